Source: an optimization exercise on an open RTL-to-GDS flow (aim: a short achievable clock period and few clock cycles). Production flows keep margins and buffers that such runs may drop. Where RTL was checked, it was by simulation tests only, not by an equivalence proof against the original. The runs stand in the order in which they began. Some may have run side by side, so a run need not build on the results above it, and the first need not be the original design. Some runs may be left out. An edit can pass the tests and still lose a function that they never use. The RTL of run 4 was laid out without a check of its function.

File: flow/run.sh
#!/bin/bash
# synth_recipe.tcl (not shown) runs the flow's synth.tcl, then flattens the netlist and writes it again
# the make line also repeats each setting of config.mk as NAME=value (left out here)
make -C /OpenROAD-flow-scripts/flow DESIGN_CONFIG=/design/flow/config.mk WORK_HOME=/design/flow/orfs CLKGATE_MAP_FILE= SYNTH_SCRIPT=/design/flow/synth_recipe.tcl finish
File: flow/config.mk
export PLATFORM = sky130hd
export DESIGN_NAME = risc16_top
export DESIGN_NICKNAME = risc16_top
export VERILOG_FILES = /design/flow/design.v
export SDC_FILE = /design/flow/constraint.sdc
export NUM_CORES = 4
export LEC_CHECK = 0
export CAP_MARGIN = 20
export CORE_MARGIN = 2
export CORE_UTILIZATION = 40
export SLEW_MARGIN = 20
File: flow/constraint.sdc
create_clock -name core_clock -period 8.0 [get_ports {clk}]
set_input_delay 1.6000 -clock core_clock [delete_from_list [all_inputs] [get_ports {clk}]]
set_output_delay 1.6000 -clock core_clock [all_outputs]
set_load 0.01 [all_outputs]
File: flow/design.v
package isa_pkg;
    localparam int WORD_W   = 16;
    localparam int REG_AW   = 4;
    localparam int MEM_AW   = 8;
    localparam int IMM_W    = 8;
    localparam int NUM_REGS = 16;
    localparam int OPC_LSB = 12;
    localparam int RD_LSB  = 8;
    localparam int RP_LSB  = 4;
    localparam int RQ_LSB  = 0;
    typedef logic [WORD_W-1:0] word_t;      
    typedef logic [REG_AW-1:0] reg_addr_t;
    typedef logic [MEM_AW-1:0] mem_addr_t;  
    typedef logic [IMM_W-1:0]  imm_t;
    typedef enum logic [3:0] {
        ADD = 4'd0,  SUB = 4'd1,  AND = 4'd2,  OR  = 4'd3,
        XOR = 4'd4,  NOT = 4'd5,  SLA = 4'd6,  SRA = 4'd7,
        LI  = 4'd8,  LW  = 4'd9,  SW  = 4'd10, BIZ = 4'd11,
        BNZ = 4'd12, JAL = 4'd13, JMP = 4'd14, JR  = 4'd15
    } opcode_e;
    typedef enum logic [2:0] {
        ALU_ADD = 3'd0,
        ALU_SUB = 3'd1,
        ALU_AND = 3'd2,
        ALU_OR  = 3'd3,
        ALU_XOR = 3'd4,
        ALU_NOT = 3'd5,
        ALU_SLA = 3'd6,
        ALU_SRA = 3'd7
    } alu_op_e;
endpackage
package ctrl_pkg;
    typedef enum logic [1:0] {
        S_FETCH   = 2'd0,
        S_DECODE  = 2'd1,
        S_EXECUTE = 2'd2
    } state_e;
    typedef enum logic [1:0] {
        PC_HOLD = 2'd0,
        PC_INC  = 2'd1,
        PC_REL  = 2'd2,  
        PC_ABS  = 2'd3   
    } pc_op_e;
    typedef enum logic [1:0] {
        WB_ALU  = 2'd0,
        WB_MEM  = 2'd1,
        WB_IMM  = 2'd2,
        WB_LINK = 2'd3
    } wb_sel_e;
endpackage
module alu
(
    input isa_pkg::word_t   a_i,
    input isa_pkg::word_t   b_i,
    input isa_pkg::alu_op_e op_i,
    output isa_pkg::word_t   y_o
);
    always_comb begin
        case (op_i)
            isa_pkg::ALU_ADD: y_o = a_i + b_i;
            isa_pkg::ALU_SUB: y_o = a_i - b_i;
            isa_pkg::ALU_AND: y_o = a_i & b_i;
            isa_pkg::ALU_OR:  y_o = a_i | b_i;
            isa_pkg::ALU_XOR: y_o = a_i ^ b_i;
            isa_pkg::ALU_NOT: y_o = ~a_i;
            isa_pkg::ALU_SLA: y_o = a_i << 1;
            isa_pkg::ALU_SRA: y_o = a_i >> 1;  
            default: y_o = '0;
        endcase
    end
endmodule
module reg_file
(
    input  logic      clk,
    input  logic      rst,
    input  logic      we_i,
    input isa_pkg::reg_addr_t wr_addr_i,
    input isa_pkg::word_t     wr_data_i,
    input isa_pkg::reg_addr_t p_addr_i,
    input isa_pkg::reg_addr_t q_addr_i,
    output isa_pkg::word_t     p_data_o,
    output isa_pkg::word_t     q_data_o
);
    isa_pkg::word_t regs_q [isa_pkg::NUM_REGS];
    always_ff @(posedge clk or posedge rst) begin
        if (rst) begin
            for (int i = 0; i < isa_pkg::NUM_REGS; i++) begin
                regs_q[i] <= '0;
            end
        end else if (we_i) begin
            regs_q[wr_addr_i] <= wr_data_i;
        end
    end
    assign p_data_o = regs_q[p_addr_i];
    assign q_data_o = regs_q[q_addr_i];
endmodule
module program_counter
(
    input  logic      clk,
    input  logic      rst,
    input ctrl_pkg::pc_op_e    pc_op_i,
    input isa_pkg::imm_t      offset_i,
    input isa_pkg::mem_addr_t target_i,
    output isa_pkg::mem_addr_t pc_o
);
    always_ff @(posedge clk or posedge rst) begin
        if (rst) begin
            pc_o <= '0;
        end else begin
            case (pc_op_i)
                ctrl_pkg::PC_INC: begin
                    pc_o <= pc_o + isa_pkg::mem_addr_t'(1);
                end
                ctrl_pkg::PC_REL: begin
                    pc_o <= pc_o + isa_pkg::mem_addr_t'(offset_i) - isa_pkg::mem_addr_t'(1);
                end
                ctrl_pkg::PC_ABS: begin
                    pc_o <= target_i;
                end
                default: pc_o <= pc_o;
            endcase
        end
    end
endmodule
module core_control
(
    input  logic      clk,
    input  logic      rst,
    input isa_pkg::word_t     instr_i,
    output ctrl_pkg::pc_op_e    pc_op_o,
    output isa_pkg::reg_addr_t ctrl_wr_addr,
    output isa_pkg::reg_addr_t ctrl_p_addr,
    output isa_pkg::reg_addr_t ctrl_q_addr,
    output logic      ctrl_rf_we,
    output logic      ctrl_operand_ld,  
    output isa_pkg::alu_op_e   ctrl_alu_op,
    output ctrl_pkg::wb_sel_e   ctrl_wb_sel,
    output isa_pkg::imm_t      ctrl_imm,
    output logic      ctrl_mem_sel,     
    output logic      ctrl_mem_wr,
    input  logic      ctrl_p_zero
);
    ctrl_pkg::state_e    state_q;
    ctrl_pkg::state_e    state_d;
    isa_pkg::word_t     ir_q;
    isa_pkg::opcode_e   opcode;
    isa_pkg::reg_addr_t rd;
    isa_pkg::reg_addr_t rp;
    isa_pkg::reg_addr_t rq;
    logic      p_is_rd;
    always_ff @(posedge clk or posedge rst) begin
        if (rst) begin
            state_q <= ctrl_pkg::S_FETCH;
        end else begin
            state_q <= state_d;
        end
    end
    always_ff @(posedge clk) begin
        if (state_q == ctrl_pkg::S_FETCH) begin
            ir_q <= instr_i;
        end
    end
    assign opcode  = isa_pkg::opcode_e'(ir_q[isa_pkg::OPC_LSB +: 4]);
    assign rd      = ir_q[isa_pkg::RD_LSB +: isa_pkg::REG_AW];
    assign rp      = ir_q[isa_pkg::RP_LSB +: isa_pkg::REG_AW];
    assign rq      = ir_q[isa_pkg::RQ_LSB +: isa_pkg::REG_AW];
    assign p_is_rd = (opcode == isa_pkg::SW) || (opcode == isa_pkg::BIZ) || (opcode == isa_pkg::BNZ);  
    always_comb begin
        state_d         = ctrl_pkg::S_FETCH;
        pc_op_o         = ctrl_pkg::PC_HOLD;
        ctrl_wr_addr    = rd;
        ctrl_p_addr     = p_is_rd ? rd : rp;
        ctrl_q_addr     = rq;
        ctrl_rf_we      = 1'b0;
        ctrl_operand_ld = 1'b0;
        ctrl_alu_op     = isa_pkg::alu_op_e'(ir_q[isa_pkg::OPC_LSB +: 3]);
        ctrl_wb_sel     = ctrl_pkg::WB_ALU;
        ctrl_imm        = ir_q[isa_pkg::IMM_W-1:0];
        ctrl_mem_sel    = 1'b0;
        ctrl_mem_wr     = 1'b0;
        case (state_q)
            ctrl_pkg::S_FETCH: begin
                state_d = ctrl_pkg::S_DECODE;
                pc_op_o = ctrl_pkg::PC_INC;
            end
            ctrl_pkg::S_DECODE: begin
                state_d         = ctrl_pkg::S_EXECUTE;
                ctrl_operand_ld = 1'b1;
            end
            ctrl_pkg::S_EXECUTE: begin
                state_d = ctrl_pkg::S_FETCH;
                case (opcode)
                    isa_pkg::ADD, isa_pkg::SUB, isa_pkg::AND, isa_pkg::OR, isa_pkg::XOR, isa_pkg::NOT, isa_pkg::SLA, isa_pkg::SRA: begin
                        ctrl_rf_we  = 1'b1;
                        ctrl_wb_sel = ctrl_pkg::WB_ALU;
                    end
                    isa_pkg::LI: begin
                        ctrl_rf_we  = 1'b1;
                        ctrl_wb_sel = ctrl_pkg::WB_IMM;
                    end
                    isa_pkg::LW: begin
                        ctrl_rf_we   = 1'b1;
                        ctrl_wb_sel  = ctrl_pkg::WB_MEM;
                        ctrl_mem_sel = 1'b1;
                    end
                    isa_pkg::SW: begin
                        ctrl_mem_sel = 1'b1;
                        ctrl_mem_wr  = 1'b1;
                    end
                    isa_pkg::BIZ:     pc_op_o = ctrl_p_zero ? ctrl_pkg::PC_REL : ctrl_pkg::PC_HOLD;
                    isa_pkg::BNZ:     pc_op_o = ctrl_p_zero ? ctrl_pkg::PC_HOLD : ctrl_pkg::PC_REL;
                    isa_pkg::JAL: begin
                        ctrl_rf_we  = 1'b1;
                        ctrl_wb_sel = ctrl_pkg::WB_LINK;  
                        pc_op_o     = ctrl_pkg::PC_REL;
                    end
                    isa_pkg::JMP:     pc_op_o = ctrl_pkg::PC_REL;
                    isa_pkg::JR:      pc_op_o = ctrl_pkg::PC_ABS;
                    default: pc_op_o = ctrl_pkg::PC_HOLD;
                endcase
            end
            default: state_d = ctrl_pkg::S_FETCH;
        endcase
    end
endmodule
module datapath
(
    input  logic      clk,
    input  logic      rst,
    input isa_pkg::reg_addr_t ctrl_wr_addr,
    input isa_pkg::reg_addr_t ctrl_p_addr,
    input isa_pkg::reg_addr_t ctrl_q_addr,
    input  logic      ctrl_rf_we,
    input  logic      ctrl_operand_ld,
    input isa_pkg::alu_op_e   ctrl_alu_op,
    input ctrl_pkg::wb_sel_e   ctrl_wb_sel,
    input isa_pkg::imm_t      ctrl_imm,
    input  logic      ctrl_mem_sel,
    input  logic      ctrl_mem_wr,
    output logic      ctrl_p_zero,
    input isa_pkg::mem_addr_t pc_i,
    input isa_pkg::word_t     mem_rdata_i,
    output isa_pkg::mem_addr_t jr_target_o,
    output isa_pkg::mem_addr_t mem_addr_o,
    output isa_pkg::word_t     mem_wdata_o,
    output logic      mem_wr_o
);
    isa_pkg::word_t p_data;
    isa_pkg::word_t q_data;
    isa_pkg::word_t p_q;
    isa_pkg::word_t q_q;
    isa_pkg::word_t alu_y;
    isa_pkg::word_t wb_data;
    reg_file u_reg_file (
        .clk       (clk),
        .rst       (rst),
        .we_i      (ctrl_rf_we),
        .wr_addr_i (ctrl_wr_addr),
        .wr_data_i (wb_data),
        .p_addr_i  (ctrl_p_addr),
        .q_addr_i  (ctrl_q_addr),
        .p_data_o  (p_data),
        .q_data_o  (q_data)
    );
    always_ff @(posedge clk) begin
        if (ctrl_operand_ld) begin
            p_q <= p_data;
            q_q <= q_data;
        end
    end
    alu u_alu (.a_i(p_q), .b_i(q_q), .op_i(ctrl_alu_op), .y_o(alu_y));
    always_comb begin
        case (ctrl_wb_sel)
            ctrl_pkg::WB_ALU:  wb_data = alu_y;
            ctrl_pkg::WB_MEM:  wb_data = mem_rdata_i;
            ctrl_pkg::WB_IMM:  wb_data = {{(isa_pkg::WORD_W-isa_pkg::IMM_W){ctrl_imm[isa_pkg::IMM_W-1]}}, ctrl_imm};
            ctrl_pkg::WB_LINK: wb_data = isa_pkg::word_t'(pc_i);
            default: wb_data = alu_y;
        endcase
    end
    assign ctrl_p_zero = (p_q == '0);
    assign jr_target_o = p_q[isa_pkg::MEM_AW-1:0];
    assign mem_addr_o  = ctrl_mem_sel ? isa_pkg::mem_addr_t'(ctrl_imm) : pc_i;
    assign mem_wdata_o = p_q;  
    assign mem_wr_o    = ctrl_mem_wr;
endmodule
module risc16_top
(
    input  logic      clk,
    input  logic      rst,
    input isa_pkg::word_t     mem_rdata_i,
    output isa_pkg::mem_addr_t mem_addr_o,
    output isa_pkg::word_t     mem_wdata_o,
    output logic      mem_wr_o
);
    ctrl_pkg::pc_op_e    pc_op;
    isa_pkg::mem_addr_t pc;
    isa_pkg::mem_addr_t jr_target;
    isa_pkg::reg_addr_t ctrl_wr_addr;
    isa_pkg::reg_addr_t ctrl_p_addr;
    isa_pkg::reg_addr_t ctrl_q_addr;
    logic      ctrl_rf_we;
    logic      ctrl_operand_ld;
    isa_pkg::alu_op_e   ctrl_alu_op;
    ctrl_pkg::wb_sel_e   ctrl_wb_sel;
    isa_pkg::imm_t      ctrl_imm;
    logic      ctrl_mem_sel;
    logic      ctrl_mem_wr;
    logic      ctrl_p_zero;
    core_control u_core_control (
        .clk     (clk),
        .rst     (rst),
        .instr_i (mem_rdata_i),  
        .pc_op_o (pc_op),
        .ctrl_wr_addr    (ctrl_wr_addr),
        .ctrl_p_addr     (ctrl_p_addr),
        .ctrl_q_addr     (ctrl_q_addr),
        .ctrl_rf_we      (ctrl_rf_we),
        .ctrl_operand_ld (ctrl_operand_ld),
        .ctrl_alu_op     (ctrl_alu_op),
        .ctrl_wb_sel     (ctrl_wb_sel),
        .ctrl_imm        (ctrl_imm),
        .ctrl_mem_sel    (ctrl_mem_sel),
        .ctrl_mem_wr     (ctrl_mem_wr),
        .ctrl_p_zero     (ctrl_p_zero)
    );
    program_counter u_program_counter (
        .clk      (clk),
        .rst      (rst),
        .pc_op_i  (pc_op),
        .offset_i (ctrl_imm),
        .target_i (jr_target),
        .pc_o     (pc)
    );
    datapath u_datapath (
        .clk         (clk),
        .rst         (rst),
        .ctrl_wr_addr    (ctrl_wr_addr),
        .ctrl_p_addr     (ctrl_p_addr),
        .ctrl_q_addr     (ctrl_q_addr),
        .ctrl_rf_we      (ctrl_rf_we),
        .ctrl_operand_ld (ctrl_operand_ld),
        .ctrl_alu_op     (ctrl_alu_op),
        .ctrl_wb_sel     (ctrl_wb_sel),
        .ctrl_imm        (ctrl_imm),
        .ctrl_mem_sel    (ctrl_mem_sel),
        .ctrl_mem_wr     (ctrl_mem_wr),
        .ctrl_p_zero     (ctrl_p_zero),
        .pc_i        (pc),
        .mem_rdata_i (mem_rdata_i),
        .jr_target_o (jr_target),
        .mem_addr_o  (mem_addr_o),
        .mem_wdata_o (mem_wdata_o),
        .mem_wr_o    (mem_wr_o)
    );
endmodule
==> results_dict.tcl, run 1 <==
set metrics [dict create \
    final_common_cell "nand2_1" \
    finalHoldViolCount 0 \
    syn_area_per_cell_sq_um 9.18 \
    drtIter0Drc 2819 \
    overflow 0 \
    hold_buffers 0 \
    final_cell_mix "nand2_1, dfrtp_1, o21ai_0, nor2_1, a21oi_1" \
    ios 43 \
    cts_buffers 38 \
    htree_levels 2 \
    place_area_sq_mm 0.0209 \
    num-nets-final 2226 \
    synth.distinct_cells 100 \
    hp-class "flop to flop" \
    grt_pass1_vias 17700 \
    track_usage_pct 32.6 \
    max_slew_margin_pct 13.4 \
    outcome "timing/DRC/antenna clean" \
    stdcell_area_sq_mm 0.0222 \
    tns_ns 0 \
    rows 81 \
    grt_max_degree 124 \
    finalCritPeriodShare_pct 70.3 \
    cts_resized 0 \
    worst_pin_slew_ns 1.30 \
    vias 18600 \
    dieHeight_um 226 \
    synth_edf_count 48 \
    antenna_found_initial 1 \
    clk_latency_ns 0.58 \
    setup_violations 0 \
    maxCapViolations 0 \
    yosys_warnings 6 \
    synth_flop_cell "dfrtp_1" \
    synthToLayoutAreaGrowth_pct 12.3 \
    drive_gt1_share_pct 13.8 \
    wl_per_cell_um 29.2 \
    portBuffers 42 \
    dieArea_sq_mm 0.0512 \
    antenna_left 0 \
    viasPerCell 6.53 \
    rsz0062_at_grt "false" \
    critPathArrivalTime_ns 4.03 \
    ys_seq_area_share_pct 41.0 \
    root_buffer "clkbuf_16" \
    slew_viol_final 0 \
    die_w_um 226 \
    cp-start-kind "flop" \
    period_minus_slack_ns 5.63 \
    synth_cells 2152 \
    path_class "flop to primary output" \
    clockBufferDepth 3 \
    core_area_sq_mm 0.0488 \
    synth_seq_cells 314 \
    syn_area_sq_mm 0.0197 \
    skew_ns 0.0199 \
    crit_fanout 19 \
    wl_um 82900 \
    place_hpwl_um 55900 \
    cts_tree "done" \
    dr.pass1.iters 11 \
    synthArstFlopShare_pct 84.7 \
    fmax_mhz 178 \
    grt_pass1_wl_um 121000 \
    required_ns 6.40 \
    drc 0 \
    start_util_pct 40.4 \
    setup.worst_path.end_class "primary output" \
    path_clk_slew_ns 0.06 \
    cts_setup_buffers 0 \
    cts_sinks 314 \
    gp_congestion 1.01 \
]
-- flip-flops by register name, indices dropped and copies added, names as in the netlist --
register and count:
u_datapath.u_reg_file.regs_q 256, u_core_control.state_q 2, u_datapath.p_q 16, u_datapath.q_q 16
u_core_control.ir_q 16, u_program_counter.pc_o 8
-- final timing paths --
path / depth (start not counted) / endpoint / from / slack (ns)
setup / recovery: 5 / mem_addr_o[7] / u_core_control.ir_q[14] / 2.37
hold / removal: 2 / u_datapath.u_reg_file.regs_q[1][7] / u_datapath.u_reg_file.regs_q[1][7] / 0.51
setup reg to reg: 7 / u_datapath.p_q[0] / u_core_control.ir_q[14] / 3.12
hold reg to reg: 2 / u_datapath.u_reg_file.regs_q[1][7] / u_datapath.u_reg_file.regs_q[1][7] / 0.51
max in group asynchronous: 3 / u_datapath.u_reg_file.regs_q[5][14] / rst / 5.28
min in group asynchronous: 2 / u_datapath.u_reg_file.regs_q[10][2] / rst / 1.37
-- cells by family after synthesis --
family / after synthesis / synth area share [%]
compound gates: 689 / 23.8
simple gates: 665 / 15.5
flops: 314 / 41.0
buf+inv: 228 / 5.30
mux: 156 / 8.74
fa+ha+maj: 64 / 4.13
xor+xnor: 36 / 1.60
-- stage by stage --
step	hold slack (ns)	cells	utilization (%)	setup WS, ns
final	0.510	2842	45.4	2.37
after global routing	0.534	2838	45.4	2.16
after CTS	0.510	2838	45.4	2.40
after detailed placement	0.497	2768	42.7	3.01
after global placement	0.489	2768	42.7	3.10
after floorplan	0.463	2152	-	2.89
-- cell usage after synthesis, drive strengths merged (25+ instances only) --
master | n | area (sq um)
nand2 | 313 | 1190
dfrtp | 266 | 6660
o21ai | 233 | 1170
nor2 | 158 | 633
a21oi | 126 | 634
mux2 | 88 | 995
clkbuf | 86 | 323
inv | 71 | 267
buf | 70 | 454
a22oi | 68 | 515
mux2i | 64 | 641
nand3 | 64 | 320
ha | 62 | 776
edfxtp | 48 | 1440
a31oi | 40 | 250
nor3 | 37 | 190
a221oi | 31 | 290
xnor2 | 31 | 272
a211oi | 26 | 278
a22o | 25 | 219
-- critical path: stages, from the launching register on --
cell and delay [ns]:
edfxtp_1 0.71, nor2_1 0.94, a211oi_1 0.10, o21ai_1 0.79, mux2_2 0.41, clkdlybuf4s50_1 0.48
-- per-layer routing --
layer | track usage [%] | wire, um
met1 | 42.7 | 32500
met2 | 46.9 | 33900
met3 | 10.4 | 10400
met4 | 19.3 | 6160
met5 | 0 | 0
-- layout make-up --
type | instances | area (sq um)
multi-input combinational | 1610 | 10700
fill | 4740 | 26700
inverter | 72 | 274
clock buffer | 55 | 1120
antenna | 4 | 10.0
sequential | 314 | 8100
tap | 664 | 831
timing repair buffer | 108 | 928
clock inverter | 15 | 168
Testbench counts, summed over its fixed seeds: cycles 39,651.
Power of run 1 is not shown: the default activity estimate is doubtful for this run.
==> run 2: changes to the inputs <==
==> flow/design.v (replaced) <==
package isa_pkg;
    localparam int WORD_W   = 16;
    localparam int REG_AW   = 4;
    localparam int MEM_AW   = 8;
    localparam int IMM_W    = 8;
    localparam int NUM_REGS = 16;
    localparam int OPC_LSB = 12;
    localparam int RD_LSB  = 8;
    localparam int RP_LSB  = 4;
    localparam int RQ_LSB  = 0;
    typedef logic [WORD_W-1:0] word_t;      
    typedef logic [REG_AW-1:0] reg_addr_t;
    typedef logic [MEM_AW-1:0] mem_addr_t;  
    typedef logic [IMM_W-1:0]  imm_t;
    typedef enum logic [3:0] {
        ADD = 4'd0,  SUB = 4'd1,  AND = 4'd2,  OR  = 4'd3,
        XOR = 4'd4,  NOT = 4'd5,  SLA = 4'd6,  SRA = 4'd7,
        LI  = 4'd8,  LW  = 4'd9,  SW  = 4'd10, BIZ = 4'd11,
        BNZ = 4'd12, JAL = 4'd13, JMP = 4'd14, JR  = 4'd15
    } opcode_e;
    typedef enum logic [2:0] {
        ALU_ADD = 3'd0,
        ALU_SUB = 3'd1,
        ALU_AND = 3'd2,
        ALU_OR  = 3'd3,
        ALU_XOR = 3'd4,
        ALU_NOT = 3'd5,
        ALU_SLA = 3'd6,
        ALU_SRA = 3'd7
    } alu_op_e;
endpackage
package ctrl_pkg;
    typedef enum logic [1:0] {
        S_FETCH   = 2'd0,
        S_DECODE  = 2'd1,
        S_EXECUTE = 2'd2
    } state_e;
    typedef enum logic [1:0] {
        PC_HOLD = 2'd0,
        PC_INC  = 2'd1,
        PC_REL  = 2'd2,  
        PC_ABS  = 2'd3   
    } pc_op_e;
    typedef enum logic [1:0] {
        WB_ALU  = 2'd0,
        WB_MEM  = 2'd1,
        WB_IMM  = 2'd2,
        WB_LINK = 2'd3
    } wb_sel_e;
endpackage
module risc16_top
(
    input  logic        clk,
    input  logic        rst,
    input  logic [15:0] mem_rdata_i,
    output logic [7:0]  mem_addr_o,
    output logic [15:0] mem_wdata_o,
    output logic        mem_wr_o
);
    logic [15:0] ir_q;
    logic        v_q;        
    logic        wr_q;       
    logic        ld_q;       
    logic        alu_q;      
    logic        li_q;
    logic        jal_q;
    logic        jr_q;
    logic        uncond_q;   
    logic        biz_q;
    logic        bnz_q;
    logic [7:0]  seq_q;      
    logic [7:0]  tgt_q;      
    logic [15:0] regs_q [16];
    logic [15:0] zf_q;       
    logic [3:0]  rd, rp, rq;
    assign rd = ir_q[11:8];
    assign rp = ir_q[7:4];
    assign rq = ir_q[3:0];
    logic [15:0] a, b, y, wb;
    assign a = regs_q[rp];
    assign b = regs_q[rq];
    always_comb begin
        case (ir_q[14:12])
            3'd0: y = a + b;
            3'd1: y = a - b;
            3'd2: y = a & b;
            3'd3: y = a | b;
            3'd4: y = a ^ b;
            3'd5: y = ~a;
            3'd6: y = {a[14:0], 1'b0};
            default: y = {1'b0, a[15:1]};
        endcase
    end
    logic mem_op;
    logic taken;
    logic rf_we;
    assign mem_op = wr_q | ld_q;
    assign taken  = v_q & (uncond_q | (biz_q & zf_q[rd]) | (bnz_q & ~zf_q[rd]));
    assign rf_we  = v_q & (alu_q | li_q | jal_q) | ld_q;
    always_comb begin
        if (ld_q)       wb = mem_rdata_i;
        else if (li_q)  wb = {{8{ir_q[7]}}, ir_q[7:0]};
        else if (jal_q) wb = {8'h00, seq_q};
        else            wb = y;
    end
    logic [7:0] fa;
    always_comb begin
        if (v_q & jr_q) fa = a[7:0];
        else if (taken) fa = tgt_q;
        else            fa = seq_q;
    end
    assign mem_addr_o  = mem_op ? ir_q[7:0] : fa;
    assign mem_wdata_o = regs_q[rd];
    assign mem_wr_o    = wr_q;
    logic [3:0] op_n;
    assign op_n = mem_rdata_i[15:12];
    always_ff @(posedge clk or posedge rst) begin
        if (rst) begin
            v_q   <= 1'b0;
            wr_q  <= 1'b0;
            ld_q  <= 1'b0;
            seq_q <= 8'h00;
        end else if (mem_op) begin
            v_q  <= 1'b0;
            wr_q <= 1'b0;
            ld_q <= 1'b0;
        end else begin
            v_q   <= 1'b1;
            wr_q  <= (op_n == 4'd10);
            ld_q  <= (op_n == 4'd9);
            seq_q <= fa + 8'd1;
        end
    end
    always_ff @(posedge clk) begin
        if (!mem_op) begin
            ir_q     <= mem_rdata_i;
            tgt_q    <= fa + mem_rdata_i[7:0];
            alu_q    <= ~op_n[3];
            li_q     <= (op_n == 4'd8);
            jal_q    <= (op_n == 4'd13);
            jr_q     <= (op_n == 4'd15);
            uncond_q <= (op_n == 4'd13) | (op_n == 4'd14);
            biz_q    <= (op_n == 4'd11);
            bnz_q    <= (op_n == 4'd12);
        end
    end
    always_ff @(posedge clk or posedge rst) begin
        if (rst) begin
            for (int i = 0; i < 16; i++) begin
                regs_q[i] <= '0;
                zf_q[i]   <= 1'b1;
            end
        end else if (rf_we) begin
            regs_q[rd] <= wb;
            zf_q[rd]   <= (wb == 16'h0000);
        end
    end
endmodule
==> run 2 against run 1 <==
  * Still clean on timing, DRC and antenna
  * Routed wire length up 27%
  * First-iteration DRC count rose by 28%
  * Sequential cell count down 1
  * Utilization is 0.67 points lower
  * Largest cell class unchanged
  * Highest routed layer is now met5
==> results_dict.tcl, run 2 <==
set metrics [dict create \
    max_slew_margin_pct 12.4 \
    outcome "timing/DRC/antenna clean" \
    cts_resized 0 \
    period_minus_slack_ns 7.35 \
    path_class "flop to flop" \
    grt_max_degree 152 \
    antenna_left 0 \
    critPathArrivalTime_ns 7.80 \
    synth.distinct_cells 110 \
    worst_pin_slew_ns 1.31 \
    synth_seq_cells 313 \
    ios 43 \
    vias 22200 \
    largest_reg_flops 256 \
    required_ns 8.45 \
    clk_latency_ns 0.58 \
    dieHeight_um 237 \
    wl_per_cell_um 32.8 \
    final_cell_mix "nand2_1, o21ai_0, dfrtp_1, a21oi_1, nor2_1" \
    drive_gt1_share_pct 11.1 \
    ys_seq_area_share_pct 36.7 \
    viasPerCell 6.92 \
    slew_viol_final 0 \
    synth_common_cells "nand2_1, o21ai_0, dfrtp_1" \
    cts_setup_buffers 0 \
    start_util_pct 40.5 \
    hold_buffers 0 \
    overflow 0 \
    yosysTopAreaCell "dfrtp_1" \
    clockBufferDepth 3 \
    die_w_um 237 \
    skew_ns 0.0269 \
    gp_congestion 1.13 \
    track_usage_pct 36.8 \
    htree_levels 2 \
    cts_tree "done" \
    cp-start-kind "flop" \
    place_hpwl_um 75000 \
    synth.area.top_cells "dfrtp_1, o21ai_0, nand2_1" \
    rows 85 \
    cts_sinks 313 \
    syn_area_per_cell_sq_um 8.60 \
    n_antenna_cell 0 \
    yosys.area.top_type_share_pct 30.7 \
    tns_ns 0 \
    core_area_sq_mm 0.0538 \
    yosys_warnings 2 \
    finalHoldViolCount 0 \
    synth.most_common_cell "nand2_1" \
    grt_pass1_vias 20700 \
    drc 0 \
    synth_cells 2533 \
    crit_fanout 36 \
    root_buffer "clkbuf_16" \
    cts_buffers 37 \
    final_common_cell "nand2_1" \
    syn_area_sq_mm 0.0218 \
    maxCapViolations 0 \
    rsz0062_at_grt "false" \
    synth_edf_count 30 \
    wl_um 105000 \
    path_clk_slew_ns 0.06 \
    dr.pass1.iters 10 \
    num-nets-final 2568 \
    fmax_mhz 136 \
    dieArea_sq_mm 0.0564 \
    synth_flop_cell "dfrtp_1" \
    portBuffers 42 \
    synthToLayoutAreaGrowth_pct 10.4 \
    hp-class "flop to flop" \
    synthArstFlopShare_pct 90.4 \
    finalCritPeriodShare_pct 91.9 \
    grt_pass1_wl_um 151000 \
    setup_violations 0 \
    drtIter0Drc 3606 \
    setup.worst_path.end_class "flop" \
    antenna_found_initial 4 \
]
[run 2: changes by cell type after synthesis, sizes merged, moves of 26 or more]
cell / before / now
o21ai: 233 / 346
nand3b: 1 / 36
nor2b: 15 / 41
mux2: 88 / 36
nor2: 158 / 106
clkbuf: 86 / 130
a22o: 25 / 54
nand2: 313 / 392
[run 2: through the flow]
step / setup slack (ns) / std cells / area (sq um) / hold WS [ns] / utilization, %
global placement: 0.980 / 3146 / 22800 / 0.454 / 42.4
CTS: 0.902 / 3211 / 24100 / 0.480 / 44.7
finish: 0.649 / 3211 / 24100 / 0.474 / 44.7
detailed placement: 0.947 / 3146 / 22800 / 0.474 / 42.4
global route: 0.584 / 3211 / 24100 / 0.494 / 44.7
floorplan: 2.66 / 2533 / 21800 / 0.441 / -
[run 2: metal layers]
layer | track usage (%) | vias up | share of wire, %
met2 | 52.7 | 1691 | 41
met3 | 10.8 | 415 | 13
li1 | - | 9321 | -
met4 | 19.2 | 6 | 6.3
met1 | 50.0 | 10800 | 40
met5 | 0.952 | - | 0.10
[run 2: kinds of logic after synthesis]
| kind of cell | Yosys count | synth area share (%) |
|---|---|---|
| muxes | 97 | 5.21 |
| DFF | 313 | 36.7 |
| adders and majority gates | 61 | 3.57 |
| AOI/OAI and AO/OA | 922 | 28.9 |
| buffers and inverters | 292 | 5.98 |
| and+or+nand+nor | 809 | 18.1 |
| xor gates and xnor gates | 39 | 1.57 |
[run 2: final timing paths]
| path | from | endpoint | slack [ns] | cells past startpoint |
|---|---|---|---|---|
| setup / recovery | ir_q[7] | zf_q[4] | 0.65 | 21 |
| hold / removal | zf_q[0] | zf_q[0] | 0.47 | 2 |
| setup reg to reg | ir_q[7] | zf_q[4] | 0.65 | 21 |
| hold reg to reg | zf_q[0] | zf_q[0] | 0.47 | 2 |
| max in group asynchronous | rst | regs_q[12][7] | 4.87 | 4 |
| min in group asynchronous | rst | regs_q[5][15] | 1.64 | 3 |
[run 2: final cells by class]
class / count / area (sq um)
timing repair buffer: 126 / 1090
tap: 696 / 871
clock buffer: 56 / 1140
sequential: 313 / 8000
clock inverter: 9 / 103
inverter: 83 / 315
fill: 5228 / 29700
multi-input combinational: 1928 / 12500
[run 2: worst max-delay path, stage by stage, from the launching register on]
cell,delay (ns)
edfxtp_1,0.74
buf_4,0.44
and2_0,0.67
a22oi_1,0.35
o221ai_1,0.19
nor4_1,0.64
buf_4,0.28
or2_2,0.14
ha_1,0.17
inv_1,0.06
fa_1,0.46
a211o_1,0.33
a21o_1,0.19
a211oi_1,0.42
xnor2_1,0.13
a221o_1,0.34
o221ai_2,0.13
buf_4,0.26
nand3_1,0.09
and4bb_2,0.42
o2111ai_4,0.30
o41ai_1,0.44
Testbench counts for the RTL of run 2, summed over its fixed seeds: cycles 16,342.
Power of run 2 is not shown: the default activity estimate is doubtful for this run.
==> run 3: changes to the inputs <==
--- a/flow/config.mk
+++ b/flow/config.mk
@@ -6,6 +6,8 @@
 export NUM_CORES = 4
 export LEC_CHECK = 0
+export ABC_CLOCK_PERIOD_IN_PS = 2500
 export CAP_MARGIN = 20
 export CORE_MARGIN = 2
 export CORE_UTILIZATION = 40
+export SETUP_SLACK_MARGIN = 5
 export SLEW_MARGIN = 20
==> run 3 against run 2 <==
  * Design area rose by 25%
  * Routed wire length rose by 15%
  * Clock skew rose by 0.0044 ns
  * Still clean
  * Fmax is 28% higher
==> results_dict.tcl, run 3 <==
set metrics [dict create \
    outcome "timing/DRC/antenna clean" \
    startpoint "ir_q[5]" \
    hp-class "flop to flop" \
    track_usage_pct 41.5 \
    place_area_sq_mm 0.0234 \
    post-place-ws_ns 1.07 \
    htree_levels 2 \
    n_fill_cell 4689 \
    path_clk_slew_ns 0.06 \
    clk_latency_ns 0.59 \
    cp-start-kind "flop" \
    required_ns 8.50 \
    maxCapViolations 0 \
    vias 24500 \
    final_cell_mix "nand2_1, dfrtp_1, buf_4, o21ai_0, o21ai_1" \
    synthToLayoutAreaGrowth_pct 37.8 \
    ios 43 \
    stdcell_area_sq_mm 0.0300 \
    rows 85 \
    cts_buffers 38 \
    largest_reg_flops 256 \
    fmax_mhz 174 \
    place_hpwl_um 79000 \
    yosys_warnings 2 \
    syn_area_sq_mm 0.0218 \
    critical_path.most_common_cell "buf_12" \
    finalHoldViolCount 0 \
    antenna_left 0 \
    grt_pass1_wl_um 168000 \
    dieHeight_um 237 \
    critPathBufInv 7 \
    slowest_delay_ns 0.90 \
    slew_viol_final 0 \
    dr.pass1.iters 9 \
    drtIter0Drc 4054 \
    period_minus_slack_ns 5.76 \
    r2r-end "zf_q[13]" \
    synthArstFlopShare_pct 90.4 \
    grtUsageMet3_pct 14.4 \
    start_util_pct 40.5 \
    hold_path_depth 2 \
    core_area_sq_mm 0.0538 \
    grt_max_degree 113 \
    crit_fanout 12 \
    gr-usage-met2_pct 57.7 \
    grt_pass1_vias 22700 \
    hold_buffers 0 \
    wl_um 121000 \
    r2r_cells 22 \
    gp_congestion 1.07 \
    cts_tree "done" \
    root_buffer "clkbuf_16" \
    critPathArrivalTime_ns 6.26 \
    die_w_um 237 \
    ys_seq_area_share_pct 36.7 \
    crit_end "zf_q[13]" \
    setup.worst_path.end_class "flop" \
    slowest_stage "a21oi_1" \
    finalCritPeriodShare_pct 72.0 \
    tns_ns 0 \
    portBuffers 42 \
    synth_cells 2533 \
    setup_violations 0 \
    final_common_cell "nand2_1" \
    syn_area_per_cell_sq_um 8.60 \
    rr_startpoint "ir_q[5]" \
    viasPerCell 6.92 \
    antenna_found_initial 6 \
    rsz0062_at_grt "true" \
    skew_ns 0.0313 \
    worstPathCellList "buf_6, buf_12, buf_12, buf_4, or3b_1, o32ai_1, a211oi_1, a21oi_1, ha_1, nand2_1, a211oi_2, a211oi_2, xnor2_1, a221o_1, o221ai_4, buf_12, nand3_2, and4bb_2, o2111ai_4, buf_12, buf_16, o31ai_4" \
    worst_pin_slew_ns 1.24 \
    path_class "flop to flop" \
    clockBufferDepth 3 \
    max_slew_margin_pct 16.3 \
    num-nets-final 2885 \
    dieArea_sq_mm 0.0564 \
    fin_ws_ns 2.24 \
    utilization_pct 55.8 \
    synth_seq_cells 313 \
    yosysTopAreaCell "dfrtp_1" \
    met1_usage_pct 54.4 \
    r2r_slack_ns 2.24 \
    yosys.area.top_type_share_pct 30.7 \
    synth_edf_count 30 \
    critPathTopFamily "compound AO/OA/AOI/OAI gates" \
    synth_common_cells "nand2_1, o21ai_0, dfrtp_1" \
    synth_flop_cell "dfrtp_1" \
    synth.distinct_cells 110 \
    synth.most_common_cell "nand2_1" \
    cp.depth 22 \
    drc 0 \
    cts_sinks 313 \
    top_usage_layer "met2" \
    drive_gt1_share_pct 32.9 \
    wl_per_cell_um 34.4 \
    overflow 0 \
    synth.area.top_cells "dfrtp_1, o21ai_0, nand2_1" \
]
-- run 3: area by class of cell --
type	instances	area [sq um]	share of cell area (%)
tap	696	871	2.90
timing repair buffer	442	4810	16.0
clock buffer	51	1120	3.73
clock inverter	16	191	0.637
multi-input combinational	1928	14700	48.8
antenna	2	5.00	0.0167
sequential	313	8000	26.6
inverter	83	363	1.21
-- run 3: cells by family (layout without fill, tap and decap cells) --
family          after synthesis  in the layout  share of synthesized area (%)
xor+xnor                     39             39                           1.57
flops                       313            313                           36.7
other cells                   0              2                              0
fa+ha+maj                    61             61                           3.57
simple gates                809            809                           18.1
mux                          97             97                           5.21
compound gates              922            922                           28.9
buf+inv                     292            592                           5.98
-- run 3: timing repair --
action / in CTS / in global routing
endpoints found under the setup margin: 408 / 310
gates resized for setup: 481 / 193
cloned: 12 / 6
endpoints found under the hold margin: 0 / 0
setup buffers: 215 / 74
pin swaps: 102 / 104
-- run 3: worst min-delay path by stage --
stage | start | end
5_1_grt | zf_q[0] | zf_q[0]
6_report | zf_q[0] | zf_q[0]
3_3_place_gp | zf_q[0] | zf_q[0]
3_5_place_dp | zf_q[0] | zf_q[0]
2_1_floorplan | zf_q[0] | zf_q[0]
4_1_cts | zf_q[0] | zf_q[0]
-- run 3: per-layer routing --
layer / up-vias / wire length (um)
met5: - / 213
met4: 10 / 9870
met3: 588 / 16400
met2: 1997 / 48900
met1: 11800 / 46000
li1: 10000 / -
-- run 3: worst reg2reg max path, delay by kind of cell (launching register included) --
kind,cells,cell delay (ns)
fa+ha+maj,1,0.47
simple gates,4,1.11
flops,1,0.38
compound gates,9,2.47
buf+inv,7,1.14
xor+xnor,1,0.12
-- run 3: through the flow --
stage	instances	hold slack (ns)
floorplan	2533	0.441
global placement	3154	0.451
detailed placement	3154	0.467
CTS	3448	0.476
global route	3531	0.496
finish	3531	0.481
Power of run 3 is not shown: the default activity estimate is doubtful for this run.
==> run 4: changes to the inputs <==
==> flow/design.v (replaced) <==
package isa_pkg;
    localparam int WORD_W   = 16;
    localparam int REG_AW   = 4;
    localparam int MEM_AW   = 8;
    localparam int IMM_W    = 8;
    localparam int NUM_REGS = 16;
    localparam int OPC_LSB = 12;
    localparam int RD_LSB  = 8;
    localparam int RP_LSB  = 4;
    localparam int RQ_LSB  = 0;
    typedef logic [WORD_W-1:0] word_t;      
    typedef logic [REG_AW-1:0] reg_addr_t;
    typedef logic [MEM_AW-1:0] mem_addr_t;  
    typedef logic [IMM_W-1:0]  imm_t;
    typedef enum logic [3:0] {
        ADD = 4'd0,  SUB = 4'd1,  AND = 4'd2,  OR  = 4'd3,
        XOR = 4'd4,  NOT = 4'd5,  SLA = 4'd6,  SRA = 4'd7,
        LI  = 4'd8,  LW  = 4'd9,  SW  = 4'd10, BIZ = 4'd11,
        BNZ = 4'd12, JAL = 4'd13, JMP = 4'd14, JR  = 4'd15
    } opcode_e;
    typedef enum logic [2:0] {
        ALU_ADD = 3'd0,
        ALU_SUB = 3'd1,
        ALU_AND = 3'd2,
        ALU_OR  = 3'd3,
        ALU_XOR = 3'd4,
        ALU_NOT = 3'd5,
        ALU_SLA = 3'd6,
        ALU_SRA = 3'd7
    } alu_op_e;
endpackage
package ctrl_pkg;
    typedef enum logic [1:0] {
        S_FETCH   = 2'd0,
        S_DECODE  = 2'd1,
        S_EXECUTE = 2'd2
    } state_e;
    typedef enum logic [1:0] {
        PC_HOLD = 2'd0,
        PC_INC  = 2'd1,
        PC_REL  = 2'd2,  
        PC_ABS  = 2'd3   
    } pc_op_e;
    typedef enum logic [1:0] {
        WB_ALU  = 2'd0,
        WB_MEM  = 2'd1,
        WB_IMM  = 2'd2,
        WB_LINK = 2'd3
    } wb_sel_e;
endpackage
module add16
(
    input  logic [15:0] a_i,
    input  logic [15:0] b_i,
    input  logic        c_i,
    output logic [15:0] s_o
);
    logic [15:0] p0;
    logic [15:0] g [5];
    logic [15:0] p [5];
    assign p0   = a_i ^ b_i;
    assign g[0] = (a_i & b_i) | {15'b0, p0[0] & c_i};
    assign p[0] = p0;
    for (genvar l = 0; l < 4; l++) begin : g_lvl
        for (genvar i = 0; i < 16; i++) begin : g_bit
            if ((i >> l) & 1) begin : g_comb
                localparam int J = ((i >> l) << l) - 1;
                assign g[l+1][i] = g[l][i] | (p[l][i] & g[l][J]);
                assign p[l+1][i] = p[l][i] & p[l][J];
            end else begin : g_pass
                assign g[l+1][i] = g[l][i];
                assign p[l+1][i] = p[l][i];
            end
        end
    end
    assign s_o = p0 ^ {g[4][14:0], c_i};
endmodule
module risc16_top
(
    input  logic        clk,
    input  logic        rst,
    input  logic [15:0] mem_rdata_i,
    output logic [7:0]  mem_addr_o,
    output logic [15:0] mem_wdata_o,
    output logic        mem_wr_o
);
    localparam int CW = 6;
    localparam int CN = 1 << CW;
    logic [15:0] a_q;        
    logic [15:0] b_q;
    logic [7:0]  aop_q;      
    logic        ld_q;       
    logic        wr_q;       
    logic        kw_q;       
    logic [15:0] k_q;
    logic        kz_q;       
    logic [3:0]  rd_q;
    logic [15:0] rd_oh_q;
    logic [7:0]  imm_q;
    logic        taken_q;    
    logic [7:0]  seq_q;      
    logic [7:0]  tgt_q;
    logic        hs_q;       
    logic [15:0] cins_q;     
    logic [7:0]  pf_q;       
    logic [7:0]  addr_q;     
    logic [15:0] wdata_q;    
    logic [15:0] regs_q [16];
    logic [15:0] zf_q;       
    logic [15:0]   ci_q  [CN];
    logic [7-CW:0] ctag_q[CN];
    logic [CN-1:0] cv_q;
    logic [15:0] s;
    add16 u_add (.a_i(a_q), .b_i(aop_q[1] ? ~b_q : b_q), .c_i(aop_q[1]), .s_o(s));
    logic [15:0] y, t;
    always_comb begin
        y = ({16{aop_q[0] | aop_q[1]}} & s)
          | ({16{aop_q[2]}} & (a_q & b_q))
          | ({16{aop_q[3]}} & (a_q | b_q))
          | ({16{aop_q[4]}} & (a_q ^ b_q))
          | ({16{aop_q[5]}} & ~a_q)
          | ({16{aop_q[6]}} & {a_q[14:0], 1'b0})
          | ({16{aop_q[7]}} & {1'b0, a_q[15:1]});
        t = ({16{aop_q[0]}} & ((a_q ^ b_q) ^ {a_q[14:0] | b_q[14:0], 1'b0}))
          | ({16{aop_q[1] | aop_q[4]}} & (a_q ^ b_q))
          | ({16{aop_q[2]}} & (a_q & b_q))
          | ({16{aop_q[3]}} & (a_q | b_q))
          | ({16{aop_q[5]}} & ~a_q)
          | ({16{aop_q[6]}} & {a_q[14:0], 1'b0})
          | ({16{aop_q[7]}} & {1'b0, a_q[15:1]});
    end
    logic        rf_we;
    logic [15:0] wb;
    logic        z_wb;
    assign rf_we = (|aop_q) | ld_q | kw_q;
    always_comb begin
        if (ld_q) begin
            wb   = mem_rdata_i;
            z_wb = (mem_rdata_i == 16'h0000);
        end else if (kw_q) begin
            wb   = k_q;
            z_wb = kz_q;
        end else begin
            wb   = y;
            z_wb = (t == 16'h0000);
        end
    end
    always_ff @(posedge clk or posedge rst) begin
        if (rst) begin
            for (int i = 0; i < 16; i++) begin
                regs_q[i] <= '0;
                zf_q[i]   <= 1'b1;
            end
        end else begin
            for (int i = 0; i < 16; i++) begin
                if (rf_we && rd_oh_q[i]) begin
                    regs_q[i] <= wb;
                    zf_q[i]   <= z_wb;
                end
            end
        end
    end
    logic memop, idle, use_c, from_mem, load;
    assign memop    = wr_q | ld_q;
    assign idle     = ~memop & ~taken_q & hs_q;
    assign use_c    = hs_q & ~taken_q;
    assign from_mem = ~memop & (taken_q | ~hs_q);
    assign load     = use_c | from_mem;
    logic [7:0] fa, fa1;
    assign fa  = taken_q ? tgt_q : seq_q;
    assign fa1 = taken_q ? (tgt_q + 8'd1) : (seq_q + 8'd1);
    logic [7:0] pf_dist;
    logic       pf_ok;
    assign pf_dist = pf_q - fa;
    assign pf_ok   = (pf_dist != 8'd0) && (pf_dist <= 8'(CN - 12));
    logic [7:0] fill_a;
    logic       fill;
    assign fill_a = idle ? pf_q : fa;
    assign fill   = from_mem | (idle & pf_ok);
    logic [15:0] ins_n;
    logic [3:0]  op_n, rd_n, rp_n, rq_n;
    logic [7:0]  imm_n;
    assign ins_n = from_mem ? mem_rdata_i : cins_q;
    assign op_n  = ins_n[15:12];
    assign rd_n  = ins_n[11:8];
    assign rp_n  = ins_n[7:4];
    assign rq_n  = ins_n[3:0];
    assign imm_n = ins_n[7:0];
    logic sw_n, lw_n, alu_n, li_n, jal_n, jr_n, jmp_n, biz_n, bnz_n;
    assign sw_n  = load & (op_n == 4'd10);
    assign lw_n  = load & (op_n == 4'd9);
    assign alu_n = load & ~op_n[3];
    assign li_n  = load & (op_n == 4'd8);
    assign jal_n = load & (op_n == 4'd13);
    assign jr_n  = load & (op_n == 4'd15);
    assign jmp_n = load & (op_n == 4'd14);
    assign biz_n = load & (op_n == 4'd11);
    assign bnz_n = load & (op_n == 4'd12);
    logic        fwd_p, fwd_q, fwd_d;
    logic [15:0] a_n, b_n, rdv_n;
    logic        z_n;
    assign fwd_p = rf_we & (rd_q == rp_n);
    assign fwd_q = rf_we & (rd_q == rq_n);
    assign fwd_d = rf_we & (rd_q == rd_n);
    assign a_n   = fwd_p ? wb : regs_q[rp_n];
    assign b_n   = fwd_q ? wb : regs_q[rq_n];
    assign rdv_n = fwd_d ? wb : regs_q[rd_n];
    assign z_n   = fwd_d ? z_wb : zf_q[rd_n];
    logic       taken_n;
    logic [7:0] tgt_n;
    assign taken_n = jal_n | jmp_n | jr_n | (biz_n & z_n) | (bnz_n & ~z_n);
    assign tgt_n   = jr_n ? a_n[7:0] : (fa + imm_n);
    logic lk, hs_n;
    assign lk   = cv_q[fa1[CW-1:0]] & (ctag_q[fa1[CW-1:0]] == fa1[7:CW]);
    assign hs_n = load & lk & ~(wr_q & (imm_q == fa1)) & ~(sw_n & (imm_n == fa1));
    logic [7:0] seq_n, pf_n, addr_n;
    always_comb begin
        seq_n = load ? fa1 : seq_q;
        if (~pf_ok)    pf_n = fa1 + 8'd1;
        else if (idle) pf_n = pf_q + 8'd1;
        else           pf_n = pf_q;
        if (sw_n | lw_n)  addr_n = imm_n;
        else if (taken_n) addr_n = tgt_n;
        else if (hs_n)    addr_n = pf_n;
        else              addr_n = seq_n;
    end
    assign mem_addr_o  = addr_q;
    assign mem_wdata_o = wdata_q;
    assign mem_wr_o    = wr_q;
    always_ff @(posedge clk or posedge rst) begin
        if (rst) begin
            aop_q   <= '0;
            ld_q    <= 1'b0;
            wr_q    <= 1'b0;
            kw_q    <= 1'b0;
            taken_q <= 1'b0;
            seq_q   <= 8'h00;
            hs_q    <= 1'b0;
            pf_q    <= 8'h00;
            addr_q  <= 8'h00;
        end else begin
            for (int i = 0; i < 8; i++) aop_q[i] <= alu_n & (op_n[2:0] == 3'(i));
            ld_q    <= lw_n;
            wr_q    <= sw_n;
            kw_q    <= li_n | jal_n;
            taken_q <= taken_n;
            seq_q   <= seq_n;
            hs_q    <= hs_n;
            pf_q    <= pf_n;
            addr_q  <= addr_n;
        end
    end
    always_ff @(posedge clk) begin
        a_q     <= a_n;
        b_q     <= b_n;
        k_q     <= li_n ? {{8{imm_n[7]}}, imm_n} : {8'h00, fa1};
        kz_q    <= li_n ? (imm_n == 8'h00) : (fa1 == 8'h00);
        rd_q    <= rd_n;
        imm_q   <= imm_n;
        tgt_q   <= tgt_n;
        wdata_q <= rdv_n;
        cins_q  <= ci_q[fa1[CW-1:0]];
        for (int i = 0; i < 16; i++) rd_oh_q[i] <= (rd_n == 4'(i));
    end
    always_ff @(posedge clk) begin
        if (fill) begin
            ci_q[fill_a[CW-1:0]]   <= mem_rdata_i;
            ctag_q[fill_a[CW-1:0]] <= fill_a[7:CW];
        end
    end
    always_ff @(posedge clk or posedge rst) begin
        if (rst) begin
            cv_q <= '0;
        end else if (fill) begin
            cv_q[fill_a[CW-1:0]] <= 1'b1;
        end else if (wr_q && ctag_q[imm_q[CW-1:0]] == imm_q[7:CW]) begin
            cv_q[imm_q[CW-1:0]] <= 1'b0;
        end
    end
endmodule
==> run 4 against run 3 <==
  * Global-route usage fell by 11 points
  * Still clean
  * First-iteration DRC count rose by 140%
  * Die area rose to 3.3 times the previous value
==> results_dict.tcl, run 4 <==
set metrics [dict create \
    slew_viol_final 0 \
    wl_per_cell_um 36.2 \
    core_area_sq_mm 0.180 \
    antenna_left 0 \
    min_to "zf_q[0]" \
    dr.pass1.iters 8 \
    grt_pass1_vias 51400 \
    finalHoldViolCount 0 \
    yosys.area.top_type_share_pct 47.8 \
    finalCritPeriodShare_pct 51.1 \
    cp-start-kind "flop" \
    setup.worst_path.end_class "flop" \
    path_clk_slew_ns 0.07 \
    ios 43 \
    min-delay-start "zf_q[0]" \
    rr_startpoint "taken_q" \
    synthToLayoutAreaGrowth_pct 34.0 \
    yosys_warnings 5 \
    dieArea_sq_mm 0.184 \
    hold_path_depth 2 \
    wl_um 293000 \
    slowest_delay_ns 0.94 \
    critPathBufInv 7 \
    cts_buffers 168 \
    r2r_cells 14 \
    grt_pass1_wl_um 396000 \
    synth_flop_cell "edfxtp_1" \
    synth_common_cells "edfxtp_1, nand2_1, mux4_2" \
    yosysTopAreaCell "edfxtp_1" \
    critPathArrivalTime_ns 4.64 \
    gp_congestion 0.978 \
    drtIter0Drc 9929 \
    synth_cells 4860 \
    synth_seq_cells 1635 \
    worst_pin_slew_ns 1.18 \
    tns_ns 0 \
    largest_reg_flops 1024 \
    synth_edf_count 1152 \
    rows 156 \
    synth.distinct_cells 89 \
    slowest_stage "mux2i_1" \
    syn_area_sq_mm 0.0723 \
    fmax_mhz 244 \
    overflow 0 \
    drive_gt1_share_pct 40.0 \
    track_usage_pct 30.2 \
    outcome "timing/DRC/antenna clean" \
    clockBufferDepth 3 \
    dieHeight_um 429 \
    path_class "flop to flop" \
    crit_fanout 7 \
    maxCapViolations 0 \
    drc 0 \
    r2r-end "ci_q[54][0]" \
    vias 54400 \
    skew_ns 0.0902 \
    start_util_pct 40.1 \
    root_buffer "clkbuf_16" \
    clk_latency_ns 0.86 \
    htree_levels 4 \
    required_ns 8.55 \
    max_slew_margin_pct 19.3 \
    die_w_um 429 \
    r2r_slack_ns 3.91 \
    viasPerCell 6.71 \
    final_common_cell "edfxtp_1" \
    critPathTopFamily "buffers and inverters" \
    num-nets-final 5679 \
    critical_path.most_common_cell "buf_12" \
    cts_tree "done" \
    worstPathCellList "buf_4, buf_4, mux2i_1, xnor2_1, xnor2_1, a21o_1, buf_12, a211oi_4, buf_12, buf_12, nand2_8, buf_12, nor2_4, buf_6" \
    synth.most_common_cell "edfxtp_1" \
    grt_max_degree 151 \
    hp-class "flop to flop" \
    place_hpwl_um 155000 \
    syn_area_per_cell_sq_um 14.9 \
    rsz0062_at_grt "true" \
    n_fill_cell 14000 \
    setup_violations 0 \
    period_minus_slack_ns 4.09 \
    antenna_found_initial 19 \
    synth.area.top_cells "edfxtp_1, mux4_2, dfrtp_1" \
    synthArstFlopShare_pct 22.8 \
    portBuffers 42 \
    cts_sinks 1635 \
    ys_seq_area_share_pct 63.8 \
    final_cell_mix "edfxtp_1, mux4_2, nand2_1, dfrtp_1, buf_4" \
]
[run 4: changes by cell type in the layout (fill, tap and decap cells not counted), sizes merged, moves of 68 or more]
cell    delta
a21oi     +68
a22oi    +114
dfrtp     +90
clkbuf   +215
edfxtp  +1122
nor2     +100
buf      +384
dfxtp    +110
mux4     +431
nand2     +68
[run 4: worst max-delay path by stage]
stage	depth (start not counted)	slack, ns	to	start
final	14	3.91	ci_q[54][0]	taken_q
after global placement	13	2.36	addr_q[1]	mem_rdata_i[7]
after CTS	16	4.01	addr_q[2]	taken_q
after detailed placement	13	2.23	addr_q[1]	mem_rdata_i[7]
after global routing	16	3.85	addr_q[2]	taken_q
after floorplan	1	1.40	addr_q[0]	rst
[run 4: routing by layer]
metal	GRT usage, %	routed length (um)	up-vias
met4	17.0	21900	22
met2	45.5	130000	4608
met1	39.2	105000	27500
met3	8.64	37100	1234
li1	-	-	21000
met5	0	154	-
[run 4: what timing repair did]
item | CTS | global route
setup buffers | 364 | 125
pin swaps | 281 | 149
hold buffers | 0 | 0
endpoints found under the setup margin | 1688 | 1749
gates cloned | 114 | 51
resized for setup | 1266 | 420
[run 4: cells by family (layout without fill, tap and decap cells)]
group,count (synthesis),after routing,share of synthesized area (%)
DFF,1635,1635,63.8
AOI/OAI and AO/OA,1126,1129,10.3
and+or+nand+nor,1005,1007,6.26
muxes,511,511,14.7
buffers and inverters,397,1259,2.22
xor gates and xnor gates,113,113,1.39
adders and majority gates,73,73,1.31
other,0,6,0
[run 4: tightest hold or removal path, stage by stage (launching register included)]
cell and delay [ns]:
dfstp_2 0.37, nand2_1 0.04, o21ai_1 0.05
[run 4: per-stage QoR]
stage / cells / setup slack, ns / cell area (sq um) / utilization, % / hold WS (ns)
after CTS: 7919 / 4.01 / 93000 / 51.6 / 0.485
after detailed placement: 7132 / 2.23 / 76600 / 42.5 / 0.474
after global placement: 7126 / 2.36 / 76500 / 42.5 / 0.469
final: 8103 / 3.91 / 96900 / 53.8 / 0.474
after global routing: 8097 / 3.85 / 96900 / 53.8 / 0.497
after floorplan: 4860 / 1.40 / 73100 / - / 0.458
[run 4: area by class of cell]
cell class / count / area [sq um] / share of cell area (%)
diodes: 6 / 15.0 / 0.0155
clock buffers: 226 / 4550 / 4.70
clock inverters: 83 / 1110 / 1.14
inverters: 82 / 390 / 0.403
multi-input cells: 2833 / 28800 / 29.7
flip-flops and latches: 1635 / 46200 / 47.7
well taps: 2370 / 2970 / 3.06
repair buffers: 867 / 12900 / 13.3
repair inverters: 1 / 8.76 / 0.00904
Power of run 4 is not shown: the default activity estimate is doubtful for this run.
==> run 5: changes to the inputs <==
--- a/flow/design.v
+++ b/flow/design.v
@@ -100,4 +100,5 @@
     logic        taken_q;    
     logic [7:0]  seq_q;      
+    logic [7:0]  seq1_q;     
     logic [7:0]  tgt_q;
     logic        hs_q;       
@@ -114,7 +115,8 @@
     add16 u_add (.a_i(a_q), .b_i(aop_q[1] ? ~b_q : b_q), .c_i(aop_q[1]), .s_o(s));
     logic [15:0] y, t;
+    logic        as;
+    assign as = aop_q[0] | aop_q[1];
     always_comb begin
-        y = ({16{aop_q[0] | aop_q[1]}} & s)
-          | ({16{aop_q[2]}} & (a_q & b_q))
+        y = ({16{aop_q[2]}} & (a_q & b_q))
           | ({16{aop_q[3]}} & (a_q | b_q))
           | ({16{aop_q[4]}} & (a_q ^ b_q))
@@ -134,16 +136,18 @@
     logic        z_wb;
     assign rf_we = (|aop_q) | ld_q | kw_q;
+    logic [15:0] wb_o;
     always_comb begin
         if (ld_q) begin
-            wb   = mem_rdata_i;
+            wb_o = mem_rdata_i;
             z_wb = (mem_rdata_i == 16'h0000);
         end else if (kw_q) begin
-            wb   = k_q;
+            wb_o = k_q;
             z_wb = kz_q;
         end else begin
-            wb   = y;
+            wb_o = y;
             z_wb = (t == 16'h0000);
         end
     end
+    assign wb = as ? s : wb_o;
     always_ff @(posedge clk or posedge rst) begin
         if (rst) begin
@@ -169,8 +173,10 @@
     logic [7:0] fa, fa1;
     assign fa  = taken_q ? tgt_q : seq_q;
-    assign fa1 = taken_q ? (tgt_q + 8'd1) : (seq_q + 8'd1);
+    logic [7:0] tgt1;
+    assign tgt1 = tgt_q + 8'd1;
+    assign fa1  = taken_q ? tgt1 : seq1_q;
     logic [7:0] pf_dist;
     logic       pf_ok;
-    assign pf_dist = pf_q - fa;
+    assign pf_dist = pf_q - seq_q;
     assign pf_ok   = (pf_dist != 8'd0) && (pf_dist <= 8'(CN - 12));
     logic [7:0] fill_a;
@@ -203,7 +209,11 @@
     assign fwd_q = rf_we & (rd_q == rq_n);
     assign fwd_d = rf_we & (rd_q == rd_n);
-    assign a_n   = fwd_p ? wb : regs_q[rp_n];
-    assign b_n   = fwd_q ? wb : regs_q[rq_n];
-    assign rdv_n = fwd_d ? wb : regs_q[rd_n];
+    logic [15:0] a_o, b_o, rdv_o;
+    assign a_o   = fwd_p ? wb_o : regs_q[rp_n];
+    assign b_o   = fwd_q ? wb_o : regs_q[rq_n];
+    assign rdv_o = fwd_d ? wb_o : regs_q[rd_n];
+    assign a_n   = (fwd_p & as) ? s : a_o;
+    assign b_n   = (fwd_q & as) ? s : b_o;
+    assign rdv_n = (fwd_d & as) ? s : rdv_o;
     assign z_n   = fwd_d ? z_wb : zf_q[rd_n];
     logic       taken_n;
@@ -211,6 +221,8 @@
     assign taken_n = jal_n | jmp_n | jr_n | (biz_n & z_n) | (bnz_n & ~z_n);
     assign tgt_n   = jr_n ? a_n[7:0] : (fa + imm_n);
-    logic lk, hs_n;
-    assign lk   = cv_q[fa1[CW-1:0]] & (ctag_q[fa1[CW-1:0]] == fa1[7:CW]);
+    logic lk_s, lk_t, lk, hs_n;
+    assign lk_s = cv_q[seq1_q[CW-1:0]] & (ctag_q[seq1_q[CW-1:0]] == seq1_q[7:CW]);
+    assign lk_t = cv_q[tgt1[CW-1:0]] & (ctag_q[tgt1[CW-1:0]] == tgt1[7:CW]);
+    assign lk   = taken_q ? lk_t : lk_s;
     assign hs_n = load & lk & ~(wr_q & (imm_q == fa1)) & ~(sw_n & (imm_n == fa1));
     logic [7:0] seq_n, pf_n, addr_n;
@@ -220,8 +232,8 @@
         else if (idle) pf_n = pf_q + 8'd1;
         else           pf_n = pf_q;
-        if (sw_n | lw_n)  addr_n = imm_n;
-        else if (taken_n) addr_n = tgt_n;
-        else if (hs_n)    addr_n = pf_n;
-        else              addr_n = seq_n;
+        if (taken_n)          addr_n = tgt_n;
+        else if (sw_n | lw_n) addr_n = imm_n;
+        else if (hs_n)        addr_n = pf_n;
+        else                  addr_n = seq_n;
     end
     assign mem_addr_o  = addr_q;
@@ -236,4 +248,5 @@
             taken_q <= 1'b0;
             seq_q   <= 8'h00;
+            seq1_q  <= 8'h01;
             hs_q    <= 1'b0;
             pf_q    <= 8'h00;
@@ -246,4 +259,5 @@
             taken_q <= taken_n;
             seq_q   <= seq_n;
+            seq1_q  <= load ? fa1 + 8'd1 : seq1_q;
             hs_q    <= hs_n;
             pf_q    <= pf_n;
@@ -260,5 +274,5 @@
         tgt_q   <= tgt_n;
         wdata_q <= rdv_n;
-        cins_q  <= ci_q[fa1[CW-1:0]];
+        cins_q  <= taken_q ? ci_q[tgt1[CW-1:0]] : ci_q[seq1_q[CW-1:0]];
         for (int i = 0; i < 16; i++) rd_oh_q[i] <= (rd_n == 4'(i));
     end
==> run 5 against run 4 <==
  * Count of clock-buffer cells in the layout fell by 9
  * Critical path type unchanged
  * Synthesized cell count rose by 13%
  * Routed wire length up 14%
  * Sequential share of layout area is 3.7 points lower
  * Fmax rose by 5.3%
==> results_dict.tcl, run 5 <==
set metrics [dict create \
    outcome "timing/DRC/antenna clean" \
    placed_cells 7927 \
    ios 43 \
    period_minus_slack_ns 3.88 \
    path_clk_slew_ns 0.06 \
    dr.pass1.iters 9 \
    wl_per_cell_um 37.3 \
    synth_flop_cell "edfxtp_1" \
    clockBufferDepth 3 \
    synth_cells 5468 \
    dieHeight_um 457 \
    path_class "flop to flop" \
    start_util_pct 40.2 \
    grt_pass1_wl_um 452000 \
    yosys_warnings 5 \
    drc 0 \
    synth.distinct_cells 89 \
    cts_tree "done" \
    critPathArrivalTime_ns 4.57 \
    rsz0062_at_grt "true" \
    finalHoldViolCount 0 \
    max_slew_margin_pct 4.68 \
    viasPerCell 6.82 \
    wl_um 333000 \
    syn_area_per_cell_sq_um 15.0 \
    grt_pass1_vias 58700 \
    worst_pin_slew_ns 1.42 \
    synthToLayoutAreaGrowth_pct 28.7 \
    synth_common_cells "edfxtp_1, mux4_2, nand2_1" \
    synth.area.top_cells "edfxtp_1, mux4_2, dfrtp_1" \
    maxCapViolations 0 \
    ys_seq_area_share_pct 56.5 \
    worstPathCellList "ha_4, buf_12, mux4_2, mux4_2, mux2i_1, xor2_1, and4b_1, o31a_1, or3_4, o221a_1, mux2_4" \
    yosys.area.top_type_share_pct 42.2 \
    vias 60900 \
    hp-class "flop to flop" \
    synth.most_common_cell "edfxtp_1" \
    drive_gt1_share_pct 40.2 \
    regArea_sq_mm 0.0464 \
    final_cell_mix "edfxtp_1, mux4_2, nand2_1, dfrtp_1, a22oi_1" \
    final_cell_count_no_fill 8932 \
    synth_seq_cells 1643 \
    num-nets-final 6174 \
    multi_input_area_sq_mm 0.0368 \
    dieArea_sq_mm 0.209 \
    required_ns 8.68 \
    syn_area_sq_mm 0.0820 \
    final_common_cell "edfxtp_1" \
    tns_ns 0 \
    htree_levels 4 \
    track_usage_pct 30.4 \
    overflow 0 \
    synthArstFlopShare_pct 23.2 \
    slowest_delay_ns 0.52 \
    drtIter0Drc 10300 \
    slowest_stage "mux4_2" \
    place_hpwl_um 174000 \
    antenna_left 0 \
    place_area_sq_mm 0.0862 \
    stdcell_area_sq_mm 0.106 \
    cp-start-kind "flop" \
    hold_buffers 0 \
    largest_reg_flops 1024 \
    yosysTopAreaCell "edfxtp_1" \
    critPathBufInv 1 \
    skew_ns 0.117 \
    clk_latency_ns 0.88 \
    rows 166 \
    root_buffer "clkbuf_16" \
    synth_edf_count 1152 \
    crit_fanout 7 \
    finalCritPeriodShare_pct 48.5 \
    slew_viol_final 0 \
    cts_sinks 1643 \
    core_area_sq_mm 0.204 \
    antenna_found_initial 4 \
    fmax_mhz 257 \
    gp_congestion 0.955 \
    critPathTopFamily "multiplexers" \
    die_w_um 457 \
    n_fill_cell 16200 \
    setup_violations 0 \
    grt_max_degree 112 \
    cts_buffers 177 \
    setup.worst_path.end_class "flop" \
    critical_path.most_common_cell "mux4_2" \
    portBuffers 42 \
]
## run 5: cell types whose count changed after synthesis, sizes merged, moves of 39 or more
cell	change
clkbuf	+55
a22oi	+78
mux4	+347
a21oi	-77
mux2i	+64
buf	+41
o21ai	+39
## run 5: path summary, 6_finish.rpt
| path | startpoint | to | slack (ns) | cells past startpoint |
|---|---|---|---|---|
| setup / recovery | tgt_q[0] | addr_q[1] | 4.12 | 11 |
| setup reg to reg | tgt_q[0] | addr_q[1] | 4.12 | 11 |
| min in group asynchronous | rst | cv_q[58] | 1.39 | 2 |
| max in group asynchronous | rst | regs_q[3][14] | 5.18 | 4 |
| hold / removal | zf_q[13] | zf_q[13] | 0.48 | 2 |
| hold reg to reg | zf_q[13] | zf_q[13] | 0.48 | 2 |
## run 5: timing repair
| item | in CTS | in global routing |
|---|---|---|
| gates cloned | 81 | 36 |
| setup buffers | 426 | 122 |
| gates resized for setup | 905 | 430 |
| endpoints found under the setup margin | 1783 | 1482 |
| pin swaps | 204 | 199 |
## run 5: cells by family after synthesis
family                     synth area share (%)
adders and majority gates                  1.16
AOI/OAI and AO/OA                          8.90
muxes                                      23.8
buffers and inverters                      2.57
and+or+nand+nor                            5.76
xor gates and xnor gates                   1.31
DFF                                        56.5
## run 5: area by class of cell
class,count,area share (%)
Antenna cell,7,0.0166
Clock buffer,217,4.46
Clock inverter,116,1.25
Inverter,109,0.448
Multi-Input combinational cell,3308,34.8
Sequential cell,1643,44.0
Tap cell,2688,3.19
Timing Repair Buffer,843,11.8
Timing Repair inverter,1,0.00474
## run 5: worst register-to-register path: stages (launching register included)
cell     delay (ns)
dfxtp_4        0.41
ha_4           0.33
buf_12         0.13
mux4_2         0.52
mux4_2         0.48
mux2i_1        0.23
xor2_1         0.10
and4b_1        0.20
o31a_1         0.41
or3_4          0.42
o221a_1        0.26
mux2_4         0.27
## run 5: per-layer routing
metal	share of wire [%]	global-route usage [%]	vias up
met5	0.046	0	-
met4	7.8	18.6	4
met3	13	8.81	1182
met2	44	45.2	4898
met1	35	39.5	31300
li1	-	-	23500
## run 5: metrics by stage
step	hold slack, ns	setup WS, ns	util (%)
after floorplan	0.457	1.29	-
after global placement	0.469	2.28	42.2
after detailed placement	0.476	2.21	42.2
after CTS	0.485	4.17	50.0
after global routing	0.500	4.09	51.7
final	0.478	4.12	51.7
Testbench counts for the RTL of run 5, summed over its fixed seeds: cycles 13,682.
Power of run 5 is not shown: the default activity estimate is doubtful for this run.
==> run 6: changes to the inputs <==
--- a/flow/design.v
+++ b/flow/design.v
@@ -49,4 +49,16 @@
     } wb_sel_e;
 endpackage
+module pg_cell
+(
+    input  logic g_hi_i,
+    input  logic p_hi_i,
+    input  logic g_lo_i,
+    input  logic p_lo_i,
+    output logic g_o,
+    output logic p_o
+);
+    assign g_o = g_hi_i | (p_hi_i & g_lo_i);
+    assign p_o = p_hi_i & p_lo_i;
+endmodule
 module add16
 (
@@ -66,6 +78,12 @@
             if ((i >> l) & 1) begin : g_comb
                 localparam int J = ((i >> l) << l) - 1;
-                assign g[l+1][i] = g[l][i] | (p[l][i] & g[l][J]);
-                assign p[l+1][i] = p[l][i] & p[l][J];
+                pg_cell u_pg (
+                    .g_hi_i (g[l][i]),
+                    .p_hi_i (p[l][i]),
+                    .g_lo_i (g[l][J]),
+                    .p_lo_i (p[l][J]),
+                    .g_o    (g[l+1][i]),
+                    .p_o    (p[l+1][i])
+                );
             end else begin : g_pass
                 assign g[l+1][i] = g[l][i];
@@ -76,4 +94,37 @@
     assign s_o = p0 ^ {g[4][14:0], c_i};
 endmodule
+module add8
+(
+    input  logic [7:0] a_i,
+    input  logic [7:0] b_i,
+    input  logic       c_i,
+    output logic [7:0] s_o
+);
+    logic [7:0] p0;
+    logic [7:0] g [4];
+    logic [7:0] p [4];
+    assign p0   = a_i ^ b_i;
+    assign g[0] = (a_i & b_i) | {7'b0, p0[0] & c_i};
+    assign p[0] = p0;
+    for (genvar l = 0; l < 3; l++) begin : g_lvl
+        for (genvar i = 0; i < 8; i++) begin : g_bit
+            if ((i >> l) & 1) begin : g_comb
+                localparam int J = ((i >> l) << l) - 1;
+                pg_cell u_pg (
+                    .g_hi_i (g[l][i]),
+                    .p_hi_i (p[l][i]),
+                    .g_lo_i (g[l][J]),
+                    .p_lo_i (p[l][J]),
+                    .g_o    (g[l+1][i]),
+                    .p_o    (p[l+1][i])
+                );
+            end else begin : g_pass
+                assign g[l+1][i] = g[l][i];
+                assign p[l+1][i] = p[l][i];
+            end
+        end
+    end
+    assign s_o = p0 ^ {g[3][6:0], c_i};
+endmodule
 module risc16_top
 (
@@ -100,7 +151,19 @@
     logic        taken_q;    
     logic [7:0]  seq_q;      
-    logic [7:0]  seq1_q;     
+    logic [7:0]  seq1x_q;    
+    logic [7:0]  seq2x_q;    
+    logic [7:0]  seq1_q, seq2_q;
+    assign seq1_q = seq1x_q ^ 8'h01;
+    assign seq2_q = seq2x_q ^ 8'h02;
     logic [7:0]  tgt_q;
+    logic [7:0]  tgt1_q;     
+    logic [7:0]  tgt2_q;     
+    logic [7:0]  ctgt1_q;    
+    logic        jrt_q;      
     logic        hs_q;       
+    logic        lks_q;      
+    logic        lkt_q;      
+    logic        pf_ok_q;    
+    logic [7:0]  pfd_q;      
     logic [15:0] cins_q;     
     logic [7:0]  pf_q;       
@@ -110,4 +173,5 @@
     logic [15:0] zf_q;       
     logic [15:0]   ci_q  [CN];
+    logic [7:0]    ct1_q [CN];   
     logic [7-CW:0] ctag_q[CN];
     logic [CN-1:0] cv_q;
@@ -171,17 +235,20 @@
     assign from_mem = ~memop & (taken_q | ~hs_q);
     assign load     = use_c | from_mem;
-    logic [7:0] fa, fa1;
+    logic [7:0] fa, fa1, fa2, fa3;
     assign fa  = taken_q ? tgt_q : seq_q;
-    logic [7:0] tgt1;
-    assign tgt1 = tgt_q + 8'd1;
-    assign fa1  = taken_q ? tgt1 : seq1_q;
-    logic [7:0] pf_dist;
-    logic       pf_ok;
-    assign pf_dist = pf_q - seq_q;
-    assign pf_ok   = (pf_dist != 8'd0) && (pf_dist <= 8'(CN - 12));
-    logic [7:0] fill_a;
-    logic       fill;
+    assign fa1 = taken_q ? (jrt_q ? tgt_q + 8'd1 : tgt1_q) : seq1_q;
+    assign fa2 = taken_q ? (jrt_q ? tgt_q + 8'd2 : tgt2_q) : seq2_q;
+    assign fa3 = fa2 + 8'd1;
+    logic pf_ok;
+    assign pf_ok = pf_ok_q;
+    logic [7:0]    fill_a;
+    logic [CN-1:0] fill_we;
     assign fill_a = idle ? pf_q : fa;
-    assign fill   = from_mem | (idle & pf_ok);
+    always_comb begin
+        for (int i = 0; i < CN; i++) begin
+            fill_we[i] = (from_mem & (taken_q ? (tgt_q[CW-1:0] == CW'(i)) : (seq_q[CW-1:0] == CW'(i))))
+                       | (idle & pf_ok & (pf_q[CW-1:0] == CW'(i)));
+        end
+    end
     logic [15:0] ins_n;
     logic [3:0]  op_n, rd_n, rp_n, rq_n;
@@ -209,31 +276,90 @@
     assign fwd_q = rf_we & (rd_q == rq_n);
     assign fwd_d = rf_we & (rd_q == rd_n);
-    logic [15:0] a_o, b_o, rdv_o;
-    assign a_o   = fwd_p ? wb_o : regs_q[rp_n];
-    assign b_o   = fwd_q ? wb_o : regs_q[rq_n];
-    assign rdv_o = fwd_d ? wb_o : regs_q[rd_n];
+    logic [15:0] a_o, b_o, rdv_o, a_r, b_r, rdv_r;
+    logic        zf_r;
+    assign a_r   = regs_q[rp_n];
+    assign b_r   = regs_q[rq_n];
+    assign rdv_r = regs_q[rd_n];
+    assign zf_r  = zf_q[rd_n];
+    assign a_o   = fwd_p ? wb_o : a_r;
+    assign b_o   = fwd_q ? wb_o : b_r;
+    assign rdv_o = fwd_d ? wb_o : rdv_r;
     assign a_n   = (fwd_p & as) ? s : a_o;
     assign b_n   = (fwd_q & as) ? s : b_o;
     assign rdv_n = (fwd_d & as) ? s : rdv_o;
-    assign z_n   = fwd_d ? z_wb : zf_q[rd_n];
+    assign z_n   = fwd_d ? z_wb : zf_r;
     logic       taken_n;
     logic [7:0] tgt_n;
-    assign taken_n = jal_n | jmp_n | jr_n | (biz_n & z_n) | (bnz_n & ~z_n);
-    assign tgt_n   = jr_n ? a_n[7:0] : (fa + imm_n);
-    logic lk_s, lk_t, lk, hs_n;
-    assign lk_s = cv_q[seq1_q[CW-1:0]] & (ctag_q[seq1_q[CW-1:0]] == seq1_q[7:CW]);
-    assign lk_t = cv_q[tgt1[CW-1:0]] & (ctag_q[tgt1[CW-1:0]] == tgt1[7:CW]);
-    assign lk   = taken_q ? lk_t : lk_s;
-    assign hs_n = load & lk & ~(wr_q & (imm_q == fa1)) & ~(sw_n & (imm_n == fa1));
+    logic [7:0] tgt_m, tgt_c, tgt1_m, tgt1_c, tgt1_n, tgt2_m, tgt2_n, fill_t1;
+    add8 u_tgt_m  (.a_i(fa),     .b_i(mem_rdata_i[7:0]), .c_i(1'b0), .s_o(tgt_m));
+    add8 u_tgt1_m (.a_i(fa),     .b_i(mem_rdata_i[7:0]), .c_i(1'b1), .s_o(tgt1_m));
+    assign tgt2_m = tgt1_m + 8'd1;
+    add8 u_tgt_c  (.a_i(seq_q),  .b_i(cins_q[7:0]),      .c_i(1'b0), .s_o(tgt_c));
+    assign tgt1_c = ctgt1_q;
+    assign tgt_n  = jr_n ? a_n[7:0] : (from_mem ? tgt_m : tgt_c);
+    assign tgt1_n = from_mem ? tgt1_m : tgt1_c;
+    assign tgt2_n = from_mem ? tgt2_m : (ctgt1_q + 8'd1);
+    add8 u_fill_t1 (.a_i(fill_a), .b_i(mem_rdata_i[7:0]), .c_i(1'b1), .s_o(fill_t1));
+    logic lk, hs_n;
+    assign lk   = taken_q ? lkt_q : lks_q;
+    logic [3:0] op_m, op_c, rd_m, rd_c;
+    assign op_m = mem_rdata_i[15:12];
+    assign op_c = cins_q[15:12];
+    assign rd_m = mem_rdata_i[11:8];
+    assign rd_c = cins_q[11:8];
+    logic z_m, z_c, taken_m, taken_c, mop_m, mop_c, hs_m, hs_c;
+    logic [7:0] tj_m, tj_c, ad_m, ad_c;
+    assign z_m     = (rf_we & (rd_q == rd_m)) ? z_wb : zf_q[rd_m];
+    assign z_c     = (rf_we & (rd_q == rd_c)) ? z_wb : zf_q[rd_c];
+    assign taken_m = (op_m == 4'd13) | (op_m == 4'd14) | (op_m == 4'd15)
+                   | ((op_m == 4'd11) & z_m) | ((op_m == 4'd12) & ~z_m);
+    assign taken_c = (op_c == 4'd13) | (op_c == 4'd14) | (op_c == 4'd15)
+                   | ((op_c == 4'd11) & z_c) | ((op_c == 4'd12) & ~z_c);
+    assign mop_m   = (op_m == 4'd9) | (op_m == 4'd10);
+    assign mop_c   = (op_c == 4'd9) | (op_c == 4'd10);
+    assign tj_m    = (op_m == 4'd15) ? a_n[7:0] : tgt_m;
+    assign tj_c    = (op_c == 4'd15) ? a_n[7:0] : tgt_c;
+    assign hs_m    = lk & ~(wr_q & (imm_q == fa1)) & ~((op_m == 4'd10) & (mem_rdata_i[7:0] == fa1));
+    assign hs_c    = lk & ~(wr_q & (imm_q == fa1)) & ~((op_c == 4'd10) & (cins_q[7:0] == fa1));
+    assign ad_m    = taken_m ? tj_m : mop_m ? mem_rdata_i[7:0] : hs_m ? pf_n : fa1;
+    assign ad_c    = taken_c ? tj_c : mop_c ? cins_q[7:0]      : hs_c ? pf_n : fa1;
+    assign taken_n = from_mem ? taken_m : (use_c & taken_c);
+    assign hs_n    = from_mem ? hs_m    : (use_c & hs_c);
+    logic [7:0] s2, t2, seq1_n, seq2_n;
+    logic       lk_s1, lk_s2, lk_t2, lk_tc, lks_n, lkt_n;
+    assign s2     = seq2_q;
+    assign t2     = tgt2_q;
+    assign lk_s1  = cv_q[seq1_q[CW-1:0]] & (ctag_q[seq1_q[CW-1:0]] == seq1_q[7:CW])
+                  & ~(wr_q & (imm_q == seq1_q))
+                  & ~(idle & pf_ok & (pf_q[CW-1:0] == seq1_q[CW-1:0]));
+    assign lk_s2  = cv_q[s2[CW-1:0]] & (ctag_q[s2[CW-1:0]] == s2[7:CW])
+                  & ~(wr_q & (imm_q == s2))
+                  & ~(idle & pf_ok & (pf_q[CW-1:0] == s2[CW-1:0]));
+    assign lk_t2  = ~jrt_q & cv_q[t2[CW-1:0]] & (ctag_q[t2[CW-1:0]] == t2[7:CW])
+                  & ~(wr_q & (imm_q == t2))
+                  & ~(idle & pf_ok & (pf_q[CW-1:0] == t2[CW-1:0]));
+    assign lk_tc  = cv_q[tgt1_c[CW-1:0]] & (ctag_q[tgt1_c[CW-1:0]] == tgt1_c[7:CW]);
+    assign seq1_n = load ? fa2 : seq1_q;
+    assign seq2_n = load ? fa3 : seq2_q;
+    assign lks_n  = load ? (taken_q ? lk_t2 : lk_s2) : lk_s1;
+    assign lkt_n  = use_c & ~jr_n & lk_tc
+                  & ~(wr_q & (imm_q == tgt1_c))
+                  & ~(idle & pf_ok & (pf_q[CW-1:0] == tgt1_c[CW-1:0]));
+    logic [7:0] pfd_n, pfd_t;
+    assign pfd_t = pf_q - tgt1_q;
+    always_comb begin
+        if (~pf_ok)            pfd_n = load ? 8'd1 : 8'd2;
+        else if (idle | ~load) pfd_n = pfd_q;
+        else if (~taken_q)     pfd_n = pfd_q - 8'd1;
+        else if (jrt_q)        pfd_n = 8'd0;
+        else                   pfd_n = pfd_t;
+    end
     logic [7:0] seq_n, pf_n, addr_n;
     always_comb begin
         seq_n = load ? fa1 : seq_q;
-        if (~pf_ok)    pf_n = fa1 + 8'd1;
+        if (~pf_ok)    pf_n = fa2;
         else if (idle) pf_n = pf_q + 8'd1;
         else           pf_n = pf_q;
-        if (taken_n)          addr_n = tgt_n;
-        else if (sw_n | lw_n) addr_n = imm_n;
-        else if (hs_n)        addr_n = pf_n;
-        else                  addr_n = seq_n;
+        addr_n = from_mem ? ad_m : use_c ? ad_c : seq_q;
     end
     assign mem_addr_o  = addr_q;
@@ -247,7 +373,13 @@
             kw_q    <= 1'b0;
             taken_q <= 1'b0;
+            jrt_q   <= 1'b0;
             seq_q   <= 8'h00;
-            seq1_q  <= 8'h01;
+            seq1x_q <= 8'h00;
+            seq2x_q <= 8'h00;
             hs_q    <= 1'b0;
+            lks_q   <= 1'b0;
+            lkt_q   <= 1'b0;
+            pf_ok_q <= 1'b0;
+            pfd_q   <= 8'h00;
             pf_q    <= 8'h00;
             addr_q  <= 8'h00;
@@ -258,7 +390,13 @@
             kw_q    <= li_n | jal_n;
             taken_q <= taken_n;
+            jrt_q   <= jr_n;
             seq_q   <= seq_n;
-            seq1_q  <= load ? fa1 + 8'd1 : seq1_q;
+            seq1x_q <= seq1_n ^ 8'h01;
+            seq2x_q <= seq2_n ^ 8'h02;
             hs_q    <= hs_n;
+            lks_q   <= lks_n;
+            lkt_q   <= lkt_n;
+            pf_ok_q <= (pfd_n != 8'd0) && (pfd_n <= 8'(CN - 12));
+            pfd_q   <= pfd_n;
             pf_q    <= pf_n;
             addr_q  <= addr_n;
@@ -274,11 +412,17 @@
         tgt_q   <= tgt_n;
         wdata_q <= rdv_n;
-        cins_q  <= taken_q ? ci_q[tgt1[CW-1:0]] : ci_q[seq1_q[CW-1:0]];
+        cins_q  <= ci_q[fa1[CW-1:0]];
+        ctgt1_q <= ct1_q[fa1[CW-1:0]];
+        tgt1_q  <= tgt1_n;
+        tgt2_q  <= tgt2_n;
         for (int i = 0; i < 16; i++) rd_oh_q[i] <= (rd_n == 4'(i));
     end
     always_ff @(posedge clk) begin
-        if (fill) begin
-            ci_q[fill_a[CW-1:0]]   <= mem_rdata_i;
-            ctag_q[fill_a[CW-1:0]] <= fill_a[7:CW];
+        for (int i = 0; i < CN; i++) begin
+            if (fill_we[i]) begin
+                ci_q[i]   <= mem_rdata_i;
+                ctag_q[i] <= fill_a[7:CW];
+                ct1_q[i]  <= fill_t1;
+            end
         end
     end
@@ -286,8 +430,12 @@
         if (rst) begin
             cv_q <= '0;
-        end else if (fill) begin
-            cv_q[fill_a[CW-1:0]] <= 1'b1;
-        end else if (wr_q && ctag_q[imm_q[CW-1:0]] == imm_q[7:CW]) begin
-            cv_q[imm_q[CW-1:0]] <= 1'b0;
+        end else begin
+            for (int i = 0; i < CN; i++) begin
+                if (fill_we[i]) begin
+                    cv_q[i] <= 1'b1;
+                end else if (wr_q && imm_q[CW-1:0] == CW'(i) && ctag_q[i] == imm_q[7:CW]) begin
+                    cv_q[i] <= 1'b0;
+                end
+            end
         end
     end
--- a/flow/config.mk
+++ b/flow/config.mk
@@ -10,4 +10,5 @@
 export CORE_MARGIN = 2
 export CORE_UTILIZATION = 40
-export SETUP_SLACK_MARGIN = 5
+export SETUP_SLACK_MARGIN = 4.7
 export SLEW_MARGIN = 20
+export SYNTH_HIERARCHICAL = 1
==> run 6 against run 5 <==
  * Still clean
  * Register-to-register slack better by 0.07 ns
  * Sequential cell count is 555 higher
  * Critical path depth is 4 higher
  * Non-clock buffer count is 4 lower
  * Global-route usage is 8.8 points higher
  * Largest cell class unchanged
  * Highest routed layer unchanged
==> results_dict.tcl, run 6 <==
set metrics [dict create \
    syn_area_sq_mm 0.100 \
    grt_pass1_vias 79200 \
    finalHoldViolCount 0 \
    grt_max_degree 114 \
    num-nets-final 8584 \
    gp_congestion 1.02 \
    antenna_left 0 \
    rr_startpoint "jrt_q" \
    drive_gt1_share_pct 23.4 \
    syn_area_per_cell_sq_um 12.6 \
    r2r_cells 15 \
    cts_sinks 2198 \
    grt_pass1_wl_um 690000 \
    synth_cells 7952 \
    skew_ns 0.128 \
    vias 86100 \
    rows 183 \
    crit_fanout 10 \
    start_util_pct 40.3 \
    track_usage_pct 39.2 \
    tns_ns 0 \
    hp-class "flop to flop" \
    dieHeight_um 505 \
    max_slew_margin_pct 23.3 \
    drtIter0Drc 17000 \
    path_class "flop to flop" \
    clockBufferDepth 3 \
    dieArea_sq_mm 0.255 \
    required_ns 8.76 \
    hold_buffers 0 \
    core_area_sq_mm 0.249 \
    crit_end "cins_q[6]" \
    slew_viol_final 0 \
    r2r_slack_ns 4.19 \
    path_clk_slew_ns 0.07 \
    wl_um 521000 \
    fmax_mhz 262 \
    r2r-end "cins_q[6]" \
    worst_pin_slew_ns 1.15 \
    root_buffer "clkbuf_16" \
    ios 43 \
    setup_violations 0 \
    setup.worst_path.end_class "flop" \
    antenna_found_initial 36 \
    wl_per_cell_um 43.4 \
    drc 0 \
    synthToLayoutAreaGrowth_pct 24.3 \
    period_minus_slack_ns 3.81 \
    finalCritPeriodShare_pct 47.7 \
    largest_reg_flops 1024 \
    rsz0062_at_grt "true" \
    yosys_warnings 21 \
    cp-start-kind "flop" \
    portBuffers 42 \
    final_common_cell "edfxtp_1" \
    place_hpwl_um 305000 \
    overflow 0 \
    viasPerCell 7.17 \
    cts_tree "done" \
    dr.pass1.iters 21 \
    clk_latency_ns 0.96 \
    outcome "timing/DRC/antenna clean" \
    startpoint "jrt_q" \
    htree_levels 4 \
    maxCapViolations 0 \
    critPathArrivalTime_ns 4.57 \
    die_w_um 505 \
    final_cell_mix "edfxtp_1, a22oi_1, nand2_1, o21ai_0, buf_4" \
    cts_buffers 222 \
]
==> run 6: worst min path at each step <==
stage | depth (start not counted) | to | from
finish | 1 | ctgt1_q[6] | ct1_q[0][6]
global route | 1 | ctgt1_q[6] | ct1_q[0][6]
CTS | 1 | ctgt1_q[6] | ct1_q[0][6]
detailed placement | 1 | cins_q[7] | ci_q[0][7]
global placement | 1 | cins_q[7] | ci_q[0][7]
floorplan | 1 | cins_q[14] | ci_q[0][14]
==> run 6: through the flow <==
stage                     utilization (%)  setup WS (ns)  cell area (sq um)  hold slack [ns]  instances
after floorplan                         -           1.03             101000            0.439       7954
after global placement               43.1           2.38             107000            0.446      11200
after detailed placement             43.1           2.77             107000            0.453      11200
after CTS                            48.9           4.47             122000            0.415      11900
after global routing                 50.0           4.25             125000            0.430      12000
final                                50.1           4.19             125000            0.422      12000
==> run 6: area by class of cell <==
cell class | instances | area, sq um
clock inverters | 138 | 1580
well taps | 3330 | 4170
multi-input cells | 5108 | 40100
flip-flops and latches | 2198 | 62800
repair buffers | 839 | 9470
clock buffers | 281 | 6010
inverters | 104 | 419
fillers | 21200 | 124000
diodes | 11 | 27.5
==> run 6: layer usage <==
| metal | global-route usage (%) | vias to the layer above | wire (um) |
|---|---|---|---|
| met3 | 14.2 | 2159 | 82800 |
| li1 | - | 32600 | - |
| met1 | 51.2 | 42800 | 183000 |
| met2 | 55.0 | 8456 | 211000 |
| met5 | 0 | - | 188 |
| met4 | 24.9 | 26 | 43600 |
==> run 6: worst max-delay path: stages (launching register included) <==
cell and delay [ns]:
dfrtp_2 0.43, buf_12 0.16, buf_8 0.15, and3_4 0.17, mux2_4 0.30, o211ai_1 0.33, buf_4 0.24, buf_12 0.16
nor3_4 0.07, buf_12 0.16, buf_12 0.13, buf_4 0.15, a22oi_2 0.17, nand4_1 0.19, nor4_4 0.69, a31oi_1 0.18
==> run 6: timing repair <==
action,in CTS,in global routing
resized for setup,844,294
gates cloned,40,9
setup buffers,236,138
setup endpoints to repair,2366,770
pin swaps,179,140
hold endpoints to repair,0,0
Testbench counts for the RTL of run 6, summed over its fixed seeds: cycles 13,808.
Power of run 6 is not shown: the default activity estimate is doubtful for this run.
==> run 7: changes to the inputs <==
--- a/flow/design.v
+++ b/flow/design.v
@@ -240,4 +240,6 @@
     assign fa2 = taken_q ? (jrt_q ? tgt_q + 8'd2 : tgt2_q) : seq2_q;
     assign fa3 = fa2 + 8'd1;
+    logic [7:0] fc1;
+    assign fc1 = taken_q ? tgt1_q : seq1_q;
     logic pf_ok;
     assign pf_ok = pf_ok_q;
@@ -412,6 +414,6 @@
         tgt_q   <= tgt_n;
         wdata_q <= rdv_n;
-        cins_q  <= ci_q[fa1[CW-1:0]];
-        ctgt1_q <= ct1_q[fa1[CW-1:0]];
+        cins_q  <= ci_q[fc1[CW-1:0]];
+        ctgt1_q <= ct1_q[fc1[CW-1:0]];
         tgt1_q  <= tgt1_n;
         tgt2_q  <= tgt2_n;
==> run 7 against run 6 <==
  * Still clean
  * Utilization decreased by 0.18 points
  * First-iteration DRC count about the same
  * Synthesized cell count decreased by 3.9%
  * Via count decreased by 1.4%
  * Critical endpoint is now cins_q[0]
==> results_dict.tcl, run 7 <==
set metrics [dict create \
    antenna_left 0 \
    period_minus_slack_ns 3.58 \
    clockBufferDepth 3 \
    syn_area_per_cell_sq_um 13.0 \
    syn_area_sq_mm 0.0993 \
    drive_gt1_share_pct 23.0 \
    worst_pin_slew_ns 1.29 \
    grt_pass1_wl_um 672000 \
    largest_reg_flops 1024 \
    startpoint "taken_q" \
    finalCritPeriodShare_pct 44.8 \
    synth_cells 7640 \
    num-nets-final 8312 \
    slowest_stage "or4_4" \
    skew_ns 0.123 \
    n_fill_cell 20900 \
    hold_path_depth 1 \
    overflow 0 \
    path_clk_slew_ns 0.06 \
    r2r_cells 13 \
    path_class "flop to flop" \
    wl_um 513000 \
    worstPathCellList "buf_12, buf_12, nand3b_1, a21boi_4, buf_12, buf_4, buf_4, nor3_2, buf_8, a221oi_2, nand4_1, or4_4, mux2_4" \
    tns_ns 0 \
    drtIter0Drc 17000 \
    critPathBufInv 6 \
    portBuffers 42 \
    setup_violations 0 \
    fmax_mhz 279 \
    cts_tree "done" \
    rsz0062_at_grt "true" \
    critical_path.most_common_cell "buf_12" \
    grt_max_degree 110 \
    crit_fanout 23 \
    critPathTopFamily "simple AND/OR/NAND/NOR gates" \
    r2r-end "cins_q[0]" \
    root_buffer "clkbuf_16" \
    outcome "timing/DRC/antenna clean" \
    cp.depth 13 \
    synthToLayoutAreaGrowth_pct 23.8 \
    finalHoldViolCount 0 \
    gp_congestion 1.07 \
    rows 182 \
    dieHeight_um 502 \
    cts_sinks 2198 \
    wl_per_cell_um 43.7 \
    yosys_warnings 21 \
    cts_buffers 224 \
    regArea_sq_mm 0.0628 \
    vias 84900 \
    max_slew_margin_pct 13.9 \
    start_util_pct 40.3 \
    dr.pass1.iters 9 \
    hp-class "flop to flop" \
    required_ns 8.70 \
    antenna_found_initial 38 \
    maxCapViolations 0 \
    setup.worst_path.end_class "flop" \
    cp-start-kind "flop" \
    slowest_delay_ns 0.64 \
    drc 0 \
    grt_pass1_vias 76200 \
    die_w_um 502 \
    final_common_cell "edfxtp_1" \
    viasPerCell 7.23 \
    slew_viol_final 0 \
    core_area_sq_mm 0.246 \
    critPathArrivalTime_ns 4.28 \
    final_cell_mix "edfxtp_1, nand2_1, a22oi_1, buf_4, o21ai_0" \
    ios 43 \
    place_hpwl_um 286000 \
    htree_levels 4 \
    multi_input_area_sq_mm 0.0380 \
    crit_end "cins_q[0]" \
    dieArea_sq_mm 0.252 \
    clk_latency_ns 0.93 \
    rr_startpoint "taken_q" \
    track_usage_pct 39.1 \
    r2r_slack_ns 4.42 \
]
==> run 7: final cells by class <==
| class | count | area share, % |
|---|---|---|
| flip-flops and latches | 2198 | 51.1 |
| multi-input cells | 4786 | 30.9 |
| repair buffers | 850 | 7.91 |
| clock buffers | 287 | 4.93 |
| well taps | 3312 | 3.37 |
| clock inverters | 138 | 1.22 |
| inverters | 140 | 0.463 |
| diodes | 29 | 0.0591 |
| repair inverters | 1 | 0.00713 |
==> run 7: layer usage <==
metal | vias to the layer above | GRT usage [%] | wire length [um]
met5 | - | 0 | 604
met4 | 24 | 22.5 | 39500
met3 | 2182 | 16.3 | 86900
met2 | 8710 | 54.2 | 207000
met1 | 42300 | 50.9 | 179000
li1 | 31700 | - | -
==> run 7: how the worst min path moves through the flow <==
stage	startpoint	end	slack, ns
2_1_floorplan	ci_q[0][0]	cins_q[0]	0.45
3_3_place_gp	ci_q[0][0]	cins_q[0]	0.46
3_5_place_dp	ci_q[0][7]	cins_q[7]	0.47
4_1_cts	ci_q[0][0]	cins_q[0]	0.48
5_1_grt	ci_q[0][0]	cins_q[0]	0.49
6_report	ci_q[0][0]	cins_q[0]	0.48
==> run 7: through the flow <==
| step | hold WS, ns | util (%) | instances | area [sq um] | setup WS (ns) |
|---|---|---|---|---|---|
| 4_1_cts | 0.477 | 48.6 | 11500 | 120000 | 4.45 |
| 3_3_place_gp | 0.460 | 42.9 | 10800 | 106000 | 2.46 |
| 2_1_floorplan | 0.448 | - | 7642 | 99700 | 1.03 |
| 5_1_grt | 0.485 | 49.9 | 11700 | 123000 | 4.44 |
| 6_report | 0.476 | 49.9 | 11700 | 123000 | 4.42 |
| 3_5_place_dp | 0.465 | 42.9 | 10800 | 106000 | 2.53 |
==> run 7: repair_timing <==
item,CTS,global route
resized for setup,702,312
cloned,29,14
hold buffers,0,0
setup endpoints to repair,2688,552
setup buffers,304,151
pin swaps,147,129
Testbench counts for the RTL of run 7, summed over its fixed seeds: cycles 13,808.
Power of run 7 is not shown: the default activity estimate is doubtful for this run.

-- re-timing with driven ports --
The results above use ideal ports. As a check the final layouts listed here were re-extracted and re-timed, cells and wires unchanged.
Step 1 (the two cells are an assumption about what drives the block):
set clk [get_ports {clk}]
set_driving_cell -lib_cell sky130_fd_sc_hd__clkbuf_16 $clk
set_driving_cell -lib_cell sky130_fd_sc_hd__buf_2 [delete_from_list [all_inputs] $clk]
Step 2 also shifts input and output timing later by t, the mid clock arrival at the registers, as if the neighbouring blocks saw the same clock.
Slacks: no drivers / after step 1 / after step 2; pairs: no drivers / after step 1.
| run | shift t [ns] | setup slack, ns | worst hold slack (ns) |
|---|---|---|---|
| run 1 | 0.626 | 2.374 / 2.318 / 2.944 | 0.510 / 0.510 / 0.510 |
| run 2 | 0.619 | 0.649 / 0.649 / 0.649 | 0.474 / 0.474 / 0.474 |
| run 3 | 0.641 | 2.240 / 2.240 / 2.240 | 0.481 / 0.481 / 0.481 |
| run 4 | 0.904 | 3.909 / 3.909 / 3.334 | 0.474 / 0.474 / 0.474 |
| run 5 | 0.906 | 4.116 / 4.116 / 3.287 | 0.478 / 0.478 / 0.478 |
| run 6 | 0.990 | 4.187 / 4.187 / 3.336 | 0.422 / 0.422 / 0.422 |
| run 7 | 0.963 | 4.418 / 4.309 / 3.346 | 0.476 / 0.476 / 0.476 |
After both steps setup and hold are still met in every run listed. The setup slack of run 7, which loses most, moves by -0.109 ns with the drivers and by -1.072 ns with both steps.
